Background: an optimization exercise with open tools, aiming at a short achievable clock period and few clock cycles. Do not read the settings as production practice.
The RTL was checked by simulation tests, not by an equivalence proof against the original design.
The runs stand in the order in which they began. Some may have run side by side, so a run need not build on the results above it, and the first need not be the original design.
Not every run is shown, and edits may drop behaviour that the tests do not exercise.
Power figures rest on the tool's default switching activity, not on a simulated workload.

`design/flow/run.sh`:
```
#!/bin/bash
# synth_recipe.tcl (not shown) runs the flow's synth.tcl, then flattens the netlist and writes it again
# the make line also repeats each setting of config.mk as NAME=value (left out here)
make -C /OpenROAD-flow-scripts/flow DESIGN_CONFIG=/design/flow/config.mk WORK_HOME=/design/flow/orfs CLKGATE_MAP_FILE= SYNTH_SCRIPT=/design/flow/synth_recipe.tcl finish
```
`design/flow/config.mk`:
```
export PLATFORM = sky130hd
export DESIGN_NAME = lc3b_icache
export DESIGN_NICKNAME = lc3b_icache
export VERILOG_FILES = /design/flow/design.v
export SDC_FILE = /design/flow/constraint.sdc
export NUM_CORES = 4
export LEC_CHECK = 0
export CAP_MARGIN = 20
export CORE_MARGIN = 2
export CORE_UTILIZATION = 40
export SLEW_MARGIN = 20
```
`design/flow/constraint.sdc`:
```
create_clock -name core_clock -period 6.2 [get_ports {clk}]
set_input_delay 1.2400 -clock core_clock [delete_from_list [all_inputs] [get_ports {clk}]]
set_output_delay 1.2400 -clock core_clock [all_outputs]
set_load 0.01 [all_outputs]
```
`design/flow/design.v`:
```
package lc3b_icache_pkg;
   localparam int unsigned NUM_SETS  = 8;
   localparam int unsigned LINE_BITS = 128;
   typedef logic [15:0]          lc3b_word;
   typedef logic [LINE_BITS-1:0] lc3b_c_line;
   typedef logic [8:0]           lc3b_c_tag;
   typedef logic [2:0]           lc3b_c_index;
   typedef logic [2:0]           lc3b_c_offset;
   typedef enum logic [0:0] {
      IDLE = 1'b0,
      FILL = 1'b1
   } icache_state_t;
   function automatic lc3b_word line_word(input lc3b_c_line line, input lc3b_c_offset off);
      line_word = line[{off, 4'b0000} +: 16];
   endfunction
endpackage
module icache_way (
   input  logic         clk,
   input  logic         rst_n,
   input  logic [2:0]   rd_index,
   output logic         valid,
   output logic [8:0]   tag,
   output logic [127:0] data,
   input  logic         we,
   input  logic [2:0]   wr_index,
   input  logic [8:0]   wr_tag,
   input  logic [127:0] wr_data
);
   logic [lc3b_icache_pkg::NUM_SETS-1:0] valid_q;
   lc3b_icache_pkg::lc3b_c_tag           tag_q  [lc3b_icache_pkg::NUM_SETS];
   lc3b_icache_pkg::lc3b_c_line          data_q [lc3b_icache_pkg::NUM_SETS];
   always_ff @(posedge clk or negedge rst_n) begin
      if (!rst_n) begin
         valid_q <= '0;
      end else if (we) begin
         valid_q[wr_index] <= 1'b1;
      end
   end
   always_ff @(posedge clk) begin
      if (we) begin
         tag_q[wr_index]  <= wr_tag;
         data_q[wr_index] <= wr_data;
      end
   end
   assign valid = valid_q[rd_index];
   assign tag   = tag_q[rd_index];
   assign data  = data_q[rd_index];
endmodule
module lc3b_icache (
   input  logic         clk,
   input  logic         rst_n,
   input  logic         i_read,
   input  logic [15:0]  i_address,
   output logic [15:0]  i_rdata,
   output logic         i_mem_resp,
   output logic         pmem_read,
   output logic [15:0]  pmem_address,
   input  logic [127:0] pmem_rdata,
   input  logic         pmem_resp
);
   lc3b_icache_pkg::icache_state_t       state;
   logic [11:0]         fill_addr;    
   logic [lc3b_icache_pkg::NUM_SETS-1:0] lru;          
   lc3b_icache_pkg::lc3b_c_tag    req_tag;
   lc3b_icache_pkg::lc3b_c_index  req_set;
   lc3b_icache_pkg::lc3b_c_offset req_word;
   lc3b_icache_pkg::lc3b_c_index  fill_set;
   lc3b_icache_pkg::lc3b_c_tag    fill_tag;
   logic         v0, v1;
   lc3b_icache_pkg::lc3b_c_tag    t0, t1;
   lc3b_icache_pkg::lc3b_c_line   d0, d1;
   logic         hit0, hit1, hit, hit_way;
   logic         fill_done, victim, we0, we1;
   logic         unused_addr_bit;
   assign req_tag         = i_address[15:7];
   assign req_set         = i_address[6:4];
   assign req_word        = i_address[3:1];
   assign unused_addr_bit = i_address[0];
   assign fill_set        = fill_addr[2:0];
   assign fill_tag        = fill_addr[11:3];
   icache_way way0 (
      .clk      (clk),
      .rst_n    (rst_n),
      .rd_index (req_set),
      .valid    (v0),
      .tag      (t0),
      .data     (d0),
      .we       (we0),
      .wr_index (fill_set),
      .wr_tag   (fill_tag),
      .wr_data  (pmem_rdata)
   );
   icache_way way1 (
      .clk      (clk),
      .rst_n    (rst_n),
      .rd_index (req_set),
      .valid    (v1),
      .tag      (t1),
      .data     (d1),
      .we       (we1),
      .wr_index (fill_set),
      .wr_tag   (fill_tag),
      .wr_data  (pmem_rdata)
   );
   assign hit0    = v0 && (t0 == req_tag);
   assign hit1    = v1 && (t1 == req_tag);
   assign hit     = (state == lc3b_icache_pkg::IDLE) && i_read && (hit0 || hit1);
   assign hit_way = !hit0;    
   assign fill_done = (state == lc3b_icache_pkg::FILL) && pmem_resp;
   assign victim    = lru[fill_set];
   assign we0       = fill_done && !victim;
   assign we1       = fill_done && victim;
   assign i_mem_resp   = hit;
   assign i_rdata      = hit ? lc3b_icache_pkg::line_word(hit_way ? d1 : d0, req_word) : '0;
   assign pmem_read    = (state == lc3b_icache_pkg::FILL);
   assign pmem_address = (state == lc3b_icache_pkg::FILL) ? {fill_addr, 4'b0000} : '0;
   always_ff @(posedge clk or negedge rst_n) begin
      if (!rst_n) begin
         state     <= lc3b_icache_pkg::IDLE;
         lru       <= '0;
         fill_addr <= '0;
      end else begin
         case (state)
            lc3b_icache_pkg::IDLE: begin
               if (hit) begin
                  lru[req_set] <= ~hit_way;
               end else if (i_read) begin
                  fill_addr <= {req_tag, req_set};
                  state     <= lc3b_icache_pkg::FILL;
               end
            end
            lc3b_icache_pkg::FILL: begin
               if (pmem_resp) begin
                  lru[fill_set] <= ~victim;
                  state         <= lc3b_icache_pkg::IDLE;
               end
            end
            default: state <= lc3b_icache_pkg::IDLE;
         endcase
      end
   end
endmodule
```
==> results of run 1 <==
==> cell type report <==
class	count	area share, %
well taps	2838	3.52
clock inverters	122	1.11
multi-input cells	1276	18.6
diodes	17	0.0421
inverters	8	0.0297
repair buffers	472	5.03
flip-flops and latches	2229	66.1
clock buffers	273	5.61
==> per-layer routing <==
metal	vias to the layer above	part of all wire [%]	global-route usage (%)
met4	30	2.6	5.82
met1	22200	42	26.7
li1	16900	-	-
met5	-	0.091	0
met2	1284	49	31.5
met3	333	6.9	4.51
==> cell usage after synthesis, drive strengths merged, types with 11 or more instances <==
library cell  count  area share (%)
xor2             15            0.15
mux2             37            0.49
a221oi           15            0.15
nor3             19            0.11
nand2            45            0.20
nor2             36            0.16
edfxtp         2192              77
nand3            15           0.087
nand4            12           0.087
o21bai           14            0.12
mux4            542              14
mux2i           269             3.1
dfrtp            37             1.1
and2             15            0.11
o21ai            11           0.064
a22oi            88            0.77
o22ai            23            0.17
buf              88            0.69
clkbuf          106            0.46
a21oi            30            0.17
==> power by group through the flow <==
| stage | sequential, uW | clock [uW] | combinational (uW) |
|---|---|---|---|
| detailed placement | 17700 | 0 | 2130 |
| finish | 17400 | 12600 | 2140 |
| global placement | 17700 | 0 | 2110 |
| global route | 17400 | 13400 | 2300 |
| floorplan | 17700 | 0 | 1220 |
| CTS | 17400 | 12900 | 2170 |
==> logic make-up (layout without fill, tap and decap cells) <==
group / count (synthesis) / in the layout / share of synthesized area [%]
flops: 2229 / 2229 / 77.8
mux: 848 / 848 / 17.8
compound gates: 209 / 209 / 1.74
buf+inv: 202 / 875 / 1.19
simple gates: 188 / 188 / 1.12
xor+xnor: 19 / 19 / 0.194
fa+ha+maj: 8 / 8 / 0.117
other cells: 1 / 21 / 0.00437
==> sequential cells by signal (all words and copies together), names as in the netlist <==
register,count
way1.data_q,1024
lru,8
way1.valid_q,8
way0.tag_q,72
way0.valid_q,8
fill_addr,12
way1.tag_q,72
way0.data_q,1024
state,1
==> worst register-to-register path, cell delays in order, from the launching register on <==
cell,delay [ps]
dfrtp_1,870
inv_1,220
nand2_1,410
o22ai_1,180
a221oi_2,520
nand3_1,660
nor3_4,840
buf_4,560
==> path summary, 6_finish.rpt <==
kind | to | slack, ps | cells after the start
worst max-delay path | i_rdata[2] | 150 | 19
worst min-delay path | way0.valid_q[3]$_DFFE_PN0P_ | 480 | 1
worst max register to register | way0.data_q[2][68]$_DFFE_PP_ | 1520 | 7
worst min register to register | way0.valid_q[3]$_DFFE_PN0P_ | 480 | 1
max in group asynchronous | lru[4]$_DFFE_PN0P_ | 5100 | 1
min in group asynchronous | fill_addr[0]$_DFFE_PN0P_ | 530 | 1
==> per-stage QoR <==
| stage | cell area (um2) | TNS, ps | util, % |
|---|---|---|---|
| 5_1_grt | 101000 | -34.1 | 47.2 |
| 3_5_place_dp | 92900 | -7140 | 43.4 |
| 2_1_floorplan | 85900 | -3227020 | - |
| 4_1_cts | 101000 | -13.5 | 47.1 |
| 6_report | 101000 | 0 | 47.2 |
| 3_3_place_gp | 92900 | -7230 | 43.4 |
==> repair_timing <==
| item | in CTS | in global routing |
|---|---|---|
| cloned | 8 | 0 |
| pin swaps | 43 | 19 |
| setup buffers | 47 | 8 |
| setup endpoints to repair | 16 | 16 |
| resized for setup | 161 | 21 |
==> layout by cell type, fill, tap and decap left out, types with 7 or more instances in the layout <==
cell                n
buf_16             12
and2_1             14
mux4_2            542
nor3_2              9
xor2_1             15
nand3_1            12
a22oi_2            15
edfxtp_1         2192
mux2i_1           254
o21bai_1           14
nor2_1             14
nand4_1            12
a21oi_1            29
buf_4             207
clkinv_1           56
diode_2            17
clkinv_2           27
mux2_2             33
dfrtp_1            37
nand2_1            41
a221oi_2           10
buf_12             59
nor2_2              7
o22ai_1            21
a22oi_1            73
ha_1                8
inv_1               7
clkdlybuf4s50_1   156
clkbuf_1           55
bufinv_16          13
clkbuf_16         218
buf_8               7
nor2_4             15
buf_6              15
mux2i_2            12
==> results.yml, run 1 <==
routing:
  wl_per_cell_um: 29.6
  drt.antenna.violating_nets: 0
  wl_um: 214000
  route.detailed.drc: 0
  via_count: 40700
  drt_pass1_iterations: 7
  route.detailed.vias_per_inst: 5.63
  drt_first_iter_violations: 4157
clocking:
  cts_max_level: 4
  number_of_cts_inserted_buffers: 217
  number_of_buffers_inserted_for_hold_repair_after_clock_tree_synthesis: 0
  clk_transition_reported_paths_ps: 60
  clock_tree.buffer_depth: 3
  tritoncts: "built"
  cts_root_cell: "clkbuf_16"
  numClockSinks: 2229
  clkLatencyLatePin_ps: 870
pwr:
  totalPowerFinal_uw: 32200
  power.share.switching_pct: 22.0
  intPower_uw: 25100
  power_density_mw_per_mm2: 319
  part_of_the_total_power_dissipated_in_sequential_elements_pct: 54.1
  ir_worst_vdd_mv: 0.317
  clock_power_share_pct: 39.3
  p_comb_share_pct: 6.6
  p_leak_uw: 0.0312
  power_switching_uw: 7090
logic_synthesis:
  postSynthCellCount: 3704
  count_of_flip_flops_with_a_built_in_enable_after_synthesis: 2192
  async_reset_ff_share_pct: 1.66
  yosys_warnings: 2
  synth_cell_type_count: 57
  yosys_register_bits: 2229
  dominantRegCellSynth: "edfxtp_1"
  synth_sequential_area_ratio_pct: 77.8
  avg_inst_size_synth_um2: 23.2
  mappedNetlistArea_mm2: 0.0858
global_route:
  grt_remaining_overflow: 0
  grt_antenna_before_repair: 53
  grt.total_usage_pct: 19.6
  first_pass_grt_wire_length_um: 305000
  grt_pass1_vias: 41600
  grt_max_degree: 114
floorplanning:
  row_count: 170
  io-pin-count: 182
  dieArea_mm2: 0.218
  die-height_um: 467
  die_width_um: 467
  initial_core_util_pct: 40.1
  coreArea_mm2: 0.214
setup_path:
  critPathSlowestCell: "mux4_2"
  setup.worst_path.start_class: "input port"
  cp-end-kind: "output port"
  worstPathMaxFanout: 8
  worstSetupPathType: "in2out"
  critical-path-top-delay-family: "buffers and inverters"
  critical_path.reg2reg.startpoint: "fill_addr[1]$_DFFE_PN0P_"
  slowest_delay_ps: 490
  critPathBufInv: 10
  critical-path-top-cell-by-count: "buf_4"
  cp_data_arrival_time_ps: 4810
  required_ps: 4960
  crit_path_cell_trace: "buf_12 -> buf_4 -> mux4_2 -> mux2i_2 -> xor2_1 -> o2111ai_2 -> nor4_2 -> bufbuf_16 -> buf_4 -> buf_12 -> buf_16 -> mux2i_2 -> a221oi_2 -> buf_4 -> nor2_4 -> buf_4 -> nor3_2 -> buf_4 -> clkdlybuf4s15_2"
  worst_setup_path_startpoint: "i_address[4]"
sta:
  fin_crit_ps: 6050
  final_period_utilization_pct: 97.6
  holdWs_ps: 478
  max_freq_ghz: 0.165
  final_max_slew_viol_count: 0
  clock-skew-final_ps: 31.3
  finalSetupViolCount: 0
  unrepaired_setup_endpoints_after_global_routing: "true"
  final_ws_setup_ps: 149
  slew-limit-headroom_pct: 25.8
  finalHoldViolations: 0
  max_slew.worst_pin.slew_ps: 1110
finish:
  post_route_cells_drive_above_1_share_pct: 29.5
  sequential_cell_area_mm2: 0.0667
  fillers: 17600
  finish.cell_count_without_fillers: 7235
  multiInputGateArea_mm2: 0.0187
  final_net_count: 4360
  layout_overhead_on_the_synthesized_area_pct: 17.7
placement:
  detailedPlace.worstSlack_ps: -830
  numPlacedInstances: 6765
  buffer_ports.inserted: 176
  detailed_place_hpwl_um: 116000
  gp_congestion: 0.760
job:
  max_capacitance_violation_total: 0
hold_path:
  hold_path_startpoint: "way0.valid_q[3]$_DFFE_PN0P_"
  worstHoldPathType: "reg2reg"
run_status:
  run_status: "no timing/DRC/antenna violations"
Testbench counts, summed over its fixed seeds: cycles 41,635.
==> inputs of run 2 (changes only) <==
==> design/flow/design.v (replaced) <==
package lc3b_icache_pkg;
   localparam int unsigned NUM_SETS  = 8;
   localparam int unsigned LINE_BITS = 128;
   typedef logic [15:0]          lc3b_word;
   typedef logic [LINE_BITS-1:0] lc3b_c_line;
   typedef logic [8:0]           lc3b_c_tag;
   typedef logic [2:0]           lc3b_c_index;
   typedef logic [2:0]           lc3b_c_offset;
   function automatic lc3b_word line_word(input lc3b_c_line line, input lc3b_c_offset off);
      line_word = line[{off, 4'b0000} +: 16];
   endfunction
endpackage
module icache_way (
   input  logic         clk,
   input  logic         rst_n,
   input  logic [2:0]   rd_index_a,
   output logic         valid_a,
   output logic [8:0]   tag_a,
   output logic [127:0] data_a,
   input  logic [2:0]   rd_index_b,
   output logic         valid_b,
   output logic [8:0]   tag_b,
   output logic [127:0] data_b,
   input  logic         we,
   input  logic [2:0]   wr_index,
   input  logic [8:0]   wr_tag,
   input  logic [127:0] wr_data
);
   logic [lc3b_icache_pkg::NUM_SETS-1:0] valid_q;
   lc3b_icache_pkg::lc3b_c_tag           tag_q  [lc3b_icache_pkg::NUM_SETS];
   lc3b_icache_pkg::lc3b_c_line          data_q [lc3b_icache_pkg::NUM_SETS];
   always_ff @(posedge clk or negedge rst_n) begin
      if (!rst_n) begin
         valid_q <= '0;
      end else if (we) begin
         valid_q[wr_index] <= 1'b1;
      end
   end
   always_ff @(posedge clk) begin
      if (we) begin
         tag_q[wr_index]  <= wr_tag;
         data_q[wr_index] <= wr_data;
      end
   end
   assign valid_a = valid_q[rd_index_a];
   assign tag_a   = tag_q[rd_index_a];
   assign data_a  = data_q[rd_index_a];
   assign valid_b = valid_q[rd_index_b];
   assign tag_b   = tag_q[rd_index_b];
   assign data_b  = data_q[rd_index_b];
endmodule
module lc3b_icache (
   input  logic         clk,
   input  logic         rst_n,
   input  logic         i_read,
   input  logic [15:0]  i_address,
   output logic [15:0]  i_rdata,
   output logic         i_mem_resp,
   output logic         pmem_read,
   output logic [15:0]  pmem_address,
   input  logic [127:0] pmem_rdata,
   input  logic         pmem_resp
);
   logic         fill_q;                  
   logic [11:0]  fill_addr;               
   logic [lc3b_icache_pkg::NUM_SETS-1:0] lru;    
   logic         cur_v;                   
   logic [11:0]  cur_line;
   logic [127:0] cur_data;
   logic [11:0]  nxt_line;                
   logic         nxt_known;               
   logic         nxt_res;                 
   logic         nxt_way;
   logic [127:0] nxt_data;
   logic [11:0]  req_line;
   logic [2:0]   req_set, nxt_set, fill_set;
   logic         va0, va1, vb0, vb1;
   logic [8:0]   ta0, ta1, tb0, tb1;
   logic [127:0] da0, da1, db0, db1;
   logic         fill_done, victim, we0, we1;
   logic         unused_addr_bit;
   assign req_line        = i_address[15:4];
   assign req_set         = i_address[6:4];
   assign nxt_set         = nxt_line[2:0];
   assign fill_set        = fill_addr[2:0];
   assign unused_addr_bit = i_address[0];
   assign fill_done = fill_q && pmem_resp;
   assign victim    = lru[fill_set];
   assign we0       = fill_done && !victim;
   assign we1       = fill_done && victim;
   icache_way way0 (
      .clk        (clk),
      .rst_n      (rst_n),
      .rd_index_a (req_set),
      .valid_a    (va0),
      .tag_a      (ta0),
      .data_a     (da0),
      .rd_index_b (nxt_set),
      .valid_b    (vb0),
      .tag_b      (tb0),
      .data_b     (db0),
      .we         (we0),
      .wr_index   (fill_set),
      .wr_tag     (fill_addr[11:3]),
      .wr_data    (pmem_rdata)
   );
   icache_way way1 (
      .clk        (clk),
      .rst_n      (rst_n),
      .rd_index_a (req_set),
      .valid_a    (va1),
      .tag_a      (ta1),
      .data_a     (da1),
      .rd_index_b (nxt_set),
      .valid_b    (vb1),
      .tag_b      (tb1),
      .data_b     (db1),
      .we         (we1),
      .wr_index   (fill_set),
      .wr_tag     (fill_addr[11:3]),
      .wr_data    (pmem_rdata)
   );
   logic match_cur, match_nxt, hit_cur, hit_nxt, miss_nxt, idle_req;
   assign match_cur = (req_line == cur_line);
   assign match_nxt = (req_line == nxt_line);
   assign idle_req  = i_read && !fill_q;
   assign hit_cur   = idle_req && cur_v && match_cur;
   assign hit_nxt   = idle_req && nxt_known && nxt_res && match_nxt;
   assign miss_nxt  = idle_req && nxt_known && !nxt_res && match_nxt;
   logic [127:0] buf_line;
   assign buf_line = (i_address[4] != cur_line[0]) ? nxt_data : cur_data;
   assign i_mem_resp   = hit_cur || hit_nxt || (i_read && fill_done);
   assign i_rdata      = lc3b_icache_pkg::line_word(fill_q ? pmem_rdata : buf_line, i_address[3:1]);
   assign pmem_read    = fill_q || miss_nxt;
   assign pmem_address = {(fill_q ? fill_addr : nxt_line), 4'b0000};
   logic ha0, ha1, slow, slow_hit;
   assign ha0      = va0 && (ta0 == i_address[15:7]);
   assign ha1      = va1 && (ta1 == i_address[15:7]);
   assign slow     = idle_req && !hit_cur && !hit_nxt && !miss_nxt;
   assign slow_hit = ha0 || ha1;
   logic hb0, hb1;
   assign hb0 = vb0 && (tb0 == nxt_line[11:3]);
   assign hb1 = vb1 && (tb1 == nxt_line[11:3]);
   always_ff @(posedge clk) begin
      nxt_res  <= hb0 || hb1;
      nxt_way  <= !hb0;
      nxt_data <= hb0 ? db0 : db1;
   end
   logic cur_load;
   assign cur_load = fill_done || hit_nxt || (slow && slow_hit);
   always_ff @(posedge clk) begin
      if (fill_done) begin
         cur_data <= pmem_rdata;
      end else if (hit_nxt) begin
         cur_data <= nxt_data;
      end else if (slow && slow_hit) begin
         cur_data <= ha0 ? da0 : da1;
      end
   end
   always_ff @(posedge clk or negedge rst_n) begin
      if (!rst_n) begin
         fill_q    <= 1'b0;
         fill_addr <= '0;
         lru       <= '0;
         cur_v     <= 1'b0;
         cur_line  <= '0;
         nxt_line  <= 12'd1;
         nxt_known <= 1'b0;
      end else begin
         nxt_known <= !cur_load && !fill_done;
         if (fill_done) begin
            fill_q        <= 1'b0;
            lru[fill_set] <= ~victim;
            cur_v         <= 1'b1;
            cur_line      <= fill_addr;
            nxt_line      <= fill_addr + 12'd1;
         end else if (hit_nxt) begin
            lru[nxt_set]  <= ~nxt_way;
            cur_line      <= nxt_line;
            nxt_line      <= nxt_line + 12'd1;
         end else if (miss_nxt) begin
            fill_q        <= 1'b1;
            fill_addr     <= nxt_line;
         end else if (slow) begin
            if (slow_hit) begin
               lru[req_set] <= ha0;
               cur_v        <= 1'b1;
               cur_line     <= req_line;
               nxt_line     <= req_line + 12'd1;
            end else begin
               fill_q       <= 1'b1;
               fill_addr    <= req_line;
            end
         end
      end
   end
endmodule
==> results.yml, run 2 <==
sta:
  max_freq_ghz: 0.179
  holdWs_ps: 485
  slew-limit-headroom_pct: 28.1
  final_ws_setup_ps: 628
  final_period_utilization_pct: 89.9
  unrepaired_setup_endpoints_after_global_routing: "false"
  tns_ps: 0
  max_slew.worst_pin.slew_ps: 1080
  clock-skew-final_ps: 58.0
  final_max_slew_viol_count: 0
  finalHoldViolations: 0
  finalSetupViolCount: 0
  fin_crit_ps: 5570
global_route:
  first_pass_grt_wire_length_um: 497000
  grt_remaining_overflow: 0
  grt_max_degree: 129
  grt_pass1_vias: 64300
  grt.total_usage_pct: 23.9
  grt_antenna_before_repair: 50
finish:
  post_route_cells_drive_above_1_share_pct: 34.3
  final_common_cell: "edfxtp_1"
  mostFrequentLayoutCells: "edfxtp_1, mux4_2, mux2i_1"
  layout_top_registers: "way0.data_q: 1024 flops, way1.data_q: 1024 flops"
  final_area_mm2: 0.131
  finish.cell_count_without_fillers: 9706
  fillers: 23700
  layout_overhead_on_the_synthesized_area_pct: 14.4
  final_net_count: 5874
pwr:
  ir_worst_vdd_mv: 0.300
  power_density_mw_per_mm2: 404
  p_leak_uw: 0.0405
clocking:
  cts_root_cell: "clkbuf_16"
  clkLatencyLatePin_ps: 880
  clock_tree.buffer_depth: 4
  tritoncts: "built"
  cts_max_level: 5
  number_of_cts_inserted_buffers: 281
  numClockSinks: 2513
  number_of_buffers_inserted_for_hold_repair_after_clock_tree_synthesis: 0
  clk_transition_reported_paths_ps: 50
  cts_post_setup_buffers_inserted: 0
  post_cts_resized: 0
hold_path:
  hold_path_depth: 1
  min_to: "way1.valid_q[4]$_DFFE_PN0P_"
  worstHoldPathType: "reg2reg"
  hold_path_startpoint: "way1.valid_q[4]$_DFFE_PN0P_"
setup_path:
  critical_path.reg2reg.startpoint: "nxt_line[0]$_DFFE_PN1P_"
  setup.worst_path.start_class: "input port"
  worstPathMaxFanout: 18
  required_ps: 4960
  cp_data_arrival_time_ps: 4330
  timing.reg2reg.setup_slack_ps: 1470
  r2r-end: "nxt_data[40]$_DFF_P_"
  worstRegToRegCells: 7
  worst_setup_path_startpoint: "pmem_rdata[78]"
  cp-end-kind: "output port"
  worstSetupPathType: "in2out"
logic_synthesis:
  synthDominantCellAreaShare_pct: 60.7
  yosys_warnings: 2
  synth_cell_type_count: 68
  ys_top_cells_by_area: "edfxtp_1, mux4_2, mux2i_1, dfxtp_1, dfrtp_1"
  dominantRegCellSynth: "edfxtp_1"
  avg_inst_size_synth_um2: 21.1
  yosys_register_bits: 2513
  mappedNetlistArea_mm2: 0.115
  synth_area_leader_cell: "edfxtp_1"
  count_of_flip_flops_with_a_built_in_enable_after_synthesis: 2320
  synth_commonest_cells: "edfxtp_1, mux4_2, clkbuf_1"
  yosys.cell_count.top_type: "edfxtp_1"
  postSynthCellCount: 5450
  async_reset_ff_share_pct: 2.51
  synth_sequential_area_ratio_pct: 64.3
routing:
  wl_per_cell_um: 36.2
  route.detailed.drc: 0
  drt_first_iter_violations: 7977
  wl_um: 352000
  route.detailed.vias_per_inst: 6.44
  via_count: 62600
  drt.antenna.violating_nets: 0
  drt_pass1_iterations: 6
placement:
  detailed_place.area_mm2: 0.122
  detailedPlace.worstSlack_ps: 632
  detailed_place_hpwl_um: 195000
  gp_congestion: 0.817
  buffer_ports.inserted: 176
  numPlacedInstances: 9192
floorplanning:
  die_width_um: 540
  row_count: 196
  dieArea_mm2: 0.291
  io-pin-count: 182
  coreArea_mm2: 0.285
  die-height_um: 540
  initial_core_util_pct: 40.2
job:
  max_capacitance_violation_total: 0
run_status:
  run_status: "no timing/DRC/antenna violations"
## run 2: changes by cell type after synthesis, moves of 14 or more
cell | previous run | this run
o22ai_1 | 23 | 9
xnor2_1 | 4 | 47
mux4_2 | 542 | 1342
edfxtp_1 | 2192 | 2320
dfxtp_1 | 0 | 130
o21bai_1 | 14 | 143
a22oi_1 | 88 | 134
mux2_2 | 35 | 20
buf_2 | 17 | 46
mux2i_1 | 269 | 319
o21ai_1 | 4 | 70
dfrtp_1 | 37 | 62
clkbuf_1 | 106 | 326
o21ai_0 | 7 | 76
## run 2: power by group
group / total (uW) / switching, uW / internal, uW / leakage, uW
Clock: 16500 / 6840 / 9680 / 0.00438
Combinational: 14500 / 7680 / 6870 / 0.0133
Sequential: 22000 / 1390 / 20600 / 0.0228
## run 2: through the flow
step / util (%) / power (uW)
final: 46.0 / 53000
after global routing: 46.0 / 54800
after CTS: 46.0 / 53400
after detailed placement: 42.9 / 36900
after global placement: 42.9 / 36800
after floorplan: - / 31400
## run 2: critical path: stages
cell	delay, ps
clkdlybuf4s50_1	1090
mux4_2	550
mux2i_1	110
a21oi_1	630
clkdlybuf4s50_1	680
## run 2: cell families after synthesis
family | count (synthesis) | share of synthesized area, %
flops | 2513 | 64.3
mux | 1694 | 29.4
compound gates | 511 | 2.98
buf+inv | 453 | 1.71
simple gates | 193 | 0.864
xor+xnor | 72 | 0.549
fa+ha+maj | 13 | 0.142
other cells | 1 | 0.00327
## run 2: routing by layer
metal,wire length [um],GRT usage (%),vias up
met5,216,0,-
met4,10300,7.36,32
met3,29400,4.22,511
met2,170000,38.5,3111
met1,142000,33.4,34500
li1,-,-,24400
## run 2: layout make-up
cell class                 instances  area [um2]  area share (%)
sequential                      2513       73900            56.2
clock buffer                     380        7820            5.95
inverter                          12        52.6          0.0400
clock inverter                   120        1140           0.865
multi-input combinational       2487       39300            29.9
timing repair buffer             418        4490            3.41
tap                             3762        4710            3.58
antenna                           14        35.0          0.0267
## run 2: how the worst max path moves through the flow
| stage | to | slack, ps |
|---|---|---|
| final | i_rdata[14] | 630 |
| after detailed placement | i_rdata[14] | 630 |
| after CTS | i_rdata[2] | 600 |
| after floorplan | way1.data_q[4][0]$_DFFE_PP_ | -1600 |
| after global placement | i_rdata[2] | 650 |
| after global routing | i_mem_resp | 540 |
Testbench counts for the RTL of run 2, summed over its fixed seeds: cycles 40,848.
==> inputs of run 3 (changes only) <==
==> design/flow/design.v (replaced) <==
package lc3b_icache_pkg;
   localparam int unsigned NUM_SETS  = 8;
   localparam int unsigned LINE_BITS = 128;
   typedef logic [15:0]          lc3b_word;
   typedef logic [LINE_BITS-1:0] lc3b_c_line;
   typedef logic [8:0]           lc3b_c_tag;
   typedef logic [2:0]           lc3b_c_index;
   typedef logic [2:0]           lc3b_c_offset;
   function automatic lc3b_word line_word(input lc3b_c_line line, input lc3b_c_offset off);
      line_word = line[{off, 4'b0000} +: 16];
   endfunction
endpackage
module icache_way (
   input  logic         clk,
   input  logic         rst_n,
   input  logic [7:0]   rd_sel_a,
   input  logic [8:0]   rd_tag_a,
   output logic         hit_a,
   output logic [127:0] data_a,
   input  logic [7:0]   rd_sel_b,
   input  logic [8:0]   rd_tag_b,
   output logic         hit_b,
   output logic [127:0] data_b,
   input  logic [7:0]   we,           
   input  logic [8:0]   wr_tag,
   input  logic [127:0] wr_data
);
   logic [lc3b_icache_pkg::NUM_SETS-1:0] valid_q;
   lc3b_icache_pkg::lc3b_c_tag           tag_q  [lc3b_icache_pkg::NUM_SETS];
   lc3b_icache_pkg::lc3b_c_line          data_q [lc3b_icache_pkg::NUM_SETS];
   always_ff @(posedge clk or negedge rst_n) begin
      if (!rst_n) begin
         valid_q <= '0;
      end else begin
         valid_q <= valid_q | we;
      end
   end
   always_ff @(posedge clk) begin
      for (int s = 0; s < lc3b_icache_pkg::NUM_SETS; s++) begin
         if (we[s]) begin
            tag_q[s]  <= wr_tag;
            data_q[s] <= wr_data;
         end
      end
   end
   logic [lc3b_icache_pkg::NUM_SETS-1:0] hva, hvb;
   always_comb begin
      data_a = '0;
      data_b = '0;
      for (int s = 0; s < lc3b_icache_pkg::NUM_SETS; s++) begin
         hva[s] = rd_sel_a[s] && valid_q[s] && (tag_q[s] == rd_tag_a);
         hvb[s] = rd_sel_b[s] && valid_q[s] && (tag_q[s] == rd_tag_b);
         data_a = data_a | ({128{hva[s]}} & data_q[s]);
         data_b = data_b | ({128{hvb[s]}} & data_q[s]);
      end
      hit_a = |hva;
      hit_b = |hvb;
   end
endmodule
module lc3b_icache (
   input  logic         clk,
   input  logic         rst_n,
   input  logic         i_read,
   input  logic [15:0]  i_address,
   output logic [15:0]  i_rdata,
   output logic         i_mem_resp,
   output logic         pmem_read,
   output logic [15:0]  pmem_address,
   input  logic [127:0] pmem_rdata,
   input  logic         pmem_resp
);
   logic         fill_q;                  
   logic [11:0]  fill_addr;               
   logic         victim;                  
   logic [7:0]   fwe0, fwe1;              
   logic [lc3b_icache_pkg::NUM_SETS-1:0] lru;    
   logic         cur_v;                   
   logic [11:0]  cur_line;
   logic [127:0] cur_data;
   logic         w7;                      
   logic [11:0]  nxt_line;                
   logic [7:0]   nxt_sel;                 
   logic         nxt_known;               
   logic         nxt_res;                 
   logic         nxt_way;
   logic [127:0] nxt_data;
   logic [11:0]  req_line;
   logic [2:0]   req_set, req_word, nxt_set, fill_set;
   logic [7:0]   req_sel, wdec;
   logic         ha0, ha1, hb0, hb1;
   logic [127:0] da0, da1, db0, db1;
   logic         fill_done;
   logic [7:0]   we0, we1;
   logic         unused_addr_bit;
   assign req_line        = i_address[15:4];
   assign req_set         = i_address[6:4];
   assign req_word        = i_address[3:1];
   assign nxt_set         = nxt_line[2:0];
   assign fill_set        = fill_addr[2:0];
   assign unused_addr_bit = i_address[0];
   always_comb begin
      for (int s = 0; s < 8; s++) begin
         req_sel[s] = (req_set == s[2:0]);
         wdec[s]    = (req_word == s[2:0]);
      end
   end
   assign fill_done = fill_q && pmem_resp;
   assign we0       = {8{pmem_resp}} & fwe0;
   assign we1       = {8{pmem_resp}} & fwe1;
   icache_way way0 (
      .clk        (clk),
      .rst_n      (rst_n),
      .rd_sel_a   (req_sel),
      .rd_tag_a   (i_address[15:7]),
      .hit_a      (ha0),
      .data_a     (da0),
      .rd_sel_b   (nxt_sel),
      .rd_tag_b   (nxt_line[11:3]),
      .hit_b      (hb0),
      .data_b     (db0),
      .we         (we0),
      .wr_tag     (fill_addr[11:3]),
      .wr_data    (pmem_rdata)
   );
   icache_way way1 (
      .clk        (clk),
      .rst_n      (rst_n),
      .rd_sel_a   (req_sel),
      .rd_tag_a   (i_address[15:7]),
      .hit_a      (ha1),
      .data_a     (da1),
      .rd_sel_b   (nxt_sel),
      .rd_tag_b   (nxt_line[11:3]),
      .hit_b      (hb1),
      .data_b     (db1),
      .we         (we1),
      .wr_tag     (fill_addr[11:3]),
      .wr_data    (pmem_rdata)
   );
   logic match_cur, match_nxt, idle_req, hi0, cur_ok;
   logic hit_cur, hit_nx0, miss_nxt;
   assign match_cur = (req_line == cur_line);
   assign match_nxt = (req_line == nxt_line);
   assign idle_req  = i_read && !fill_q;
   assign cur_ok    = cur_v && !fill_q;
   assign hi0       = w7 && nxt_known && nxt_res && !fill_q;    
   assign hit_cur   = i_read && cur_ok && match_cur && !(wdec[0] && hi0);
   assign hit_nx0   = i_read && hi0 && match_nxt && wdec[0];
   assign miss_nxt  = idle_req && nxt_known && !nxt_res && match_nxt;
   logic [15:0] rd_or;
   always_comb begin
      rd_or = '0;
      for (int k = 0; k < 8; k++) begin
         if (k == 0) begin
            rd_or = rd_or | ({16{wdec[k] && !fill_q}} &
                             (hi0 ? nxt_data[15:0] : cur_data[15:0]));
         end else begin
            rd_or = rd_or | ({16{wdec[k] && !fill_q}} & cur_data[16*k +: 16]);
         end
         rd_or = rd_or | ({16{wdec[k] && fill_q}} & pmem_rdata[16*k +: 16]);
      end
   end
   assign i_mem_resp   = (cur_ok && match_cur && !(wdec[0] && hi0)) ||
                         (hi0 && match_nxt && wdec[0]) || fill_done;
   assign i_rdata      = rd_or;
   assign pmem_read    = fill_q || miss_nxt;
   assign pmem_address = {(fill_q ? fill_addr : req_line), 4'b0000};
   logic req_hit, req_way;
   assign req_hit = ha0 || ha1;
   assign req_way = !ha0;
   always_ff @(posedge clk) begin
      nxt_res  <= hb0 || hb1;
      nxt_way  <= !hb0;
      nxt_data <= db0 | db1;    
   end
   always_ff @(posedge clk) begin
      if (fill_done) begin
         cur_data <= pmem_rdata;
      end else if (idle_req) begin
         cur_data <= da0 | da1;    
      end
   end
   logic [7:0] fill_sel, req_sel_n, fill_sel_n, nxt_sel_n;
   assign fill_sel   = fwe0 | fwe1;
   assign req_sel_n  = {req_sel[6:0], req_sel[7]};      
   assign fill_sel_n = {fill_sel[6:0], fill_sel[7]};
   assign nxt_sel_n  = {nxt_sel[6:0], nxt_sel[7]};
   always_ff @(posedge clk or negedge rst_n) begin
      if (!rst_n) begin
         fill_q    <= 1'b0;
         fill_addr <= '0;
         victim    <= 1'b0;
         fwe0      <= '0;
         fwe1      <= '0;
         lru       <= '0;
         cur_v     <= 1'b0;
         cur_line  <= '0;
         w7        <= 1'b0;
         nxt_line  <= 12'd1;
         nxt_sel   <= 8'd2;
         nxt_known <= 1'b0;
      end else begin
         nxt_known <= !fill_done && !(idle_req && req_hit && !hit_cur);
         if (hit_cur || hit_nx0 || fill_done) begin
            w7 <= wdec[7];
         end
         if (fill_done) begin
            fill_q        <= 1'b0;
            fwe0          <= '0;
            fwe1          <= '0;
            lru[fill_set] <= ~victim;
            cur_v         <= 1'b1;
            cur_line      <= fill_addr;
            nxt_line      <= fill_addr + 12'd1;
            nxt_sel       <= fill_sel_n;
         end else if (idle_req) begin
            if (req_hit) begin
               lru[req_set] <= ~req_way;
               cur_v        <= 1'b1;
               cur_line     <= req_line;
               nxt_line     <= req_line + 12'd1;
               nxt_sel      <= req_sel_n;
               if (!hit_cur && !hit_nx0) w7 <= 1'b0;
            end else begin
               fill_q       <= 1'b1;
               fill_addr    <= req_line;
               victim       <= lru[req_set];
               fwe0         <= lru[req_set] ? 8'd0 : req_sel;
               fwe1         <= lru[req_set] ? req_sel : 8'd0;
            end
         end
      end
   end
endmodule
--- a/design/flow/config.mk
+++ b/design/flow/config.mk
@@ -5,7 +5,10 @@
 export SDC_FILE = /design/flow/constraint.sdc
 export NUM_CORES = 4
 export LEC_CHECK = 0
+export ABC_CLOCK_PERIOD_IN_PS = 3300
 export CAP_MARGIN = 20
 export CORE_MARGIN = 2
 export CORE_UTILIZATION = 40
+export SETUP_SLACK_MARGIN = 2.9
 export SLEW_MARGIN = 20
+export TNS_END_PERCENT = 5
==> results.yml, run 3 <==
logic_synthesis:
  synthDominantCellAreaShare_pct: 73.8
  async_reset_ff_share_pct: 3.67
  yosys_register_bits: 2426
  mappedNetlistArea_mm2: 0.0944
  yosys_warnings: 4
  yosys.cell_count.top_type: "edfxtp_1"
  avg_inst_size_synth_um2: 17.4
  postSynthCellCount: 5430
  synth_cell_type_count: 74
  synth_area_leader_cell: "edfxtp_1"
  synth_sequential_area_ratio_pct: 76.6
  synth_commonest_cells: "edfxtp_1, a22o_1, a221oi_1"
  ys_top_cells_by_area: "edfxtp_1, a22o_1, a221oi_1, xnor2_1, a22oi_1"
  count_of_flip_flops_with_a_built_in_enable_after_synthesis: 2320
  dominantRegCellSynth: "edfxtp_1"
global_route:
  grt.total_usage_pct: 26.6
  grt_antenna_before_repair: 65
  grt_remaining_overflow: 0
  grt_pass1_vias: 56700
  grt_max_degree: 133
  first_pass_grt_wire_length_um: 450000
setup_path:
  critical-path-top-cell-by-count: "buf_6"
  cp_data_arrival_time_ps: 3280
  cp-end-kind: "output port"
  critPathBufInv: 3
  worstSetupPathType: "reg2out"
  worstPathMaxFanout: 7
  setup.worst_path.start_class: "register"
  critical-path-top-delay-family: "simple AND/OR/NAND/NOR gates"
  crit_path_cell_trace: "buf_6 -> nand2b_4 -> nor2_4 -> buf_6 -> a22oi_1 -> nand3_1 -> a221oi_2 -> nand4_1 -> buf_2"
  slowest_delay_ps: 570
  critPathSlowestCell: "dfrtp_4"
  required_ps: 4960
  timing.reg2reg.setup_slack_ps: 2870
sta:
  max_freq_ghz: 0.221
  final_ws_setup_ps: 1680
  slew-limit-headroom_pct: 20.2
  final_period_utilization_pct: 72.9
  final_max_slew_viol_count: 0
  max_slew.worst_pin.slew_ps: 1200
  fin_crit_ps: 4520
  unrepaired_setup_endpoints_after_global_routing: "true"
  clock-skew-final_ps: 71.6
  finalHoldViolations: 0
  finalSetupViolCount: 0
  tns_ps: 0
routing:
  drt.antenna.violating_nets: 0
  wl_um: 325000
  via_count: 59700
  drt_pass1_iterations: 8
  route.layer.met1.wl_um: 126000
  wl_met3_um: 36400
  route.detailed.drc: 0
  wl_per_cell_um: 35.3
  route.detailed.vias_per_inst: 6.49
  routed.top_layer: "met5"
  drt_first_iter_violations: 9256
  met2_wire_length_um: 149000
floorplanning:
  coreArea_mm2: 0.235
  die_width_um: 490
  die-height_um: 490
  initial_core_util_pct: 40.2
  dieArea_mm2: 0.240
  row_count: 178
  io-pin-count: 182
finish:
  layout_top_registers: "way0.data_q: 1024 flops, way1.data_q: 1024 flops, cur_data: 128 flops"
  final_area_mm2: 0.111
  layout_overhead_on_the_synthesized_area_pct: 17.6
  final_common_cell: "edfxtp_1"
  post_route_cells_drive_above_1_share_pct: 15.3
  mostFrequentLayoutCells: "edfxtp_1, a22o_1, a221oi_1"
  final_net_count: 5964
  layout.core_utilization_pct: 47.2
placement:
  gp_congestion: 0.852
  buffer_ports.inserted: 176
  detailed_place.area_mm2: 0.102
  detailedPlace.worstSlack_ps: 435
  detailed_place_hpwl_um: 169000
pwr:
  clock_power_share_pct: 39.4
  power.share.switching_pct: 23.6
  ir_worst_vdd_mv: 0.280
  totalPowerFinal_uw: 36000
  power_switching_uw: 8480
  part_of_the_total_power_dissipated_in_sequential_elements_pct: 52.6
  p_leak_uw: 0.0345
  p_comb_share_pct: 7.9
  power_density_mw_per_mm2: 324
  intPower_uw: 27500
clocking:
  cts_root_cell: "clkbuf_16"
  clkLatencyLatePin_ps: 890
  clk_transition_reported_paths_ps: 60
  clock_tree.buffer_depth: 3
  cts_max_level: 4
  tritoncts: "built"
  number_of_buffers_inserted_for_hold_repair_after_clock_tree_synthesis: 0
  numClockSinks: 2426
  number_of_cts_inserted_buffers: 233
hold_path:
  worstHoldPathType: "reg2reg"
job:
  max_capacitance_violation_total: 0
run_status:
  run_status: "no timing/DRC/antenna violations"
## run 3: cell types whose count changed in the layout (fill, tap and decap cells not counted), sizes merged, moves of 113 or more
cell    change
mux4     -1340
a22o      +492
a221oi    +491
mux2i     -315
xnor2     +261
a22oi     +164
o21bai    -143
a41oi     +128
and3      +124
nor2      +119
dfxtp     -113
## run 3: power groups by stage
stage                     registers [uW]  clock network (uW)  logic [uW]
after floorplan                    19200                   0        1320
after global placement             19200                   0        2610
after detailed placement           19300                   0        2640
after CTS                          18900               14300        2780
after global routing               19000               14900        2990
final                              18900               14200        2860
## run 3: logic make-up (layout without fill, tap and decap cells)
family	count (synthesis)	count (layout)	synth area share, %
XOR/XNOR	331	331	3.07
adder cells (fa/ha/maj)	10	10	0.133
multiplexers	45	45	0.576
AO/OA/AOI/OAI	1540	1540	13.6
other	1	43	0.00397
AND/OR/NAND/NOR	682	682	3.96
flip-flops	2426	2426	76.6
buffers and inverters	395	972	2.08
## run 3: worst paths after layout
path | startpoint | to | depth (start not counted)
min in group asynchronous | rst_n | fill_addr[5]$_DFFE_PN0P_ | 1
setup / recovery | fill_q$_DFFE_PN0P_ | i_rdata[3] | 9
max in group asynchronous | rst_n | nxt_sel[1]$_DFFE_PN1P_ | 2
setup reg to reg | way0.tag_q[6][8]$_DFFE_PP_ | lru[6]$_DFFE_PN0P_ | 8
hold reg to reg | cur_v$_DFFE_PN0P_ | cur_v$_DFFE_PN0P_ | 1
hold / removal | cur_v$_DFFE_PN0P_ | cur_v$_DFFE_PN0P_ | 1
## run 3: layer usage
metal	vias up	track usage [%]
met3	725	5.43
met5	-	0
met1	31200	36.9
met4	30	9.93
li1	23700	-
met2	4099	41.3
## run 3: timing repair
| action | CTS | global route |
|---|---|---|
| resized for setup | 259 | 94 |
| pin swaps | 36 | 18 |
| setup endpoints to repair | 231 | 231 |
| setup buffers | 41 | 21 |
| gates cloned | 11 | 0 |
## run 3: cell type report
class,instances,area [um2]
Fill cell,19700,124000
Sequential cell,2426,72200
Multi-Input combinational cell,2612,21100
Clock buffer,291,6130
Timing Repair Buffer,520,5870
Tap cell,3150,3940
Clock inverter,148,1490
Antenna cell,39,97.6
Inverter,13,51.3
## run 3: through the flow
| step | hold slack, ps | cells |
|---|---|---|
| final | 478 | 9199 |
| after global routing | 485 | 9188 |
| after CTS | 475 | 9139 |
| after detailed placement | 462 | 8648 |
| after global placement | 443 | 8648 |
| after floorplan | 424 | 5433 |
Testbench counts for the RTL of run 3, summed over its fixed seeds: cycles 41,030.
==> inputs of run 4 (changes only) <==
==> design/flow/flow/run.sh (new file) <==
#!/bin/bash
# Layout flow: the standard layout (standard.sh, all steps unchanged),
# with the platform's delay cells (clkdlybuf*, dlygate*, dlymetal*) added to
# DONT_USE_CELLS, so port buffers and repair use plain buffers.
# The full make output goes to standard.log in this folder.
set -euo pipefail
cat >> config.mk <<'EOC'
export DONT_USE_CELLS += sky130_fd_sc_hd__clkdlybuf4s15_1 sky130_fd_sc_hd__clkdlybuf4s15_2 sky130_fd_sc_hd__clkdlybuf4s18_1 sky130_fd_sc_hd__clkdlybuf4s18_2 sky130_fd_sc_hd__clkdlybuf4s25_1 sky130_fd_sc_hd__clkdlybuf4s25_2 sky130_fd_sc_hd__clkdlybuf4s50_1 sky130_fd_sc_hd__clkdlybuf4s50_2 sky130_fd_sc_hd__dlygate4sd1_1 sky130_fd_sc_hd__dlygate4sd2_1 sky130_fd_sc_hd__dlygate4sd3_1 sky130_fd_sc_hd__dlymetal6s2s_1 sky130_fd_sc_hd__dlymetal6s4s_1 sky130_fd_sc_hd__dlymetal6s6s_1
EOC
bash standard.sh > standard.log 2>&1
==> design/flow/standard.sh (new file) <==
#!/bin/bash
# synth_recipe.tcl (not shown) runs the flow's synth.tcl, then flattens the netlist and writes it again
# the make line also repeats each setting of config.mk as NAME=value (left out here)
make -C /OpenROAD-flow-scripts/flow DESIGN_CONFIG=/design/flow/config.mk WORK_HOME=/design/flow/orfs CLKGATE_MAP_FILE= SYNTH_SCRIPT=/design/flow/synth_recipe.tcl "${@:-finish}"
--- a/design/flow/config.mk
+++ b/design/flow/config.mk
@@ -5,10 +5,11 @@
 export SDC_FILE = /design/flow/constraint.sdc
 export NUM_CORES = 4
 export LEC_CHECK = 0
-export ABC_CLOCK_PERIOD_IN_PS = 3300
+export ABC_AREA = 1
 export CAP_MARGIN = 20
 export CORE_MARGIN = 2
 export CORE_UTILIZATION = 40
 export SETUP_SLACK_MARGIN = 2.9
 export SLEW_MARGIN = 20
 export TNS_END_PERCENT = 5
+export DONT_USE_CELLS += sky130_fd_sc_hd__clkdlybuf4s15_1 sky130_fd_sc_hd__clkdlybuf4s15_2 sky130_fd_sc_hd__clkdlybuf4s18_1 sky130_fd_sc_hd__clkdlybuf4s18_2 sky130_fd_sc_hd__clkdlybuf4s25_1 sky130_fd_sc_hd__clkdlybuf4s25_2 sky130_fd_sc_hd__clkdlybuf4s50_1 sky130_fd_sc_hd__clkdlybuf4s50_2 sky130_fd_sc_hd__dlygate4sd1_1 sky130_fd_sc_hd__dlygate4sd2_1 sky130_fd_sc_hd__dlygate4sd3_1 sky130_fd_sc_hd__dlymetal6s2s_1 sky130_fd_sc_hd__dlymetal6s4s_1 sky130_fd_sc_hd__dlymetal6s6s_1
removed: design/flow/run.sh
==> results.yml, run 4 <==
routing:
  drt_first_iter_violations: 11000
  drt_pass1_iterations: 8
  drt.antenna.violating_nets: 0
  via_count: 74200
  route.detailed.drc: 0
  wl_per_cell_um: 28.3
  wl_um: 366000
  route.detailed.vias_per_inst: 5.74
setup_path:
  critPathBufInv: 6
  required_ps: 4960
  critical-path-top-delay-family: "buffers and inverters"
  critPathSlowestCell: "dfrtp_4"
  setup.worst_path.start_class: "register"
  worstPathMaxFanout: 7
  cp_data_arrival_time_ps: 3200
  critical-path-top-cell-by-count: "buf_6"
  cp-end-kind: "output port"
  worstSetupPathType: "reg2out"
  crit_path_cell_trace: "buf_6 -> buf_12 -> buf_6 -> nor2_4 -> buf_12 -> buf_2 -> a22o_1 -> a211oi_1 -> nand3_2 -> buf_6"
  slowest_delay_ps: 500
placement:
  buffer_ports.inserted: 176
  gp_congestion: 0.910
  numPlacedInstances: 12300
  detailedPlace.worstSlack_ps: 1020
  detailed_place_hpwl_um: 204000
logic_synthesis:
  dominantRegCellSynth: "edfxtp_1"
  synthDominantCellAreaShare_pct: 68.7
  yosys_warnings: 4
  mappedNetlistArea_mm2: 0.101
  synth-simple-area-share_pct: 21.0
  post_synth_xor_area_fraction_pct: 0.855
  yosys.cell_count.top_type: "nand2_1"
  largest_family_of_logic_cells_by_synthesized_area: "simple AND/OR/NAND/NOR gates"
  synth_adder_area_share_pct: 0.123
  synth_mux_area_share_pct: 0
  synth_commonest_cells: "nand2_1, edfxtp_1, nor2_1"
  synth_compound_area_share_pct: 3.36
  synth_sequential_area_ratio_pct: 71.3
  synth_cell_type_count: 54
  count_of_flip_flops_with_a_built_in_enable_after_synthesis: 2320
  avg_inst_size_synth_um2: 11.3
  yosys_register_bits: 2426
  postSynthCellCount: 8954
  ys_top_cells_by_area: "edfxtp_1, nand2_1, nand3_1, nor2_1, dfrtp_1"
  synth_area_leader_cell: "edfxtp_1"
  async_reset_ff_share_pct: 3.67
clocking:
  numClockSinks: 2426
  number_of_cts_inserted_buffers: 235
  clkLatencyLatePin_ps: 900
  tritoncts: "built"
  cts_max_level: 4
  cts_root_cell: "clkbuf_16"
  clock_tree.buffer_depth: 3
  clk_transition_reported_paths_ps: 60
finish:
  post_route_cells_drive_above_1_share_pct: 9.80
  final_common_cell: "nand2_1"
  layout_top_registers: "way0.data_q: 1024 flops, way1.data_q: 1024 flops, cur_data: 128 flops"
  finish.cell_count_without_fillers: 12900
  final_net_count: 9507
  mostFrequentLayoutCells: "nand2_1, edfxtp_1, nor2_1"
  layout_overhead_on_the_synthesized_area_pct: 15.3
  fillers: 22600
sta:
  holdWs_ps: 454
  final_max_slew_viol_count: 0
  finalHoldViolations: 0
  clock-skew-final_ps: 32.2
  fin_crit_ps: 4440
  final_period_utilization_pct: 71.7
  max_freq_ghz: 0.225
  max_slew.worst_pin.slew_ps: 1320
  final_ws_setup_ps: 1760
  tns_ps: 0
  slew-limit-headroom_pct: 12.3
  finalSetupViolCount: 0
  unrepaired_setup_endpoints_after_global_routing: "true"
global_route:
  grt_remaining_overflow: 0
  grt_antenna_before_repair: 51
  grt_max_degree: 83
  grt.total_usage_pct: 27.6
  grt_pass1_vias: 69500
  first_pass_grt_wire_length_um: 510000
floorplanning:
  die-height_um: 507
  io-pin-count: 182
  dieArea_mm2: 0.257
  initial_core_util_pct: 40.3
  row_count: 184
  coreArea_mm2: 0.252
  die_width_um: 507
pwr:
  totalPowerFinal_uw: 36800
  power_density_mw_per_mm2: 314
  p_leak_uw: 0.0430
  ir_worst_vdd_mv: 0.289
hold_path:
  worstHoldPathType: "reg2reg"
job:
  max_capacitance_violation_total: 0
run_status:
  run_status: "no timing/DRC/antenna violations"
run 4: logic make-up after synthesis:
logic type / after synthesis
AO/OA/AOI/OAI: 542
XOR/XNOR: 99
adder cells (fa/ha/maj): 10
buffers and inverters: 813
flip-flops: 2426
other: 1
AND/OR/NAND/NOR: 5063
run 4: power breakdown:
| part | switching, uW | leakage, uW | internal, uW | total (uW) |
|---|---|---|---|---|
| clock | 6350 | 0.00372 | 8110 | 14500 |
| combinational | 2370 | 0.0170 | 758 | 3130 |
| sequential | 416 | 0.0223 | 18800 | 19200 |
run 4: final timing paths:
path	start	end	slack [ps]	cells after the start
hold / removal	cur_v$_DFFE_PN0P_	cur_v$_DFFE_PN0P_	450	2
setup reg to reg	nxt_line[11]$_DFFE_PN0P_	nxt_data[4]$_DFF_P_	2300	15
min in group asynchronous	rst_n	fill_addr[2]$_DFFE_PN0P_	510	1
max in group asynchronous	rst_n	fill_q$_DFFE_PN0P_	4500	2
setup / recovery	fill_q$_DFFE_PN0P_	i_rdata[1]	1760	10
hold reg to reg	cur_v$_DFFE_PN0P_	cur_v$_DFFE_PN0P_	450	2
run 4: cell type report:
type	instances	area (um2)	share of cell area [%]
Inverter	391	1600	1.37
Timing Repair Buffer	574	4210	3.60
Multi-Input combinational cell	5720	27000	23.1
Timing Repair inverter	1	8.76	0.00749
Tap cell	3348	4190	3.58
Sequential cell	2426	72300	61.8
Clock inverter	141	1360	1.17
Antenna cell	16	40.0	0.0342
Clock buffer	300	6290	5.38
run 4: routing by layer:
metal | global-route usage, % | vias to the layer above | wire (um)
met5 | 0.0556 | - | 275
met2 | 43.1 | 4800 | 165000
met3 | 6.22 | 885 | 43900
met1 | 37.7 | 36600 | 142000
li1 | - | 31800 | -
met4 | 10.1 | 44 | 14200
run 4: tightest hold or removal path: stages (launching register included):
cell     delay, ps
dfrtp_1        320
inv_1           50
nand2_1         50
run 4: per-stage QoR:
stage / cell area [um2] / util (%)
final: 117000 / 46.5
after detailed placement: 107000 / 42.5
after global routing: 117000 / 46.4
after global placement: 107000 / 42.4
after CTS: 116000 / 46.1
after floorplan: 102000 / -
run 4: what timing repair did:
action,4_1_cts,5_1_grt
gates cloned,1,4
setup buffers,61,44
pin swaps,41,28
gates resized for setup,218,172
setup endpoints to repair,248,257
hold buffers,0,0
==> inputs of run 5 (changes only) <==
--- a/design/flow/design.v
+++ b/design/flow/design.v
@@ -142,7 +142,7 @@
    assign match_cur = (req_line == cur_line);
    assign match_nxt = (req_line == nxt_line);
    assign idle_req  = i_read && !fill_q;
-   assign cur_ok    = cur_v && !fill_q;
+   assign cur_ok    = cur_v;    
    assign hi0       = w7 && nxt_known && nxt_res && !fill_q;    
    assign hit_cur   = i_read && cur_ok && match_cur && !(wdec[0] && hi0);
    assign hit_nx0   = i_read && hi0 && match_nxt && wdec[0];
@@ -152,10 +152,10 @@
       rd_or = '0;
       for (int k = 0; k < 8; k++) begin
          if (k == 0) begin
-            rd_or = rd_or | ({16{wdec[k] && !fill_q}} &
+            rd_or = rd_or | ({16{wdec[k]}} &
                              (hi0 ? nxt_data[15:0] : cur_data[15:0]));
          end else begin
-            rd_or = rd_or | ({16{wdec[k] && !fill_q}} & cur_data[16*k +: 16]);
+            rd_or = rd_or | ({16{wdec[k]}} & cur_data[16*k +: 16]);
          end
          rd_or = rd_or | ({16{wdec[k] && fill_q}} & pmem_rdata[16*k +: 16]);
       end
@@ -223,6 +223,7 @@
                if (!hit_cur && !hit_nx0) w7 <= 1'b0;
             end else begin
                fill_q       <= 1'b1;
+               cur_v        <= 1'b0;
                fill_addr    <= req_line;
                victim       <= lru[req_set];
                fwe0         <= lru[req_set] ? 8'd0 : req_sel;
==> design/flow/run.sh (new file) <==
#!/bin/bash
# synth_recipe.tcl (not shown) runs the flow's synth.tcl, then flattens the netlist and writes it again
# the make line also repeats each setting of config.mk as NAME=value (left out here)
make -C /OpenROAD-flow-scripts/flow DESIGN_CONFIG=/design/flow/config.mk WORK_HOME=/design/flow/orfs CLKGATE_MAP_FILE= SYNTH_SCRIPT=/design/flow/synth_recipe.tcl finish
==> design/flow/config.mk (replaced) <==
export PLATFORM = sky130hd
export DESIGN_NAME = lc3b_icache
export DESIGN_NICKNAME = lc3b_icache
export VERILOG_FILES = /design/flow/design.v
export SDC_FILE = /design/flow/constraint.sdc
export NUM_CORES = 4
export LEC_CHECK = 0
export ABC_AREA = 1
export CAP_MARGIN = 20
export CORE_MARGIN = 2
export CORE_UTILIZATION = 40
export SETUP_SLACK_MARGIN = 2.9
export SLEW_MARGIN = 20
export TNS_END_PERCENT = 5
removed: design/flow/flow/run.sh
removed: design/flow/standard.sh
==> results.yml, run 5 <==
floorplanning:
  coreArea_mm2: 0.253
  die_width_um: 508
  die-height_um: 508
  initial_core_util_pct: 40.1
  row_count: 185
  io-pin-count: 182
  dieArea_mm2: 0.258
clocking:
  clk_transition_reported_paths_ps: 60
  number_of_cts_inserted_buffers: 241
  clock_tree.buffer_depth: 3
  number_of_buffers_inserted_for_hold_repair_after_clock_tree_synthesis: 0
  numClockSinks: 2426
  cts_root_cell: "clkbuf_16"
  clkLatencyLatePin_ps: 930
  tritoncts: "built"
  cts_max_level: 4
routing:
  wl_per_cell_um: 27.1
  via_count: 73800
  drt_first_iter_violations: 10200
  drt.antenna.violating_nets: 0
  drt_pass1_iterations: 6
  route.detailed.drc: 0
  wl_um: 354000
  route.detailed.vias_per_inst: 5.65
hold_path:
  worstHoldPathType: "in2async"
finish:
  final_area_mm2: 0.119
  fillers: 22500
  finish.cell_count_without_fillers: 13000
  final_common_cell: "nand2_1"
  final_net_count: 9624
  layout_top_registers: "way0.data_q: 1024 flops, way1.data_q: 1024 flops, cur_data: 128 flops"
  post_route_cells_drive_above_1_share_pct: 10.1
  mostFrequentLayoutCells: "nand2_1, edfxtp_1, nor2_1"
  layout_overhead_on_the_synthesized_area_pct: 16.8
setup_path:
  setup.worst_path.start_class: "input port"
  worstRegToRegCells: 12
  cp-end-kind: "output port"
  timing.reg2reg.setup_slack_ps: 2730
  worstSetupPathType: "in2out"
  required_ps: 4960
  cp_data_arrival_time_ps: 3210
  worstPathMaxFanout: 16
sta:
  final_period_utilization_pct: 71.7
  unrepaired_setup_endpoints_after_global_routing: "true"
  max_freq_ghz: 0.225
  holdWs_ps: 393
  tns_ps: 0
  clock-skew-final_ps: 106
  final_max_slew_viol_count: 0
  finalSetupViolCount: 0
  slew-limit-headroom_pct: 21.0
  max_slew.worst_pin.slew_ps: 1180
  finalHoldViolations: 0
  fin_crit_ps: 4450
  final_ws_setup_ps: 1750
logic_synthesis:
  synthDominantCellAreaShare_pct: 68.5
  synth_cell_type_count: 57
  yosys_register_bits: 2426
  mappedNetlistArea_mm2: 0.102
  postSynthCellCount: 9058
  synth_sequential_area_ratio_pct: 71.1
  ys_top_cells_by_area: "edfxtp_1, nand2_1, nand3_1, nor2_1, dfrtp_1"
  yosys.cell_count.top_type: "nand2_1"
  async_reset_ff_share_pct: 3.67
  yosys_warnings: 4
  dominantRegCellSynth: "edfxtp_1"
  synth_area_leader_cell: "edfxtp_1"
  synth_commonest_cells: "nand2_1, edfxtp_1, nor2_1"
  count_of_flip_flops_with_a_built_in_enable_after_synthesis: 2320
  avg_inst_size_synth_um2: 11.2
placement:
  numPlacedInstances: 12500
  buffer_ports.inserted: 176
  detailed_place.area_mm2: 0.109
  gp_congestion: 0.939
  detailedPlace.worstSlack_ps: 247
  detailed_place_hpwl_um: 199000
pwr:
  part_of_the_total_power_dissipated_in_sequential_elements_pct: 52.0
  power_switching_uw: 9190
  clock_power_share_pct: 39.1
  power.share.switching_pct: 24.9
  p_leak_uw: 0.0445
  intPower_uw: 27700
  power_density_mw_per_mm2: 311
  ir_worst_vdd_mv: 0.319
  p_comb_share_pct: 8.9
global_route:
  use_met3_pct: 5.42
  global_route.peak_usage_layer: "met2"
  grt_antenna_before_repair: 37
  grt_pass1_vias: 69500
  grt.total_usage_pct: 26.8
  grt_remaining_overflow: 0
  global_route.usage.met1_pct: 36.8
  first_pass_grt_wire_length_um: 499000
  use_met2_pct: 41.7
  grt_max_degree: 129
job:
  max_capacitance_violation_total: 0
run_status:
  run_status: "no timing/DRC/antenna violations"
-- run 5: metrics by stage --
stage	util, %	power [uW]
final	46.8	36900
after global routing	46.8	37800
after CTS	46.6	36800
after detailed placement	43.2	22500
after global placement	43.2	22500
after floorplan	-	20800
-- run 5: power by group through the flow --
stage                     combinational, uW  sequential [uW]  clock [uW]
after floorplan                        1420            19400           0
after CTS                              3090            19200       14500
after detailed placement               3020            19500           0
after global routing                   3430            19200       15100
final                                  3270            19200       14400
after global placement                 2980            19500           0
-- run 5: kinds of logic (layout without fill, tap and decap cells) --
kind of cell | after synthesis | count (layout) | synth area share [%]
flip-flops | 2426 | 2426 | 71.1
adder cells (fa/ha/maj) | 10 | 10 | 0.123
buffers and inverters | 888 | 1489 | 3.66
other | 1 | 25 | 0.00369
XOR/XNOR | 105 | 105 | 0.912
AO/OA/AOI/OAI | 481 | 481 | 3.11
AND/OR/NAND/NOR | 5147 | 5147 | 21.1
-- run 5: timing repair --
action,CTS,global route
setup buffers,49,19
hold endpoints to repair,0,0
pin swaps,49,39
gates resized for setup,270,133
endpoints found under the setup margin,300,293
-- run 5: layer usage --
metal,wire [um],share of wire (%),vias to the layer above
met5,77,0.022,-
met4,14600,4.1,12
met3,39800,11,795
met2,160000,45,4611
met1,139000,39,36400
li1,-,-,32000
-- run 5: critical path, cell delays in order --
cell	delay, ps
buf_8	110
inv_4	60
buf_4	100
nor3_2	50
buf_4	260
a22o_1	270
a21oi_1	110
nand4_1	110
nor3_2	160
nand4_1	400
buf_2	310
-- run 5: worst paths after layout --
check                                              from                   endpoint
worst max-delay path                       i_address[1]                 i_rdata[0]
worst min-delay path                              rst_n  way0.valid_q[2]$_DFF_PN0_
worst max register to register  nxt_line[6]$_DFFE_PN0P_       nxt_data[13]$_DFF_P_
worst min register to register      fwe1[2]$_DFFE_PN0P_        fwe1[2]$_DFFE_PN0P_
max in group asynchronous                         rst_n   nxt_line[11]$_DFFE_PN0P_
min in group core_clock             fwe1[2]$_DFFE_PN0P_        fwe1[2]$_DFFE_PN0P_
-- run 5: cell type report --
class	instances	area (um2)	share of cell area, %
clock inverter	130	1260	1.06
multi-input combinational	5747	26600	22.4
sequential	2426	72300	60.9
inverter	478	1910	1.61
antenna	21	52.6	0.0443
timing repair buffer	572	5990	5.04
tap	3366	4210	3.55
clock buffer	309	6450	5.43
Testbench counts for the RTL of run 5, summed over its fixed seeds: cycles 41,030.
==> inputs of run 6 (changes only) <==
==> design/flow/flow/run.sh (new file) <==
#!/bin/bash
# Layout flow: the standard layout (standard.sh, all steps unchanged),
# with two additions to its config:
#  - the platform's delay cells (clkdlybuf*, dlygate*, dlymetal*) are added
#    to DONT_USE_CELLS, so port buffers and timing repair use plain buffers;
#  - IO_CONSTRAINTS (flow/io.tcl) keeps the fetch-side ports on one edge.
# The full make output goes to standard.log in this folder.
set -euo pipefail
cat >> config.mk <<EOC
export DONT_USE_CELLS += sky130_fd_sc_hd__clkdlybuf4s15_1 sky130_fd_sc_hd__clkdlybuf4s15_2 sky130_fd_sc_hd__clkdlybuf4s18_1 sky130_fd_sc_hd__clkdlybuf4s18_2 sky130_fd_sc_hd__clkdlybuf4s25_1 sky130_fd_sc_hd__clkdlybuf4s25_2 sky130_fd_sc_hd__clkdlybuf4s50_1 sky130_fd_sc_hd__clkdlybuf4s50_2 sky130_fd_sc_hd__dlygate4sd1_1 sky130_fd_sc_hd__dlygate4sd2_1 sky130_fd_sc_hd__dlygate4sd3_1 sky130_fd_sc_hd__dlymetal6s2s_1 sky130_fd_sc_hd__dlymetal6s4s_1 sky130_fd_sc_hd__dlymetal6s6s_1
export IO_CONSTRAINTS = $PWD/flow/io.tcl
EOC
bash standard.sh > standard.log 2>&1
==> design/flow/flow/io.tcl (new file) <==
# Keep the fetch-side ports and the fill data together on the right edge, so
# the paths from i_address and pmem_rdata to i_rdata / i_mem_resp /
# pmem_read stay short.
set_io_pin_constraint -region right:* -pin_names {i_read i_address[*] i_rdata[*] i_mem_resp pmem_read pmem_resp pmem_address[*] pmem_rdata[*]}
==> design/flow/standard.sh (new file) <==
#!/bin/bash
# synth_recipe.tcl (not shown) runs the flow's synth.tcl, then flattens the netlist and writes it again
# the make line also repeats each setting of config.mk as NAME=value (left out here)
make -C /OpenROAD-flow-scripts/flow DESIGN_CONFIG=/design/flow/config.mk WORK_HOME=/design/flow/orfs CLKGATE_MAP_FILE= SYNTH_SCRIPT=/design/flow/synth_recipe.tcl "${@:-finish}"
--- a/design/flow/config.mk
+++ b/design/flow/config.mk
@@ -12,3 +12,5 @@
 export SETUP_SLACK_MARGIN = 2.9
 export SLEW_MARGIN = 20
 export TNS_END_PERCENT = 5
+export DONT_USE_CELLS += sky130_fd_sc_hd__clkdlybuf4s15_1 sky130_fd_sc_hd__clkdlybuf4s15_2 sky130_fd_sc_hd__clkdlybuf4s18_1 sky130_fd_sc_hd__clkdlybuf4s18_2 sky130_fd_sc_hd__clkdlybuf4s25_1 sky130_fd_sc_hd__clkdlybuf4s25_2 sky130_fd_sc_hd__clkdlybuf4s50_1 sky130_fd_sc_hd__clkdlybuf4s50_2 sky130_fd_sc_hd__dlygate4sd1_1 sky130_fd_sc_hd__dlygate4sd2_1 sky130_fd_sc_hd__dlygate4sd3_1 sky130_fd_sc_hd__dlymetal6s2s_1 sky130_fd_sc_hd__dlymetal6s4s_1 sky130_fd_sc_hd__dlymetal6s6s_1
+export IO_CONSTRAINTS = /design/flow/flow/io.tcl
removed: design/flow/run.sh
==> results.yml, run 6 <==
setup_path:
  cp-end-kind: "output port"
  worstSetupPathType: "in2out"
  setup.worst_path.start_class: "input port"
  worstPathMaxFanout: 12
  critPathSlowestCell: "nand3b_1"
  timing.reg2reg.setup_slack_ps: 2300
  required_ps: 4960
  cp_data_arrival_time_ps: 3400
  slowest_delay_ps: 330
  critical-path-top-cell-by-count: "buf_1"
  crit_path_cell_trace: "buf_12 -> buf_1 -> buf_6 -> nor2_4 -> nand2_2 -> clkinv_8 -> buf_2 -> nand2_1 -> nand3_2 -> a2111oi_4 -> nand3b_1 -> buf_1"
finish:
  fillers: 22700
  finish.cell_count_without_fillers: 13100
  layout_top_registers: "way0.data_q: 1024 flops, way1.data_q: 1024 flops, cur_data: 128 flops"
  final_common_cell: "nand2_1"
  post_route_cells_drive_above_1_share_pct: 9.75
  final_net_count: 9654
  mostFrequentLayoutCells: "nand2_1, edfxtp_1, nor2_1"
  layout_overhead_on_the_synthesized_area_pct: 15.1
logic_synthesis:
  dominantRegCellSynth: "edfxtp_1"
  synth_cell_type_count: 58
  count_of_flip_flops_with_a_built_in_enable_after_synthesis: 2320
  async_reset_ff_share_pct: 3.67
  avg_inst_size_synth_um2: 11.2
  postSynthCellCount: 9058
  yosys.cell_count.top_type: "nand2_1"
  mappedNetlistArea_mm2: 0.102
  synthDominantCellAreaShare_pct: 68.5
  yosys_warnings: 4
  synth_area_leader_cell: "edfxtp_1"
  yosys_register_bits: 2426
  ys_top_cells_by_area: "edfxtp_1, nand2_1, nand3_1, nor2_1, dfrtp_1"
  synth_commonest_cells: "nand2_1, edfxtp_1, nor2_1"
  synth_sequential_area_ratio_pct: 71.0
clocking:
  cts_root_cell: "clkbuf_16"
  numClockSinks: 2426
  tritoncts: "built"
  clk_transition_reported_paths_ps: 70
  number_of_buffers_inserted_for_hold_repair_after_clock_tree_synthesis: 0
  cts_max_level: 4
  clkLatencyLatePin_ps: 930
  clock_tree.buffer_depth: 3
  number_of_cts_inserted_buffers: 230
sta:
  tns_ps: 0
  slew-limit-headroom_pct: 14.4
  clock-skew-final_ps: 70.7
  finalHoldViolations: 0
  max_freq_ghz: 0.216
  fin_crit_ps: 4640
  final_period_utilization_pct: 74.8
  final_max_slew_viol_count: 0
  max_slew.worst_pin.slew_ps: 1280
  unrepaired_setup_endpoints_after_global_routing: "true"
  finalSetupViolCount: 0
routing:
  drt_pass1_iterations: 9
  route.detailed.drc: 0
  drt.antenna.violating_nets: 0
  wl_um: 379000
  drt_first_iter_violations: 13100
  via_count: 75300
  route.detailed.vias_per_inst: 5.75
  wl_per_cell_um: 29.0
placement:
  gp_congestion: 0.974
  buffer_ports.inserted: 176
  detailed_place_hpwl_um: 221000
  numPlacedInstances: 12500
hold_path:
  worstHoldPathType: "in2async"
global_route:
  grt_max_degree: 131
  grt_antenna_before_repair: 58
  first_pass_grt_wire_length_um: 522000
  grt_pass1_vias: 68900
  grt_remaining_overflow: 0
  grt.total_usage_pct: 28.6
floorplanning:
  die_width_um: 508
  initial_core_util_pct: 40.1
  io-pin-count: 182
  dieArea_mm2: 0.258
  coreArea_mm2: 0.253
  row_count: 185
  die-height_um: 508
pwr:
  p_leak_uw: 0.0438
  ir_worst_vdd_mv: 0.279
  power_density_mw_per_mm2: 312
run_status:
  run_status: "no timing/DRC/antenna violations"
job:
  max_capacitance_violation_total: 0
-- run 6: changes by cell type in the layout (fill, tap and decap cells not counted), sizes merged, moves of 5 or more --
| cell | before | now |
|---|---|---|
| inv | 464 | 459 |
| clkinv | 99 | 109 |
| buf | 420 | 579 |
| dlymetal6s2s | 6 | 0 |
| clkdlybuf4s50 | 113 | 0 |
| dlygate4sd2 | 22 | 0 |
| diode | 21 | 43 |
-- run 6: per-stage QoR --
stage               power [uW]  setup slack, ps  hold slack [ps]  area (um2)  util, %
floorplan                20800             1950              450      102000        -
global placement         22400             1020              463      107000     42.4
detailed placement       22500              895              473      107000     42.4
CTS                      36400             1810              483      116000     45.8
global route             37400             1590              514      117000     46.2
finish                   36600             1560              489      117000     46.2
-- run 6: power breakdown --
part	switching, uW	internal [uW]	total (uW)
combinational	2510	765	3270
sequential	436	18800	19200
clock	6290	7770	14100
total	9230	27300	36600
-- run 6: final cells by class --
cell class | count | area [um2] | area share, %
clock inverter | 140 | 1370 | 1.17
inverter | 478 | 1990 | 1.70
tap | 3366 | 4210 | 3.60
timing repair buffer | 613 | 4330 | 3.70
multi-input combinational | 5747 | 26700 | 22.8
clock buffer | 285 | 6100 | 5.21
antenna | 43 | 108 | 0.0919
sequential | 2426 | 72300 | 61.7
-- run 6: what timing repair did --
action | in CTS | in global routing
pin swaps | 42 | 44
setup endpoints to repair | 259 | 353
setup buffers | 57 | 48
gates resized for setup | 203 | 227
-- run 6: metal layers --
metal,GRT usage (%),wire length (um),share of wire [%],vias to the layer above
met5,0,344,0.091,-
met4,12.4,18300,4.8,26
met3,7.33,53900,14,952
met2,41.7,160000,42,5512
met1,40.4,147000,39,36700
li1,-,-,-,32100
-- run 6: worst paths after layout --
check,cells after the start,startpoint,end
worst min-delay path,1,rst_n,fill_addr[9]$_DFFE_PN0P_
worst max register to register,8,nxt_line[9]$_DFFE_PN0P_,nxt_data[12]$_DFF_P_
max in group asynchronous,2,rst_n,nxt_line[3]$_DFFE_PN0P_
worst min register to register,2,fwe0[2]$_DFFE_PN0P_,fwe0[2]$_DFFE_PN0P_
worst max-delay path,12,i_address[2],i_rdata[6]
min in group core_clock,2,fwe0[2]$_DFFE_PN0P_,fwe0[2]$_DFFE_PN0P_
-- run 6: cell families after synthesis --
group	synth area share [%]
fa+ha+maj	0.123
compound gates	3.11
buf+inv	3.69
other cells	0.00369
flops	71.0
xor+xnor	0.912
simple gates	21.1
-- run 6: critical path, delay by kind of cell --
family	cells	cell delay [ps]
buffers and inverters	6	1100
and+or+nand+nor	5	760
AOI/OAI and AO/OA	1	280

==> afterwards: timing with drivers on the ports <==
Ports are ideal in the flow. The routed layouts listed here were re-timed in OpenROAD.
Step 1 (the two cells are an assumption about what drives the block):
set clk [get_ports {clk}]
set_driving_cell -lib_cell sky130_fd_sc_hd__clkbuf_16 $clk
set_driving_cell -lib_cell sky130_fd_sc_hd__buf_2 [delete_from_list [all_inputs] $clk]
Step 2 times the ports against the registers' clock, not the clock port: input delays grow and output delays shrink by t, the midpoint of the rising clock arrivals with the driver on.
Three values: ideal, step 1, step 2; two values: the first two.
| run | t, ns | setup slack, ns | slew at the worst register clock pin (ns) | cell pins on the clock port's net |
|---|---|---|---|---|
| run 1 | 0.936 | 0.149 / 0.088 / 0.088 | 0.07 / 0.07 | 1 |
| run 2 | 0.948 | 0.628 / 0.560 / 0.569 | 0.07 / 0.07 | 1 |
| run 3 | 0.952 | 1.680 / 1.574 / 1.339 | 0.07 / 0.07 | 1 |
| run 4 | 0.972 | 1.757 / 1.667 / 1.552 | 0.07 / 0.07 | 1 |
| run 5 | 0.980 | 1.754 / 1.654 / 1.586 | 0.07 / 0.07 | 1 |
| run 6 | 0.994 | 1.561 / 1.405 / 1.169 | 0.07 / 0.07 | 1 |
After both steps every run listed still meets setup and hold. The setup slack of run 6, which loses most, moves by -0.156 ns with the drivers and by -0.392 ns with both steps.
